Context: an optimization exercise on an open-source flow, tuned for small area. The choices shown serve that exercise and are no tape-out recipe. At most, simulation tests tie the RTL to the original design; equivalence was not proved. Order is by start time. A run may have started before the one above it ended, and the first run may already hold edits. Some runs may be left out. An edit can pass the tests and still lose a function that they never use. Only the layout flow was run in run 9; the RTL was not checked for function there. Power figures rest on the tool's default switching activity, not on a simulated workload. The flow treats the clock pin as an ideal source, which a real chip does not have.

File: flow/design.v
module vga_color_pipe #(
    parameter int unsigned IN_W     = 8,
    parameter int unsigned CH_W     = 4,
    parameter int unsigned BR_W     = 4,
    parameter int unsigned FADE_DIV = 2
) (
    input  logic                clk_25m,
    input  logic                rst_n,
    input  logic                valid,
    input  logic [IN_W-1:0]     screen_data,
    input  logic [1:0]          mode,
    input  logic                pal_we,
    input  logic [IN_W-1:0]     pal_addr,
    input  logic [3*CH_W-1:0]   pal_wdata,
    input  logic                frame_tick,
    input  logic                fade_start,
    input  logic                fade_dir,
    output logic [3*CH_W-1:0]   rgb,
    output logic                rgb_valid,
    output logic                fade_busy,
    output logic                fade_done
);
    localparam int unsigned RGB_W  = 3 * CH_W;
    localparam int unsigned GREY_W = (CH_W < IN_W) ? CH_W : IN_W;
    localparam int unsigned PROD_W = CH_W + BR_W + 1;
    localparam int unsigned DIV_W  = $clog2(FADE_DIV + 1);
    localparam logic [BR_W:0]    LVL_FULL = {1'b1, {BR_W{1'b0}}};
    localparam logic [BR_W:0]    LVL_ZERO = '0;
    localparam logic [DIV_W-1:0] DIV_LAST = FADE_DIV[DIV_W-1:0];
    typedef enum logic [1:0] {
        IDLE,
        FADE_OUT,
        FADE_IN
    } fade_state_t;
    logic [RGB_W-1:0] r_pal [0:(1<<IN_W)-1];
    logic [RGB_W-1:0] r_s1_pal;
    logic [IN_W-1:0]  r_s1_data;
    logic             r_s1_valid;
    logic [1:0]       r_s1_mode;
    fade_state_t      r_state;
    fade_state_t      w_state_nx;
    logic [BR_W:0]    r_level;
    logic [BR_W:0]    w_level_nx;
    logic [BR_W:0]    w_target;
    logic [DIV_W-1:0] r_div;
    logic [DIV_W-1:0] w_div_nx;
    logic [DIV_W-1:0] w_div_inc;
    logic             r_done;
    logic             w_done_nx;
    logic [3*CH_W-1:0]      w_rep_c0;
    logic [3*CH_W-1:0]      w_rep_c1;
    logic [2*CH_W-1:0]      w_rep_c2;
    logic [GREY_W*CH_W-1:0] w_rep_grey;
    logic [CH_W-1:0]        w_c0;
    logic [CH_W-1:0]        w_c1;
    logic [CH_W-1:0]        w_c2;
    always_ff @(posedge clk_25m) begin
        if (pal_we) begin
            r_pal[pal_addr] <= pal_wdata;
        end
        r_s1_pal <= r_pal[screen_data];
    end
    always_ff @(posedge clk_25m) begin
        if (!rst_n) begin
            r_s1_valid <= 1'b0;
            r_s1_data  <= '0;
            r_s1_mode  <= '0;
        end else begin
            r_s1_valid <= valid;
            r_s1_data  <= screen_data;
            r_s1_mode  <= mode;
        end
    end
    assign w_rep_c0   = {CH_W{r_s1_data[7:5]}};
    assign w_rep_c1   = {CH_W{r_s1_data[4:2]}};
    assign w_rep_c2   = {CH_W{r_s1_data[1:0]}};
    assign w_rep_grey = {CH_W{r_s1_data[IN_W-1 -: GREY_W]}};
    always_comb begin
        w_c0 = w_rep_c0[3*CH_W-1 -: CH_W];
        w_c1 = w_rep_c1[3*CH_W-1 -: CH_W];
        w_c2 = w_rep_c2[2*CH_W-1 -: CH_W];
        case (r_s1_mode)
            2'd1: begin
                w_c0 = r_s1_pal[CH_W-1:0];
                w_c1 = r_s1_pal[2*CH_W-1:CH_W];
                w_c2 = r_s1_pal[3*CH_W-1:2*CH_W];
            end
            2'd2: begin
                w_c0 = w_rep_grey[GREY_W*CH_W-1 -: CH_W];
                w_c1 = w_rep_grey[GREY_W*CH_W-1 -: CH_W];
                w_c2 = w_rep_grey[GREY_W*CH_W-1 -: CH_W];
            end
            default: begin
            end
        endcase
    end
    function automatic logic [CH_W-1:0] scale(input logic [CH_W-1:0] c,
                                              input logic [BR_W:0]   lvl);
        logic [PROD_W-1:0] p;
        p = {{(BR_W+1){1'b0}}, c} * {{CH_W{1'b0}}, lvl};
        scale = p[BR_W +: CH_W];
    endfunction
    always_ff @(posedge clk_25m) begin
        if (!rst_n) begin
            rgb       <= '0;
            rgb_valid <= 1'b0;
        end else begin
            rgb_valid <= r_s1_valid;
            if (r_s1_valid) begin
                rgb <= {scale(w_c2, r_level), scale(w_c1, r_level), scale(w_c0, r_level)};
            end else begin
                rgb <= '0;
            end
        end
    end
    always_ff @(posedge clk_25m) begin
        if (!rst_n) begin
            r_state <= IDLE;
            r_level <= LVL_FULL;
            r_div   <= '0;
            r_done  <= 1'b0;
        end else begin
            r_state <= w_state_nx;
            r_level <= w_level_nx;
            r_div   <= w_div_nx;
            r_done  <= w_done_nx;
        end
    end
    assign w_div_inc = r_div + 1'b1;
    assign w_target  = (r_state == FADE_IN) ? LVL_FULL : LVL_ZERO;
    always_comb begin
        w_state_nx = r_state;
        w_level_nx = r_level;
        w_div_nx   = r_div;
        w_done_nx  = 1'b0;
        case (r_state)
            IDLE: begin
                if (fade_start) begin
                    w_state_nx = fade_dir ? FADE_IN : FADE_OUT;
                    w_div_nx   = '0;
                end
            end
            default: begin
                if (frame_tick) begin
                    if (w_div_inc == DIV_LAST) begin
                        w_div_nx = '0;
                        if (r_level == w_target) begin
                            w_state_nx = IDLE;
                            w_done_nx  = 1'b1;
                        end else begin
                            w_level_nx = (r_state == FADE_IN) ? r_level + 1'b1
                                                              : r_level - 1'b1;
                            if (w_level_nx == w_target) begin
                                w_state_nx = IDLE;
                                w_done_nx  = 1'b1;
                            end
                        end
                    end else begin
                        w_div_nx = w_div_inc;
                    end
                end
            end
        endcase
    end
    assign fade_busy = (r_state != IDLE);
    assign fade_done = r_done;
endmodule
File: flow/run.sh
#!/bin/bash
# synth_recipe.tcl (not shown) runs the flow's synth.tcl, then flattens the netlist and writes it again
# the make line also repeats each setting of config.mk as NAME=value (left out here)
make -C /OpenROAD-flow-scripts/flow DESIGN_CONFIG=/design/flow/config.mk WORK_HOME=/design/flow/orfs CLKGATE_MAP_FILE= SYNTH_SCRIPT=/design/flow/synth_recipe.tcl finish
File: flow/config.mk
export PLATFORM = sky130hd
export DESIGN_NAME = vga_color_pipe
export DESIGN_NICKNAME = vga_color_pipe
export VERILOG_FILES = /design/flow/design.v
export SDC_FILE = /design/flow/constraint.sdc
export NUM_CORES = 4
export LEC_CHECK = 0
export CAP_MARGIN = 20
export CORE_MARGIN = 2
export CORE_UTILIZATION = 40
export SLEW_MARGIN = 20
File: flow/constraint.sdc
create_clock -name core_clock -period 10.0 [get_ports {clk_25m}]
set_input_delay 2.0000 -clock core_clock [delete_from_list [all_inputs] [get_ports {clk_25m}]]
set_output_delay 2.0000 -clock core_clock [all_outputs]
set_load 0.01 [all_outputs]
==> impl_metrics.py, run 1 <==
metrics = {
    "hold_path": {
        "hold-path-endpoint": "r_div[1]",
        "worst_hold_path_type": "reg2reg",
        "min-delay-start": "r_div[1]",
        "holdPathStages": 1,
    },
    "global_route": {
        "globalRoute.totalOverflow": 0,
        "first_global_vias": 59500,
        "gr-usage-all-layers": 0.201,
        "wire_length_of_the_first_global_routing_pass_mm": 446,
        "antenna_found_initial": 15,
        "maximum_number_of_pins_on_one_net_before_global_route_repair": 111,
    },
    "place": {
        "post_dp_cell_area_um2": 128000,
        "routabilityCongestion": 0.828,
        "port_buffers": 51,
        "hpwl_dp_mm": 191,
        "dp_slack_ps": 3410,
    },
    "timing": {
        "rsz0062_at_grt": "false",
        "setup_tns_ps": 0,
        "max_slew.worst_pin.slew_ps": 1170,
        "final.min_clock_period_ps": 5760,
        "report.final.setup_viol": 0,
        "achievable-frequency_mhz": 174,
        "relSlewSlack": 0.220,
        "worst_clock_skew_ps": 58.9,
        "hold_violations": 0,
        "final_number_of_max_transition_violations": 0,
        "timing.final.crit_share": 0.576,
        "final_critical_path_setup_slack_ps": 4240,
    },
    "yosys": {
        "syn_inst": 5611,
        "biggest_area_consumer_among_synthesized_cells": "edfxtp_1",
        "postSynthNetCount": 5697,
        "yosys.cell_types.count": 69,
        "ys_seq_elements": 3118,
        "synthFlopType": "edfxtp_1",
        "yosysMostFrequentCell": "edfxtp_1",
        "synth-seq-area-share": 0.767,
        "synth-edff-count": 3072,
        "synth-async-reset-ratio": 0,
        "synth_top_cells_by_area": "edfxtp_1, mux4_2, mux4_1, mux2i_1, a22oi_1",
        "yosysTopAreaCellShare": 0.759,
        "mean_area_per_synthesized_cell_um2": 21.6,
        "post_synth_most_frequent_cells": "edfxtp_1, mux4_2, nor2_1, a22oi_1, mux2i_1",
        "synthesis.area_um2": 121000,
        "ys.warnings.count": 1,
    },
    "setup_path": {
        "cp_max_fo": 76,
        "cpPeakStageDelay_ps": 880,
        "cp.arrival_ps": 6470,
        "timing.reg2reg.worst_path_depth": 14,
        "critPathKind": "in2reg",
        "r2r_end": "rgb[11]",
        "setup.reg_to_reg.worst_slack_ps": 5810,
        "critical_path_required_ps": 10710,
        "startpoint_type": "input port",
        "worst_setup_path_end_kind": "flop",
        "worstPathCellList": "buf_8 > buf_12 > buf_4 > mux4_2 > mux4_2 > nand2_1 > nand2_1 > nor3_1 > nor4_1",
        "worstReg2RegStart": "r_s1_mode[0]",
        "cp_slowest_cell": "nor3_1",
    },
    "die": {
        "io_pins": 52,
        "die_width_um": 555,
        "coreArea_um2": 303000,
        "initial_core_utilization": 0.402,
        "fp.dieH_um": 555,
        "std_cell_rows": 202,
        "die-area_um2": 308000,
    },
    "finish": {
        "layout_area_growth_over_synthesis_pct": 13.2,
        "post-route-util": 0.455,
        "finalNetCount": 6049,
        "postLayoutCellArea_um2": 138000,
        "multi_input_comb_area_um2": 26200,
        "layout_cell_share_with_drive_strength_beyond_1": 0.245,
        "area.sequential_um2": 93200,
        "num-fill-cells": 24900,
    },
    "detailed_routing": {
        "viasPerCell": 5.84,
        "vias": 59500,
        "drc": 0,
        "detailedRoute.firstPassIterationCount": 5,
        "antenna_violating_nets_post_route": 0,
        "avgRoutedWirePerCell_um": 30.9,
        "totalWireLength_mm": 315,
        "detailedRoute.firstIterationViolations": 7201,
    },
    "power_and_ir_drop": {
        "max-vdd-ir-drop_v": 0.000136,
        "static-leakage-power_nw": 43.1,
        "power_density_nw_per_um2": 198,
    },
    "clock_tree": {
        "clockRootBuffer": "clkbuf_16",
        "post_cts.repair.setup_buffers": 0,
        "cts_made_buffers": 318,
        "ctsLongestPathBuffers": 4,
        "cts.sink_count": 3118,
        "clock_transition_at_the_register_clock_pins_on_the_worst_setup_and_hold_paths_after_cts_ps": 60,
        "clock_latency_ps": 890,
        "post_cts_sizing": 0,
        "cts_tree": "built",
        "cts_hold_buffers": 0,
        "cts_max_level": 5,
    },
    "run": {
        "number_of_violations_of_the_max_capacitance_limit": 0,
    },
    "outcome": {
        "status": "finished clean",
    },
}
==> metrics by stage <==
step                cells  total power [mW]  hold slack [ps]
finish              10200              27.2              464
global route        10200              27.9              482
CTS                 10200              27.4              460
detailed placement   9621              16.0              453
global placement     9614              16.0              440
floorplan            5611              15.4              433
==> worst max-delay path: cells and delay by family <==
kind | cells | cell delay (ps)
multiplexers | 2 | 1140
buffers and inverters | 3 | 1760
AND/OR/NAND/NOR | 4 | 1230
==> power breakdown <==
part           switching [mW]  total (mW)  internal, mW  leakage [nW]
registers              0.0336        14.4          14.4          28.0
logic                   0.852        1.28         0.433          10.3
clock network            4.93        11.5          6.54          4.85
total                    5.82        27.2          21.4          43.1
==> placed cells by master (no fill, tap or decap), drive strengths merged, types with 26 or more instances in the layout <==
| cell type | synthesis | layout |
|---|---|---|
| nor3 | 34 | 34 |
| nand3 | 43 | 43 |
| mux2i | 183 | 183 |
| clkbuf | 109 | 385 |
| a21oi | 79 | 79 |
| clkinv | 1 | 132 |
| a22oi | 192 | 192 |
| o211ai | 40 | 40 |
| edfxtp | 3072 | 3072 |
| ha | 33 | 33 |
| inv | 26 | 38 |
| nand2 | 106 | 106 |
| mux4 | 727 | 727 |
| dfxtp | 46 | 46 |
| and2 | 42 | 42 |
| clkdlybuf4s50 | 0 | 33 |
| buf | 220 | 326 |
| nor4 | 41 | 41 |
| o22ai | 91 | 91 |
| nor2b | 26 | 26 |
| nor2 | 301 | 301 |
==> layer usage <==
layer / vias to the layer above / GRT usage / share of wire
met5: - / 0 / 0.00023
met4: 12 / 0.0706 / 0.035
met3: 484 / 0.0343 / 0.076
met2: 2546 / 0.315 / 0.47
met1: 32100 / 0.285 / 0.42
li1: 24300 / - / -
==> logic make-up after synthesis <==
family / count (synthesis) / synth area share
compound gates: 497 / 0.0283
mux: 912 / 0.152
flops: 3118 / 0.767
fa+ha+maj: 49 / 0.00604
simple gates: 661 / 0.0255
buf+inv: 356 / 0.0197
xor+xnor: 18 / 0.00130
==> flip-flops by register name, summed over array words and instances (netlist names), 2 cells and up <==
name / flops
r_pal: 3072
r_s1_pal: 12
rgb: 12
r_s1_data: 8
r_level: 5
r_div: 2
r_s1_mode: 2
r_state: 2
==> how the worst max path moves through the flow <==
stage                   startpoint             to  cells after the start
floorplan              pal_addr[0]  r_pal[237][0]                      6
global placement    screen_data[0]    r_s1_pal[9]                      8
detailed placement  screen_data[0]    r_s1_pal[2]                      9
CTS                 screen_data[0]    r_s1_pal[2]                      9
global route        screen_data[0]    r_s1_pal[2]                      9
finish              screen_data[0]    r_s1_pal[2]                      9
==> area by class of cell <==
cell class,instances,share of cell area
tap,3978,0.0362
inverter,27,0.000737
clock inverter,175,0.0119
timing repair buffer,361,0.0226
sequential,3118,0.677
antenna,9,0.000164
clock buffer,383,0.0604
multi-input combinational,2137,0.191
==> run 2: changes to the inputs <==
==> flow/design.v (replaced) <==
module vga_color_pipe #(
    parameter int unsigned IN_W     = 8,
    parameter int unsigned CH_W     = 4,
    parameter int unsigned BR_W     = 4,
    parameter int unsigned FADE_DIV = 2
) (
    input  logic                clk_25m,
    input  logic                rst_n,
    input  logic                valid,
    input  logic [IN_W-1:0]     screen_data,
    input  logic [1:0]          mode,
    input  logic                pal_we,
    input  logic [IN_W-1:0]     pal_addr,
    input  logic [3*CH_W-1:0]   pal_wdata,
    input  logic                frame_tick,
    input  logic                fade_start,
    input  logic                fade_dir,
    output logic [3*CH_W-1:0]   rgb,
    output logic                rgb_valid,
    output logic                fade_busy,
    output logic                fade_done
);
    localparam int unsigned RGB_W = 3 * CH_W;
    localparam int unsigned DEPTH = 1 << IN_W;
    logic             r_phase;
    logic [RGB_W-1:0] r_s1_pal;
    logic [IN_W-1:0]  r_s1_data;
    logic             r_s1_valid;
    logic [1:0]       r_s1_mode;
    logic [15:0]      w_whi, w_wlo, w_rhi, w_rlo;
    logic [DEPTH-1:0] w_wsel;     
    logic [DEPTH-1:0] w_wsel_n;
    logic [DEPTH-1:0] w_rsel_n;   
    logic [RGB_W-1:0] w_wcol;
    logic [RGB_W-1:0] w_word [0:DEPTH-1];
    always_comb begin
        for (int k = 0; k < 16; k++) begin
            w_whi[k] = pal_we && (pal_addr[7:4] == k[3:0]);
            w_wlo[k] = (pal_addr[3:0] == k[3:0]);
            w_rhi[k] = (screen_data[7:4] == k[3:0]);
            w_rlo[k] = (screen_data[3:0] == k[3:0]);
        end
        for (int i = 0; i < DEPTH; i++) begin
            w_wsel[i]   = w_whi[i/16] & w_wlo[i%16];
            w_wsel_n[i] = ~(w_whi[i/16] & w_wlo[i%16]);
            w_rsel_n[i] = ~(w_rhi[i/16] & w_rlo[i%16]);
        end
    end
    assign w_wcol = pal_wdata ^ {RGB_W{r_phase}};
    always_ff @(posedge clk_25m) begin
        r_phase <= ~r_phase;
    end
    genvar gi, gj;
    generate
        for (gi = 0; gi < DEPTH; gi++) begin : g_row
            logic [RGB_W-1:0] r_word;
            logic [RGB_W-1:0] w_next;
            for (gj = 0; gj < RGB_W; gj++) begin : g_bit
                vcp_o22ai u_wr (.a1(r_word[gj]), .a2(w_wsel[gi]),
                                .b1(w_wcol[gj]), .b2(w_wsel_n[gi]), .y(w_next[gj]));
            end
            always_ff @(posedge clk_25m) begin
                r_word <= w_next;
            end
            assign w_word[gi] = r_word;
        end
    endgenerate
    logic [RGB_W-1:0] w_l1 [0:DEPTH/2-1];
    logic [RGB_W-1:0] w_l2 [0:DEPTH/32-1];
    logic [RGB_W-1:0] w_rd_n;    
    generate
        for (gi = 0; gi < DEPTH/2; gi++) begin : g_l1
            for (gj = 0; gj < RGB_W; gj++) begin : g_bit
                vcp_o22ai u_rd (.a1(w_word[2*gi][gj]), .a2(w_rsel_n[2*gi]),
                                .b1(w_word[2*gi+1][gj]), .b2(w_rsel_n[2*gi+1]),
                                .y(w_l1[gi][gj]));
            end
        end
        for (gi = 0; gi < DEPTH/32; gi++) begin : g_l2
            for (gj = 0; gj < RGB_W; gj++) begin : g_bit
                logic [15:0] w_in;
                for (genvar gk = 0; gk < 16; gk++) begin : g_in
                    assign w_in[gk] = w_l1[16*gi+gk][gj];
                end
                vcp_or16 u_or (.a(w_in), .y(w_l2[gi][gj]));
            end
        end
        for (gj = 0; gj < RGB_W; gj++) begin : g_l3
            vcp_or8 u_or (.a({w_l2[7][gj], w_l2[6][gj], w_l2[5][gj], w_l2[4][gj],
                               w_l2[3][gj], w_l2[2][gj], w_l2[1][gj], w_l2[0][gj]}),
                           .y(w_rd_n[gj]));
        end
    endgenerate
    always_ff @(posedge clk_25m) begin
        r_s1_pal <= ~(w_rd_n ^ {RGB_W{r_phase}});
    end
    always_ff @(posedge clk_25m) begin
        if (!rst_n) begin
            r_s1_valid <= 1'b0;
            r_s1_data  <= '0;
            r_s1_mode  <= '0;
        end else begin
            r_s1_valid <= valid;
            r_s1_data  <= screen_data;
            r_s1_mode  <= mode;
        end
    end
    logic [RGB_W-1:0] w_pal;
    logic [CH_W-1:0]  w_c0, w_c1, w_c2;
    assign w_pal = r_s1_pal;
    always_comb begin
        w_c0 = {r_s1_data[7:5], r_s1_data[7]};
        w_c1 = {r_s1_data[4:2], r_s1_data[4]};
        w_c2 = {r_s1_data[1:0], r_s1_data[1:0]};
        case (r_s1_mode)
            2'd1: begin
                w_c0 = w_pal[3:0];
                w_c1 = w_pal[7:4];
                w_c2 = w_pal[11:8];
            end
            2'd2: begin
                w_c0 = r_s1_data[7:4];
                w_c1 = r_s1_data[7:4];
                w_c2 = r_s1_data[7:4];
            end
            default: begin
            end
        endcase
    end
    localparam logic [1:0] IDLE = 2'd0, FADE_OUT = 2'd1, FADE_IN = 2'd2;
    logic [1:0]    r_state, w_state_nx;
    logic [BR_W:0] r_level, w_level_nx, w_target, w_step;
    logic          r_div, w_div_nx;
    logic          r_done, w_done_nx;
    function automatic logic [CH_W-1:0] scale(input logic [CH_W-1:0] c,
                                              input logic [BR_W:0]   lvl);
        logic [CH_W+BR_W:0] p;
        p = {{(BR_W+1){1'b0}}, c} * {{CH_W{1'b0}}, lvl};
        scale = p[BR_W +: CH_W];
    endfunction
    always_ff @(posedge clk_25m) begin
        if (!rst_n) begin
            rgb       <= '0;
            rgb_valid <= 1'b0;
        end else begin
            rgb_valid <= r_s1_valid;
            if (r_s1_valid) begin
                rgb <= {scale(w_c2, r_level), scale(w_c1, r_level), scale(w_c0, r_level)};
            end else begin
                rgb <= '0;
            end
        end
    end
    always_ff @(posedge clk_25m) begin
        if (!rst_n) begin
            r_state <= IDLE;
            r_level <= 5'd16;
            r_div   <= 1'b0;
            r_done  <= 1'b0;
        end else begin
            r_state <= w_state_nx;
            r_level <= w_level_nx;
            r_div   <= w_div_nx;
            r_done  <= w_done_nx;
        end
    end
    assign w_target = (r_state == FADE_IN) ? 5'd16 : 5'd0;
    assign w_step   = (r_state == FADE_IN) ? r_level + 1'b1 : r_level - 1'b1;
    always_comb begin
        w_state_nx = r_state;
        w_level_nx = r_level;
        w_div_nx   = r_div;
        w_done_nx  = 1'b0;
        if (r_state == IDLE) begin
            if (fade_start) begin
                w_state_nx = fade_dir ? FADE_IN : FADE_OUT;
                w_div_nx   = 1'b0;
            end
        end else if (frame_tick) begin
            if (r_div) begin
                w_div_nx = 1'b0;
                if (r_level == w_target) begin
                    w_state_nx = IDLE;
                    w_done_nx  = 1'b1;
                end else begin
                    w_level_nx = w_step;
                    if (w_step == w_target) begin
                        w_state_nx = IDLE;
                        w_done_nx  = 1'b1;
                    end
                end
            end else begin
                w_div_nx = 1'b1;
            end
        end
    end
    assign fade_busy = (r_state != IDLE);
    assign fade_done = r_done;
endmodule
module vcp_o22ai (
    input  logic a1, a2, b1, b2,
    output logic y
);
    assign y = ~((a1 | a2) & (b1 | b2));
endmodule
module vcp_or16 (
    input  logic [15:0] a,
    output logic        y
);
    assign y = |a;
endmodule
module vcp_or8 (
    input  logic [7:0] a,
    output logic       y
);
    assign y = |a;
endmodule
--- a/flow/config.mk
+++ b/flow/config.mk
@@ -9,3 +9,5 @@
 export CORE_MARGIN = 2
 export CORE_UTILIZATION = 40
 export SLEW_MARGIN = 20
+export SYNTH_HIERARCHICAL = 1
+export SYNTH_MINIMUM_KEEP_SIZE = 0
==> run 2 against run 1 <==
- critical path depth is 2 higher
- via count rose by 56%
- hold slack got worse by 22 ps
- non-clock buffer count down 188
- global-route usage is 9.9 points higher
- largest cell class unchanged
- die area fell by 17%
- still clean on timing, DRC and antenna
==> impl_metrics.py, run 2 <==
metrics = {
    "detailed_routing": {
        "viasPerCell": 6.88,
        "avgRoutedWirePerCell_um": 30.0,
        "drc": 0,
        "antenna_violating_nets_post_route": 0,
        "vias": 92800,
        "totalWireLength_mm": 405,
        "detailedRoute.firstIterationViolations": 12000,
        "detailedRoute.firstPassIterationCount": 8,
    },
    "yosys": {
        "synth_top_cells_by_area": "dfxtp_1, o22ai_1, nor4_1, nand2_1, inv_1",
        "yosysMostFrequentCell": "o22ai_1",
        "ys.warnings.count": 11,
        "synthesis.area_um2": 100000,
        "yosysTopAreaCellShare": 0.622,
        "synth-async-reset-ratio": 0,
        "yosys.cell_types.count": 52,
        "biggest_area_consumer_among_synthesized_cells": "dfxtp_1",
        "postSynthNetCount": 9565,
        "mean_area_per_synthesized_cell_um2": 10.6,
        "post_synth_most_frequent_cells": "o22ai_1, dfxtp_1, nand2_1, nor4_1, inv_1",
        "synth-seq-area-share": 0.622,
        "ys_seq_elements": 3118,
        "syn_inst": 9479,
        "synthFlopType": "dfxtp_1",
        "synth-edff-count": 0,
    },
    "timing": {
        "rsz0062_at_grt": "false",
        "report.final.setup_viol": 0,
        "timing.final.crit_share": 0.703,
        "timing.hold.ws_ps": 442,
        "worst_clock_skew_ps": 80.4,
        "relSlewSlack": 0.0845,
        "achievable-frequency_mhz": 142,
        "final.min_clock_period_ps": 7030,
        "max_slew.worst_pin.slew_ps": 1370,
        "final_number_of_max_transition_violations": 0,
        "hold_violations": 0,
    },
    "power_and_ir_drop": {
        "max-vdd-ir-drop_v": 0.000183,
        "power_density_nw_per_um2": 236,
        "static-leakage-power_nw": 46.4,
    },
    "die": {
        "die-area_um2": 255000,
        "coreArea_um2": 249000,
        "std_cell_rows": 183,
        "fp.dieH_um": 505,
        "die_width_um": 505,
        "io_pins": 52,
        "initial_core_utilization": 0.403,
    },
    "setup_path": {
        "startpoint_type": "input port",
        "critPathBufInv": 2,
        "critPathKind": "in2reg",
        "cp_slowest_cell": "nor4_1",
        "critical_path_required_ps": 10800,
        "cp_max_fo": 12,
        "cpPeakStageDelay_ps": 1120,
        "worst_setup_path_end_kind": "flop",
        "cp.arrival_ps": 7840,
        "critPathTopFamily": "simple AND/OR/NAND/NOR gates",
        "setup.reg_to_reg.worst_slack_ps": 5740,
        "r2r_end": "rgb[11]",
        "worstPathCellList": "clkdlybuf4s50_1 > nand2b_1 > nor2_4 > buf_4 > nand2_1 > o22ai_1 > nor4_1 > nand4_1 > nor4_1 > nand2_1 > xnor2_1",
        "worstReg2RegStart": "r_s1_mode[0]",
        "timing.reg2reg.worst_path_depth": 14,
    },
    "place": {
        "place.detailed.instances": 12900,
        "port_buffers": 51,
        "routabilityCongestion": 1.01,
        "hpwl_dp_mm": 261,
    },
    "global_route": {
        "antenna_found_initial": 18,
        "globalRoute.totalOverflow": 0,
        "wire_length_of_the_first_global_routing_pass_mm": 586,
        "first_global_vias": 86700,
        "gr-usage-all-layers": 0.301,
        "maximum_number_of_pins_on_one_net_before_global_route_repair": 148,
    },
    "finish": {
        "num-fill-cells": 22700,
        "layout_area_growth_over_synthesis_pct": 17.0,
        "largest_register_ffs": 3072,
        "layout.cells.most_common_list": "o22ai_1, dfxtp_1, nand2_1",
        "largestRegisters": "g_row.r_word: 3072 flops, r_s1_pal: 12 flops, rgb: 12 flops",
        "finish.cell_count_without_fillers": 13500,
        "registers.top_by_ff_count": "g_row.r_word",
        "finalNetCount": 9992,
        "most_frequent_standard_cell_in_the_layout_excluding_fill_and_tap_cells": "o22ai_1",
        "layout_cell_share_with_drive_strength_beyond_1": 0.0709,
    },
    "clock_tree": {
        "ctsLongestPathBuffers": 4,
        "clockRootBuffer": "clkbuf_16",
        "cts.sink_count": 3118,
        "post_cts_sizing": 0,
        "clock_transition_at_the_register_clock_pins_on_the_worst_setup_and_hold_paths_after_cts_ps": 60,
        "cts_made_buffers": 331,
        "cts_max_level": 5,
        "cts_hold_buffers": 0,
        "cts_tree": "built",
        "post_cts.repair.setup_buffers": 0,
        "clock_latency_ps": 990,
    },
    "outcome": {
        "status": "finished clean",
    },
    "hold_path": {
        "holdPathStages": 1,
        "worst_hold_path_type": "reg2reg",
        "min-delay-start": "g_row[16].r_word[5]",
        "hold-path-endpoint": "g_row[16].r_word[5]",
    },
    "run": {
        "number_of_violations_of_the_max_capacitance_limit": 0,
    },
}
-- run 2: changes by cell type after synthesis, sizes merged, moves of 82 or more --
cell,change
mux2i,-176
o22ai,+4519
nor4,+371
buf,-200
nand4,+82
nor2,-248
inv,+259
edfxtp,-3072
dfxtp,+3072
mux4,-727
a22oi,-188
nand2,+465
-- run 2: kinds of logic after synthesis --
group / synth area share
AND/OR/NAND/NOR: 0.0619
AO/OA/AOI/OAI: 0.291
multiplexers: 0.000698
flip-flops: 0.622
adder cells (fa/ha/maj): 0.00730
XOR/XNOR: 0.00366
buffers and inverters: 0.0140
-- run 2: metrics by stage --
| stage | cell area, um2 | worst slack, ps | utilization | total power, mW | TNS [ps] |
|---|---|---|---|---|---|
| after detailed placement | 106000 | 2020 | 0.427 | 15.5 | 0 |
| after global routing | 117000 | 3170 | 0.472 | 28.5 | 0 |
| after floorplan | 100000 | -1140 | - | 14.8 | -878770 |
| final | 117000 | 2970 | 0.472 | 27.7 | 0 |
| after CTS | 117000 | 3010 | 0.471 | 27.7 | 0 |
| after global placement | 106000 | 1390 | 0.427 | 15.4 | 0 |
-- run 2: layout make-up --
class                           instances  area [um2]  share of cell area
Timing Repair Buffer                  173        1610              0.0137
Multi-Input combinational cell       5996       37200               0.317
Inverter                              286        1070             0.00914
Tap cell                             3330        4170              0.0355
Antenna cell                           14        35.0            0.000298
Clock buffer                          479        9710              0.0826
Sequential cell                      3118       62400               0.531
Clock inverter                         96        1230              0.0105
-- run 2: worst register-to-register path, cell delays in order, from the launching register on --
cell      delay [ps]
dfxtp_1          340
inv_1             60
ha_1             500
a221oi_1         570
nor2_1           200
and2_1           220
fa_1             500
inv_1             50
fa_1             530
inv_1             40
ha_1             330
a21o_1           190
a31o_2           240
a31oi_1          220
mux2i_1          200
-- run 2: power breakdown --
part	total [mW]	internal [mW]	switching, mW
combinational	1.48	0.573	0.907
clock	12.4	7.39	5.04
sequential	13.8	13.3	0.516
-- run 2: per-module statistics from Yosys, one instance, submodules excluded --
| module | cells | copies in the design |
|---|---|---|
| vcp_o22ai | 1 | 4608 |
| vcp_or16 | 5 | 96 |
| vcp_or8 | 3 | 12 |
| vga_color_pipe | 4355 | 1 |
-- run 2: layer usage --
metal  track usage  wire (um)
met1         0.402     163000
met2         0.439     172000
met3        0.0850      46000
met4         0.156      23000
met5             0        170
-- run 2: worst max-delay path by stage --
stage / start / to / depth (start not counted)
floorplan: pal_wdata[1] / g_row[0].r_word[1] / 2
global placement: screen_data[2] / r_s1_pal[1] / 11
detailed placement: screen_data[0] / r_s1_pal[11] / 12
CTS: screen_data[0] / r_s1_pal[11] / 12
global route: screen_data[0] / r_s1_pal[11] / 13
finish: screen_data[2] / r_s1_pal[5] / 11
==> run 3: changes to the inputs <==
--- a/flow/config.mk
+++ b/flow/config.mk
@@ -7,7 +7,9 @@
 export LEC_CHECK = 0
 export CAP_MARGIN = 20
 export CORE_MARGIN = 2
-export CORE_UTILIZATION = 40
+export CORE_UTILIZATION = 60
+export CTS_BUF_LIST = sky130_fd_sc_hd__clkbuf_8
+export CTS_CLUSTER_SIZE = 30
 export SLEW_MARGIN = 20
 export SYNTH_HIERARCHICAL = 1
 export SYNTH_MINIMUM_KEEP_SIZE = 0
==> run 3 against run 2 <==
- still clean
- clock skew shrank 21 ps
- critical path depth is the same
- fmax grew 11%
- hold slack lost 1.6 ps
- first-iteration DRC count grew 12%
- wire length shrank 4.0%
- combinational power is essentially flat
==> impl_metrics.py, run 3 <==
metrics = {
    "outcome": {
        "status": "finished clean",
    },
    "finish": {
        "registers.top_by_ff_count": "g_row.r_word",
        "most_frequent_standard_cell_in_the_layout_excluding_fill_and_tap_cells": "o22ai_1",
        "layout_cell_share_with_drive_strength_beyond_1": 0.0844,
        "finalNetCount": 10100,
        "post-route-util": 0.689,
        "largestRegisters": "g_row.r_word: 3072 flops, r_s1_pal: 12 flops, rgb: 12 flops",
        "layout_area_growth_over_synthesis_pct": 14.3,
        "layout.cells.most_common_list": "o22ai_1, dfxtp_1, clkbuf_8",
        "largest_register_ffs": 3072,
    },
    "detailed_routing": {
        "detailedRoute.firstIterationViolations": 13500,
        "viasPerCell": 7.49,
        "avgRoutedWirePerCell_um": 30.8,
        "antenna_violating_nets_post_route": 0,
        "drc": 0,
        "vias": 94600,
        "detailedRoute.firstPassIterationCount": 8,
        "totalWireLength_mm": 389,
    },
    "clock_tree": {
        "cts_tree": "built",
        "post_cts.repair.setup_buffers": 0,
        "clock_transition_at_the_register_clock_pins_on_the_worst_setup_and_hold_paths_after_cts_ps": 60,
        "clock_latency_ps": 1130,
        "cts.sink_count": 3118,
        "cts_made_buffers": 480,
        "cts_hold_buffers": 0,
        "cts_max_level": 5,
        "ctsLongestPathBuffers": 4,
        "clockRootBuffer": "clkbuf_8",
        "post_cts_sizing": 0,
    },
    "setup_path": {
        "cpPeakStageDelay_ps": 1120,
        "cp.arrival_ps": 7280,
        "cp_slowest_cell": "nor4_1",
        "critical_path_required_ps": 10950,
        "cp_max_fo": 16,
        "critPathKind": "in2reg",
        "worstPathCellList": "clkdlybuf4s50_1 > nand2b_1 > nor2_4 > buf_4 > nand2_1 > o22ai_1 > nor4_1 > nand4_1 > nor4_2 > nand2_1 > xnor2_1",
        "startpoint_type": "input port",
        "worst_setup_path_end_kind": "flop",
        "critical_path.most_common_cell": "nand2_1",
    },
    "yosys": {
        "biggest_area_consumer_among_synthesized_cells": "dfxtp_1",
        "synthSimpleGateAreaFrac": 0.0619,
        "yosysMostFrequentCell": "o22ai_1",
        "synthMuxAreaShare": 0.000698,
        "synth-compound-area-share": 0.291,
        "synthXorXnorAreaFrac": 0.00366,
        "adder_cell_area_share_of_the_yosys_netlist": 0.00730,
        "synthFlopType": "dfxtp_1",
        "yosysTopAreaCellShare": 0.622,
        "synth-seq-area-share": 0.622,
        "ys.warnings.count": 11,
        "mean_area_per_synthesized_cell_um2": 10.6,
        "ys_seq_elements": 3118,
        "synth_comb_area_leader": "compound AO/OA/AOI/OAI gates",
        "synth-async-reset-ratio": 0,
        "synth_top_cells_by_area": "dfxtp_1, o22ai_1, nor4_1, nand2_1, inv_1",
        "post_synth_most_frequent_cells": "o22ai_1, dfxtp_1, nand2_1, nor4_1, inv_1",
        "syn_inst": 9479,
        "synthesis.area_um2": 100000,
        "synth-edff-count": 0,
        "postSynthNetCount": 9565,
        "yosys.cell_types.count": 52,
    },
    "hold_path": {
        "worst_hold_path_type": "reg2reg",
    },
    "timing": {
        "timing.hold.ws_ps": 441,
        "relSlewSlack": 0.0811,
        "max_slew.worst_pin.slew_ps": 1370,
        "achievable-frequency_mhz": 158,
        "report.final.setup_viol": 0,
        "hold_violations": 0,
        "worst_clock_skew_ps": 59.3,
        "timing.final.crit_share": 0.633,
        "final_number_of_max_transition_violations": 0,
        "final.min_clock_period_ps": 6330,
        "rsz0062_at_grt": "false",
    },
    "global_route": {
        "first_global_vias": 86700,
        "gr-usage-all-layers": 0.435,
        "wire_length_of_the_first_global_routing_pass_mm": 565,
        "globalRoute.totalOverflow": 0,
        "maximum_number_of_pins_on_one_net_before_global_route_repair": 148,
        "antenna_found_initial": 24,
    },
    "power_and_ir_drop": {
        "clock_power_share": 0.411,
        "combinationalPowerShare": 0.057,
        "seq_power_share": 0.532,
        "p_int_mw": 19.7,
        "switching_share": 0.242,
        "static-leakage-power_nw": 46.6,
        "max-vdd-ir-drop_v": 0.000189,
        "power_density_nw_per_um2": 226,
        "total_switching_power_mw": 6.29,
    },
    "place": {
        "hpwl_dp_mm": 241,
        "routabilityCongestion": 1.06,
        "port_buffers": 51,
    },
    "die": {
        "initial_core_utilization": 0.603,
        "io_pins": 52,
        "die_width_um": 413,
        "die-area_um2": 171000,
        "coreArea_um2": 167000,
        "fp.dieH_um": 413,
        "std_cell_rows": 150,
    },
    "run": {
        "number_of_violations_of_the_max_capacitance_limit": 0,
    },
}
==> run 3: cell counts after synthesis <==
Identical to the previous run, type by type.
==> run 3: path summary, 6_finish.rpt <==
path | start | end | slack [ps] | cells past startpoint
min reg2reg | g_row[187].r_word[10] | g_row[187].r_word[10] | 440 | 1
max | screen_data[2] | r_s1_pal[8] | 3670 | 11
min | g_row[187].r_word[10] | g_row[187].r_word[10] | 440 | 1
max reg2reg | r_s1_mode[0] | rgb[7] | 5820 | 13
==> run 3: routing by layer <==
layer	vias up	GRT usage	routed length (um)
met1	45700	0.579	148000
met4	12	0.284	29100
met3	1522	0.103	46300
met2	6771	0.634	165000
li1	40600	-	-
met5	-	0	77
==> run 3: final cells by class <==
type | count | area [um2]
multi-input cells | 5996 | 37200
clock inverters | 230 | 1350
clock buffers | 606 | 8340
well taps | 2204 | 2760
fillers | 12900 | 51900
flip-flops and latches | 3118 | 62400
repair buffers | 169 | 1600
diodes | 19 | 47.5
inverters | 286 | 1070
==> run 3: cell families after synthesis <==
kind of cell             after synthesis
AO/OA/AOI/OAI                       4659
flip-flops                          3118
AND/OR/NAND/NOR                     1239
buffers and inverters                365
adder cells (fa/ha/maj)               49
XOR/XNOR                              42
multiplexers                           7
==> run 3: modules after synthesis, one instance, submodules excluded <==
module	area (um2)	cells inside	flip-flops and latches
vga_color_pipe	68400	4355	3118
vcp_or16	31.3	5	0
vcp_or8	16.3	3	0
vcp_o22ai	6.26	1	0
==> run 3: metrics by stage <==
stage | cells | setup TNS (ps) | power, mW | cell area [um2] | setup slack [ps]
floorplan | 9479 | -878770 | 14.8 | 100000 | -1140
global placement | 11800 | 0 | 15.4 | 105000 | 1840
detailed placement | 11800 | 0 | 15.5 | 105000 | 3020
CTS | 12600 | 0 | 25.9 | 115000 | 4200
global route | 12600 | 0 | 26.6 | 115000 | 3880
finish | 12600 | 0 | 26.0 | 115000 | 3670
==> run 3: critical path, delay by kind of cell <==
family                 cells  cell delay, ps
AO/OA/AOI/OAI              1             210
AND/OR/NAND/NOR            7            3750
buffers and inverters      2            1090
XOR/XNOR                   1             170
==> run 3: power groups by stage <==
stage	Clock [mW]	Combinational, mW	Sequential [mW]
detailed placement	0	1.42	14.1
finish	10.7	1.48	13.8
global route	11.2	1.52	13.9
global placement	0	1.34	14.0
CTS	10.7	1.41	13.8
floorplan	0	0.889	13.9
==> run 4: changes to the inputs <==
--- a/flow/config.mk
+++ b/flow/config.mk
@@ -7,9 +7,9 @@
 export LEC_CHECK = 0
 export CAP_MARGIN = 20
 export CORE_MARGIN = 2
-export CORE_UTILIZATION = 60
-export CTS_BUF_LIST = sky130_fd_sc_hd__clkbuf_8
-export CTS_CLUSTER_SIZE = 30
+export CORE_UTILIZATION = 40
+export CTS_CLUSTER_DIAMETER = 100
+export CTS_CLUSTER_SIZE = 20
 export SLEW_MARGIN = 20
 export SYNTH_HIERARCHICAL = 1
 export SYNTH_MINIMUM_KEEP_SIZE = 0
==> run 4 against run 3 <==
- combinational power barely moved
- critical endpoint is now r_s1_pal[9]
- critical path depth grew 1
- design area shrank 3.1%
- core utilization is 24 points lower
- critical path type unchanged
- still clean on timing, DRC and antenna
- non-clock buffer count is 3 higher
- via count decreased by 3.1%
- fmax shrank 11%
- synthesized cell count is the same
==> impl_metrics.py, run 4 <==
metrics = {
    "outcome": {
        "status": "finished clean",
    },
    "global_route": {
        "first_global_vias": 84900,
        "wire_length_of_the_first_global_routing_pass_mm": 579,
        "gr-usage-all-layers": 0.297,
        "antenna_found_initial": 25,
        "globalRoute.totalOverflow": 0,
        "maximum_number_of_pins_on_one_net_before_global_route_repair": 148,
    },
    "hold_path": {
        "worst_hold_path_type": "reg2reg",
        "min-delay-start": "g_row[65].r_word[0]",
    },
    "timing": {
        "final.min_clock_period_ps": 7150,
        "setup_tns_ps": 0,
        "rsz0062_at_grt": "false",
        "final_critical_path_setup_slack_ps": 2850,
        "achievable-frequency_mhz": 140,
        "relSlewSlack": 0.126,
        "report.final.setup_viol": 0,
        "final_number_of_max_transition_violations": 0,
        "hold_violations": 0,
        "max_slew.worst_pin.slew_ps": 1310,
        "worst_clock_skew_ps": 42.4,
        "timing.final.crit_share": 0.715,
    },
    "setup_path": {
        "cp_slowest_cell": "nor4_1",
        "worst_setup_path_end_kind": "flop",
        "worstPathCellList": "clkdlybuf4s50_1 > nand2b_1 > nor3_2 > buf_4 > buf_4 > nand2_1 > o22ai_1 > nor4_1 > nand4_1 > nor4_1 > nand2_1 > xnor2_1",
        "cp.arrival_ps": 7880,
        "startpoint_type": "input port",
        "cpPeakStageDelay_ps": 1100,
        "critPathKind": "in2reg",
        "critPathBufInv": 3,
        "setup.reg_to_reg.worst_slack_ps": 5750,
        "critPathLaunch": "screen_data[0]",
        "worstReg2RegStart": "r_s1_mode[0]",
        "critPathTopFamily": "simple AND/OR/NAND/NOR gates",
        "critical_path_required_ps": 10730,
        "cp_max_fo": 12,
    },
    "power_and_ir_drop": {
        "static-leakage-power_nw": 43.3,
        "combinationalPowerShare": 0.065,
        "power_density_nw_per_um2": 203,
        "finalPower_mw": 22.6,
        "p_int_mw": 17.1,
        "switching_share": 0.245,
        "max-vdd-ir-drop_v": 0.000188,
        "seq_power_share": 0.610,
        "clock_power_share": 0.324,
        "total_switching_power_mw": 5.54,
    },
    "yosys": {
        "ys_seq_elements": 3118,
        "synth-seq-area-share": 0.622,
        "adder_cell_area_share_of_the_yosys_netlist": 0.00730,
        "syn_inst": 9479,
        "synthFlopType": "dfxtp_1",
        "synth-async-reset-ratio": 0,
        "synth_comb_area_leader": "compound AO/OA/AOI/OAI gates",
        "synthSimpleGateAreaFrac": 0.0619,
        "synthMuxAreaShare": 0.000698,
        "synth_top_cells_by_area": "dfxtp_1, o22ai_1, nor4_1, nand2_1, inv_1",
        "postSynthNetCount": 9565,
        "synthesis.area_um2": 100000,
        "yosysTopAreaCellShare": 0.622,
        "synth-compound-area-share": 0.291,
        "synth-edff-count": 0,
        "ys.warnings.count": 11,
        "yosys.cell_types.count": 52,
        "biggest_area_consumer_among_synthesized_cells": "dfxtp_1",
        "post_synth_most_frequent_cells": "o22ai_1, dfxtp_1, nand2_1, nor4_1, inv_1",
        "mean_area_per_synthesized_cell_um2": 10.6,
        "synthXorXnorAreaFrac": 0.00366,
        "yosysMostFrequentCell": "o22ai_1",
    },
    "die": {
        "io_pins": 52,
        "die-area_um2": 255000,
        "fp.dieH_um": 505,
        "std_cell_rows": 183,
        "initial_core_utilization": 0.403,
        "coreArea_um2": 249000,
        "die_width_um": 505,
    },
    "clock_tree": {
        "cts_made_buffers": 174,
        "clockRootBuffer": "clkbuf_16",
        "cts_tree": "built",
        "post_cts_sizing": 0,
        "cts_hold_buffers": 0,
        "cts.sink_count": 3118,
        "clock_latency_ps": 890,
        "clock_transition_at_the_register_clock_pins_on_the_worst_setup_and_hold_paths_after_cts_ps": 80,
        "cts_max_level": 4,
        "post_cts.repair.setup_buffers": 0,
        "ctsLongestPathBuffers": 3,
    },
    "finish": {
        "most_frequent_standard_cell_in_the_layout_excluding_fill_and_tap_cells": "o22ai_1",
        "layout_area_growth_over_synthesis_pct": 10.8,
        "largest_register_ffs": 3072,
        "registers.top_by_ff_count": "g_row.r_word",
        "finalNetCount": 9834,
        "largestRegisters": "g_row.r_word: 3072 flops, r_s1_pal: 12 flops, rgb: 12 flops",
        "postLayoutCellArea_um2": 111000,
        "num-fill-cells": 23300,
        "post-route-util": 0.446,
        "layout.cells.most_common_list": "o22ai_1, dfxtp_1, nand2_1",
        "layout_cell_share_with_drive_strength_beyond_1": 0.0412,
    },
    "place": {
        "routabilityCongestion": 1.01,
        "hpwl_dp_mm": 261,
        "post_dp_cell_area_um2": 106000,
        "dp_slack_ps": 2020,
        "port_buffers": 51,
    },
    "detailed_routing": {
        "topRoutingLayerUsed": "met5",
        "detailedRoute.firstIterationViolations": 12700,
        "m1WireLength_mm": 164,
        "antenna_violating_nets_post_route": 0,
        "routed-wl-met3_mm": 43.5,
        "viasPerCell": 6.99,
        "detailedRoute.firstPassIterationCount": 8,
        "totalWireLength_mm": 401,
        "vias": 91700,
        "wl_met2_mm": 173,
        "avgRoutedWirePerCell_um": 30.6,
        "drc": 0,
    },
    "run": {
        "number_of_violations_of_the_max_capacitance_limit": 0,
    },
}
[run 4: cells by family (layout without fill, tap and decap cells)]
| kind of cell | count (synthesis) | in the layout |
|---|---|---|
| AOI/OAI and AO/OA | 4659 | 4659 |
| adders and majority gates | 49 | 49 |
| xor gates and xnor gates | 42 | 42 |
| buffers and inverters | 365 | 652 |
| other | 0 | 19 |
| muxes | 7 | 7 |
| DFF | 3118 | 3118 |
| and+or+nand+nor | 1239 | 1239 |
[run 4: path summary, 6_finish.rpt]
check                           cells after the start                   to
worst max-delay path                               12          r_s1_pal[9]
worst min-delay path                                1  g_row[65].r_word[0]
worst max register to register                     14              rgb[11]
worst min register to register                      1  g_row[65].r_word[0]
[run 4: power groups by stage]
stage               Combinational, mW  Clock [mW]  Sequential [mW]
floorplan                       0.889           0             13.9
global placement                 1.38           0             14.0
detailed placement               1.43           0             14.1
CTS                              1.43        7.40             13.8
global route                     1.53        7.83             13.9
finish                           1.48        7.33             13.8
[run 4: area by class of cell]
class | instances | area (um2) | share of cell area
antenna | 19 | 47.5 | 0.000428
clock buffer | 180 | 4440 | 0.0399
clock inverter | 14 | 225 | 0.00203
inverter | 286 | 1070 | 0.00965
multi-input combinational | 5996 | 37200 | 0.335
sequential | 3118 | 62400 | 0.561
tap | 3330 | 4170 | 0.0375
timing repair buffer | 172 | 1600 | 0.0144
[run 4: Yosys stat by module (local to each module, per instance)]
module          copies in the design  cell area [um2]  flip-flops and latches
vcp_o22ai                       4608             6.26                       0
vga_color_pipe                     1            68400                    3118
vcp_or16                          96             31.3                       0
vcp_or8                           12             16.3                       0
[run 4: worst reg2reg max path, cell delays in order (launching register included)]
cell      delay [ps]
dfxtp_1          360
inv_1             50
ha_1             490
a221oi_1         560
nor2_1           200
and2_1           220
fa_1             500
inv_1             50
fa_1             530
inv_1             40
ha_1             330
a21o_1           190
a31o_2           240
a31oi_1          230
mux2i_1          200
[run 4: routing by layer]
| layer | up-vias | global-route usage |
|---|---|---|
| met5 | - | 0 |
| met4 | 16 | 0.144 |
| met3 | 1059 | 0.0740 |
| met2 | 5434 | 0.440 |
| met1 | 45500 | 0.404 |
| li1 | 39700 | - |
[run 4: stage by stage]
stage / std cells / hold slack, ps
2_1_floorplan: 9479 / 422
3_3_place_gp: 12900 / 430
3_5_place_dp: 12900 / 438
4_1_cts: 13100 / 448
5_1_grt: 13100 / 454
6_report: 13100 / 444
==> run 5: changes to the inputs <==
--- a/flow/config.mk
+++ b/flow/config.mk
@@ -7,9 +7,9 @@
 export LEC_CHECK = 0
 export CAP_MARGIN = 20
 export CORE_MARGIN = 2
-export CORE_UTILIZATION = 40
+export CORE_UTILIZATION = 65
 export CTS_CLUSTER_DIAMETER = 100
-export CTS_CLUSTER_SIZE = 20
+export CTS_CLUSTER_SIZE = 28
 export SLEW_MARGIN = 20
 export SYNTH_HIERARCHICAL = 1
 export SYNTH_MINIMUM_KEEP_SIZE = 0
==> run 5 against run 4 <==
- worst setup slack better by 600 ps
- clock-buffer cell count is 55 lower
- cell count is 10% lower
- combinational power hardly changed
- non-clock buffer count is 2 lower
- first-iteration DRC count is 14% higher
- largest cell class unchanged
==> impl_metrics.py, run 5 <==
metrics = {
    "yosys": {
        "syn_inst": 9479,
        "synth-seq-area-share": 0.622,
        "ys.warnings.count": 11,
        "synthFlopType": "dfxtp_1",
        "biggest_area_consumer_among_synthesized_cells": "dfxtp_1",
        "yosysTopAreaCellShare": 0.622,
        "synth-async-reset-ratio": 0,
        "synthesis.area_um2": 100000,
        "yosysMostFrequentCell": "o22ai_1",
        "postSynthNetCount": 9565,
        "yosys.cell_types.count": 52,
        "ys_seq_elements": 3118,
        "synth-edff-count": 0,
        "post_synth_most_frequent_cells": "o22ai_1, dfxtp_1, nand2_1, nor4_1, inv_1",
        "mean_area_per_synthesized_cell_um2": 10.6,
        "synth_top_cells_by_area": "dfxtp_1, o22ai_1, nor4_1, nand2_1, inv_1",
    },
    "timing": {
        "timing.hold.ws_ps": 449,
        "rsz0062_at_grt": "false",
        "achievable-frequency_mhz": 153,
        "report.final.setup_viol": 0,
        "final_number_of_max_transition_violations": 0,
        "hold_violations": 0,
        "worst_clock_skew_ps": 38.7,
        "max_slew.worst_pin.slew_ps": 1320,
        "final.min_clock_period_ps": 6550,
        "timing.final.crit_share": 0.655,
        "relSlewSlack": 0.109,
    },
    "setup_path": {
        "critPathKind": "in2reg",
        "worst_setup_path_end_kind": "flop",
        "timing.reg2reg.worst_path_depth": 14,
        "critical_path_required_ps": 10680,
        "critPathBufInv": 2,
        "critical_path.most_common_cell": "nand2_1",
        "cp_max_fo": 16,
        "worstReg2RegStart": "r_s1_mode[0]",
        "cp.arrival_ps": 7230,
        "worstPathCellList": "clkdlybuf4s50_1 > nand2b_1 > nor2_4 > buf_4 > nand2_1 > o22ai_1 > nor4_1 > nand4_1 > nor4_2 > nand2_1 > xnor2_1",
        "setup.reg_to_reg.worst_slack_ps": 5760,
        "r2r_end": "rgb[3]",
        "critPathTopFamily": "simple AND/OR/NAND/NOR gates",
        "cpPeakStageDelay_ps": 1030,
        "cp_slowest_cell": "nor4_2",
        "startpoint_type": "input port",
    },
    "clock_tree": {
        "clock_transition_at_the_register_clock_pins_on_the_worst_setup_and_hold_paths_after_cts_ps": 110,
        "cts.sink_count": 3118,
        "cts_hold_buffers": 0,
        "cts_made_buffers": 121,
        "post_cts_sizing": 0,
        "ctsLongestPathBuffers": 3,
        "clockRootBuffer": "clkbuf_16",
        "post_cts.repair.setup_buffers": 0,
        "cts_max_level": 3,
        "clock_latency_ps": 820,
        "cts_tree": "built",
    },
    "power_and_ir_drop": {
        "p_int_mw": 16.1,
        "finalPower_mw": 21.2,
        "power_density_nw_per_um2": 196,
        "total_switching_power_mw": 5.10,
        "combinationalPowerShare": 0.069,
        "seq_power_share": 0.651,
        "switching_share": 0.241,
        "clock_power_share": 0.279,
        "max-vdd-ir-drop_v": 0.000230,
        "static-leakage-power_nw": 42.5,
    },
    "detailed_routing": {
        "avgRoutedWirePerCell_um": 31.2,
        "viasPerCell": 7.85,
        "detailedRoute.firstIterationViolations": 14400,
        "drc": 0,
        "vias": 92400,
        "detailedRoute.firstPassIterationCount": 10,
        "totalWireLength_mm": 368,
        "antenna_violating_nets_post_route": 0,
    },
    "finish": {
        "num-fill-cells": 11700,
        "postLayoutCellArea_um2": 108000,
        "layout.cells.most_common_list": "o22ai_1, dfxtp_1, nand2_1",
        "most_frequent_standard_cell_in_the_layout_excluding_fill_and_tap_cells": "o22ai_1",
        "finalNetCount": 9779,
        "largestRegisters": "g_row.r_word: 3072 flops, r_s1_pal: 12 flops, rgb: 12 flops",
        "largest_register_ffs": 3072,
        "registers.top_by_ff_count": "g_row.r_word",
        "layout_area_growth_over_synthesis_pct": 7.59,
        "layout_cell_share_with_drive_strength_beyond_1": 0.0336,
    },
    "global_route": {
        "first_global_vias": 85300,
        "gr-usage-all-layers": 0.446,
        "wire_length_of_the_first_global_routing_pass_mm": 541,
        "antenna_found_initial": 25,
        "globalRoute.totalOverflow": 0,
        "maximum_number_of_pins_on_one_net_before_global_route_repair": 161,
    },
    "die": {
        "die_width_um": 397,
        "initial_core_utilization": 0.653,
        "fp.dieH_um": 397,
        "die-area_um2": 158000,
        "coreArea_um2": 154000,
        "std_cell_rows": 144,
        "io_pins": 52,
    },
    "hold_path": {
        "worst_hold_path_type": "reg2reg",
        "hold-path-endpoint": "g_row[72].r_word[6]",
        "min-delay-start": "g_row[72].r_word[6]",
        "holdPathStages": 1,
    },
    "run": {
        "number_of_violations_of_the_max_capacitance_limit": 0,
    },
    "place": {
        "post_dp_cell_area_um2": 105000,
        "port_buffers": 51,
        "routabilityCongestion": 1.03,
        "hpwl_dp_mm": 232,
    },
    "outcome": {
        "status": "finished clean",
    },
}
==> run 5: cell types whose count changed in the layout (fill, tap and decap cells not counted), moves of 3 or more <==
cell	change
buf_12	-3
nor4_1	+7
nor2_1	+3
clkinv_16	-3
inv_6	-4
diode_2	+9
nor4_2	-7
clkbuf_16	-53
==> run 5: how the worst max path moves through the flow <==
stage	startpoint	to	slack (ps)	cells past startpoint
floorplan	pal_wdata[1]	g_row[0].r_word[1]	-1140	2
global placement	screen_data[2]	r_s1_pal[6]	2230	11
detailed placement	screen_data[2]	r_s1_pal[10]	2940	11
CTS	screen_data[0]	r_s1_pal[10]	3810	11
global route	screen_data[2]	r_s1_pal[10]	3530	11
finish	screen_data[0]	r_s1_pal[4]	3450	11
==> run 5: cell type report <==
class	count	area, um2	share of cell area
flip-flops and latches	3118	62400	0.578
multi-input cells	5996	37200	0.344
clock buffers	125	3110	0.0288
well taps	2044	2560	0.0237
repair buffers	170	1580	0.0146
inverters	286	1070	0.00994
diodes	28	70.1	0.000649
clock inverters	3	45.0	0.000417
==> run 5: power groups by stage <==
stage | sequential, mW | combinational, mW | clock (mW)
floorplan | 13.9 | 0.889 | 0
finish | 13.8 | 1.47 | 5.92
detailed placement | 14.1 | 1.40 | 0
CTS | 13.8 | 1.40 | 5.91
global placement | 14.0 | 1.33 | 0
global route | 13.9 | 1.51 | 6.34
==> run 5: per-stage QoR <==
| stage | utilization | TNS, ps | std cells | setup WS [ps] |
|---|---|---|---|---|
| floorplan | - | -878770 | 9479 | -1140 |
| finish | 0.703 | 0 | 11800 | 3450 |
| global placement | 0.681 | 0 | 11600 | 2230 |
| global route | 0.703 | 0 | 11700 | 3530 |
| detailed placement | 0.681 | 0 | 11600 | 2940 |
| CTS | 0.702 | 0 | 11700 | 3810 |
==> run 5: cells by family after synthesis <==
kind of cell	count (synthesis)	synth area share
fa+ha+maj	49	0.00730
flops	3118	0.622
xor+xnor	42	0.00366
simple gates	1239	0.0619
mux	7	0.000698
buf+inv	365	0.0140
compound gates	4659	0.291
==> run 5: layer usage <==
metal / GRT usage / wire length, um / up-vias
li1: - / - / 39600
met3: 0.124 / 48200 / 1550
met1: 0.590 / 137000 / 44500
met2: 0.638 / 155000 / 6758
met4: 0.299 / 27000 / 28
met5: 0 / 211 / -
==> run 5: per-module statistics from Yosys (local to each module, per instance) <==
| module | times used | cells inside |
|---|---|---|
| vcp_or8 | 12 | 3 |
| vga_color_pipe | 1 | 4355 |
| vcp_or16 | 96 | 5 |
| vcp_o22ai | 4608 | 1 |
==> run 6: changes to the inputs <==
==> flow/flow/run.sh (new file) <==
#!/bin/bash
# Own flow: the standard layout (standard.sh, unchanged synthesis) with
# different clock-tree and port-buffer options passed through ORFS's own
# environment hooks. Every tool's output goes to a log in this folder.
set -euo pipefail
export CTS_ARGS="-sink_clustering_enable -repair_clock_nets -dont_use_dummy_load -sink_clustering_size 28 -sink_clustering_max_diameter 100"
export BUFFER_PORTS_ARGS="-buffer_cell sky130_fd_sc_hd__buf_1"
bash standard.sh > standard_flow.log 2>&1
==> flow/standard.sh (new file) <==
#!/bin/bash
# synth_recipe.tcl (not shown) runs the flow's synth.tcl, then flattens the netlist and writes it again
# the make line also repeats each setting of config.mk as NAME=value (left out here)
make -C /OpenROAD-flow-scripts/flow DESIGN_CONFIG=/design/flow/config.mk WORK_HOME=/design/flow/orfs CLKGATE_MAP_FILE= SYNTH_SCRIPT=/design/flow/synth_recipe.tcl "${@:-finish}"
--- a/flow/config.mk
+++ b/flow/config.mk
@@ -5,11 +5,12 @@
 export SDC_FILE = /design/flow/constraint.sdc
 export NUM_CORES = 4
 export LEC_CHECK = 0
-export CAP_MARGIN = 20
+export CAP_MARGIN = 5
 export CORE_MARGIN = 2
 export CORE_UTILIZATION = 65
 export CTS_CLUSTER_DIAMETER = 100
 export CTS_CLUSTER_SIZE = 28
-export SLEW_MARGIN = 20
+export GPL_TIMING_DRIVEN = 0
+export SLEW_MARGIN = 5
 export SYNTH_HIERARCHICAL = 1
 export SYNTH_MINIMUM_KEEP_SIZE = 0
removed: flow/run.sh
==> run 6 against run 5 <==
- now fails the layout checks on max-capacitance violations, max-slew violations
- register-to-register slack lost 80 ps
- core utilization grew 1.6 points
- sequential power is essentially flat
- design area grew 2.3%
- wire length shrank 0.52%
==> impl_metrics.py, run 6 <==
metrics = {
    "finish": {
        "layout_cell_share_with_drive_strength_beyond_1": 0.0418,
        "registers.top_by_ff_count": "g_row.r_word",
        "largest_register_ffs": 3072,
        "finalNetCount": 9920,
        "multi_input_comb_area_um2": 37000,
        "layout.cells.most_common_list": "o22ai_1, dfxtp_1, nand2_1",
        "area.sequential_um2": 62400,
        "layout_area_growth_over_synthesis_pct": 10.0,
        "largestRegisters": "g_row.r_word: 3072 flops, r_s1_pal: 12 flops, rgb: 12 flops",
        "num-fill-cells": 11200,
        "most_frequent_standard_cell_in_the_layout_excluding_fill_and_tap_cells": "o22ai_1",
        "postLayoutCellArea_um2": 110000,
    },
    "die": {
        "io_pins": 52,
        "initial_core_utilization": 0.653,
        "die-area_um2": 158000,
        "std_cell_rows": 144,
        "die_width_um": 397,
        "coreArea_um2": 154000,
        "fp.dieH_um": 397,
    },
    "setup_path": {
        "startpoint_type": "input port",
        "worst_setup_path_end_kind": "flop",
        "cpPeakStageDelay_ps": 1240,
        "r2r_end": "r_s1_pal[0]",
        "critPathBufInv": 2,
        "timing.reg2reg.worst_path_depth": 6,
        "worstReg2RegStart": "g_row[244].r_word[0]",
        "cp_max_fo": 12,
        "critical_path_required_ps": 10670,
        "worstPathCellList": "buf_1 > nand2b_1 > nor2_1 > clkbuf_1 > nand2_1 > o22ai_1 > nor4_1 > nand4_1 > nor4_1 > nand2_1 > xnor2_1",
        "setup.reg_to_reg.worst_slack_ps": 5680,
        "cp.arrival_ps": 8200,
        "cp_slowest_cell": "nor4_1",
        "critPathLaunch": "screen_data[4]",
        "critPathKind": "in2reg",
        "critPathTopFamily": "simple AND/OR/NAND/NOR gates",
    },
    "global_route": {
        "globalRoute.totalOverflow": 0,
        "first_global_vias": 83500,
        "maximum_number_of_pins_on_one_net_before_global_route_repair": 29,
        "gr-usage-all-layers": 0.441,
        "antenna_found_initial": 25,
        "wire_length_of_the_first_global_routing_pass_mm": 534,
    },
    "clock_tree": {
        "ctsLongestPathBuffers": 3,
        "clock_latency_ps": 830,
        "cts_max_level": 3,
        "cts_made_buffers": 121,
        "cts.sink_count": 3118,
        "clockRootBuffer": "clkbuf_16",
        "post_cts_sizing": 0,
        "cts_tree": "built",
        "clock_transition_at_the_register_clock_pins_on_the_worst_setup_and_hold_paths_after_cts_ps": 100,
        "post_cts.repair.setup_buffers": 0,
        "cts_hold_buffers": 0,
    },
    "place": {
        "routabilityCongestion": 0.948,
        "hpwl_dp_mm": 255,
        "port_buffers": 51,
        "dp_slack_ps": 2260,
        "post_dp_cell_area_um2": 107000,
    },
    "yosys": {
        "post_synth_most_frequent_cells": "o22ai_1, dfxtp_1, nand2_1, nor4_1, inv_1",
        "yosys.cell_types.count": 52,
        "ys_seq_elements": 3118,
        "synthFlopType": "dfxtp_1",
        "synth_top_cells_by_area": "dfxtp_1, o22ai_1, nor4_1, nand2_1, inv_1",
        "synthesis.area_um2": 100000,
        "yosysMostFrequentCell": "o22ai_1",
        "syn_inst": 9479,
        "synth-async-reset-ratio": 0,
        "postSynthNetCount": 9565,
        "biggest_area_consumer_among_synthesized_cells": "dfxtp_1",
        "ys.warnings.count": 11,
        "synth-edff-count": 0,
        "synth-seq-area-share": 0.622,
        "yosysTopAreaCellShare": 0.622,
        "mean_area_per_synthesized_cell_um2": 10.6,
    },
    "detailed_routing": {
        "drc": 0,
        "avgRoutedWirePerCell_um": 30.8,
        "vias": 92300,
        "detailedRoute.firstPassIterationCount": 10,
        "antenna_violating_nets_post_route": 0,
        "viasPerCell": 7.76,
        "totalWireLength_mm": 366,
        "detailedRoute.firstIterationViolations": 14100,
    },
    "outcome": {
        "checkFailReasons": "max-capacitance violations, max-slew violations",
        "status": "finished with violations",
    },
    "timing": {
        "hold_violations": 0,
        "achievable-frequency_mhz": 133,
        "report.final.setup_viol": 0,
        "relSlewSlack": -0.142,
        "final_critical_path_setup_slack_ps": 2470,
        "rsz0062_at_grt": "false",
        "max_slew.worst_pin.slew_ps": 1700,
        "final_number_of_max_transition_violations": 4,
        "timing.final.crit_share": 0.753,
        "final.min_clock_period_ps": 7530,
        "worst_clock_skew_ps": 60.4,
    },
    "power_and_ir_drop": {
        "power_density_nw_per_um2": 192,
        "finalPower_mw": 21.2,
        "max-vdd-ir-drop_v": 0.000193,
        "static-leakage-power_nw": 43.7,
    },
    "hold_path": {
        "min-delay-start": "g_row[100].r_word[6]",
        "worst_hold_path_type": "reg2reg",
        "holdPathStages": 1,
        "hold-path-endpoint": "g_row[100].r_word[6]",
    },
    "run": {
        "number_of_violations_of_the_max_capacitance_limit": 2,
    },
}
[run 6: cell types whose count changed in the layout (fill, tap and decap cells not counted), sizes merged]
cell           before  now
diode              28   12
clkbuf            125  181
buf               119  251
clkinv              2    1
clkdlybuf4s50      51    0
inv               287  285
[run 6: per-module statistics from Yosys (local to each module, per instance)]
module,times used,cells
vga_color_pipe,1,4355
vcp_or16,96,5
vcp_o22ai,4608,1
vcp_or8,12,3
[run 6: cell type report]
type	instances	share of cell area
antenna	12	0.000272
buffer	79	0.00333
clock buffer	121	0.0274
inverter	286	0.00972
multi-input combinational	5996	0.335
sequential	3118	0.565
tap	2044	0.0231
timing repair buffer	232	0.0364
[run 6: cell families after synthesis]
kind of cell	Yosys count	share of synthesized area
adder cells (fa/ha/maj)	49	0.00730
AND/OR/NAND/NOR	1239	0.0619
AO/OA/AOI/OAI	4659	0.291
XOR/XNOR	42	0.00366
buffers and inverters	365	0.0140
multiplexers	7	0.000698
flip-flops	3118	0.622
[run 6: worst reg2reg max path, delay by kind of cell, from the launching register on]
| kind | cells | cell delay (ps) |
|---|---|---|
| AND/OR/NAND/NOR | 4 | 3490 |
| flip-flops | 1 | 350 |
| XOR/XNOR | 1 | 230 |
| AO/OA/AOI/OAI | 1 | 110 |
[run 6: routing by layer]
layer | vias to the layer above | GRT usage | share of wire | wire length (um)
met5 | - | 0 | 0.00088 | 322
met4 | 22 | 0.246 | 0.070 | 25400
met3 | 1262 | 0.131 | 0.13 | 49100
met2 | 6503 | 0.628 | 0.42 | 153000
met1 | 44800 | 0.601 | 0.38 | 138000
li1 | 39800 | - | - | -
[run 6: metrics by stage]
stage                     TNS [ps]  std cells  utilization  hold WS, ps
after floorplan            -878770       9479            -          422
after global placement           -      11600        0.672          429
after detailed placement         0      11800        0.698          438
after CTS                        0      11900        0.718          445
after global routing             0      11900        0.719          458
final                            0      11900        0.719          444
[run 6: worst max-delay path by stage]
stage	to	slack [ps]	cells past startpoint
4_1_cts	r_s1_pal[1]	3030	11
6_report	r_s1_pal[10]	2470	11
3_3_place_gp	g_row[34].r_word[3]	-11440	3
2_1_floorplan	g_row[0].r_word[1]	-1140	2
5_1_grt	r_s1_pal[10]	2900	11
3_5_place_dp	r_s1_pal[9]	2260	11
[run 6: power breakdown]
part           internal (mW)  switching, mW  total, mW  leakage [nW]
registers               13.3          0.459       13.7          28.1
clock network           2.17           3.65       5.81          1.49
logic                  0.674          0.936       1.61          14.1
total                   16.1           5.04       21.2          43.7
==> run 7: changes to the inputs <==
==> flow/config.mk (replaced) <==
export PLATFORM = sky130hd
export DESIGN_NAME = vga_color_pipe
export DESIGN_NICKNAME = vga_color_pipe
export VERILOG_FILES = /design/flow/design.v
export SDC_FILE = /design/flow/constraint.sdc
export NUM_CORES = 4
export LEC_CHECK = 0
export CAP_MARGIN = 20
export CORE_MARGIN = 2
export CORE_UTILIZATION = 65
export CTS_CLUSTER_DIAMETER = 100
export CTS_CLUSTER_SIZE = 28
export SLEW_MARGIN = 20
export SYNTH_HIERARCHICAL = 1
export SYNTH_MINIMUM_KEEP_SIZE = 0
==> run 7 against run 6 <==
- now clean on timing, DRC and antenna
- synthesized area unchanged
- first-iteration DRC count up 3.2%
- register-to-register slack worse by 100 ps
- total power about the same
- via count up 0.69%
- sequential share of layout area rose by 1.5 points
- global-route usage increased by 1.5 points
- synthesized cell count stayed put
- clock-buffer cell count stayed put
- wire length up 3.0%
==> impl_metrics.py, run 7 <==
metrics = {
    "timing": {
        "rsz0062_at_grt": "false",
        "final_critical_path_setup_slack_ps": 3920,
        "hold_violations": 0,
        "final.min_clock_period_ps": 6080,
        "max_slew.worst_pin.slew_ps": 1310,
        "timing.hold.ws_ps": 449,
        "relSlewSlack": 0.127,
        "final_number_of_max_transition_violations": 0,
        "achievable-frequency_mhz": 165,
        "report.final.setup_viol": 0,
        "setup_tns_ps": 0,
        "timing.final.crit_share": 0.608,
        "worst_clock_skew_ps": 74.8,
    },
    "finish": {
        "largestRegisters": "g_row.r_word: 3072 flops, r_s1_pal: 12 flops, rgb: 12 flops",
        "finalNetCount": 9779,
        "most_frequent_standard_cell_in_the_layout_excluding_fill_and_tap_cells": "o22ai_1",
        "layout.cells.most_common_list": "o22ai_1, dfxtp_1, nand2_1",
        "layout_area_growth_over_synthesis_pct": 7.14,
        "registers.top_by_ff_count": "g_row.r_word",
        "largest_register_ffs": 3072,
        "num-fill-cells": 11600,
        "layout_cell_share_with_drive_strength_beyond_1": 0.0331,
        "postLayoutCellArea_um2": 108000,
    },
    "die": {
        "die_width_um": 397,
        "initial_core_utilization": 0.653,
        "fp.dieH_um": 397,
        "std_cell_rows": 144,
        "coreArea_um2": 154000,
        "die-area_um2": 158000,
        "io_pins": 52,
    },
    "detailed_routing": {
        "antenna_violating_nets_post_route": 0,
        "detailedRoute.firstIterationViolations": 14600,
        "viasPerCell": 7.90,
        "vias": 92900,
        "avgRoutedWirePerCell_um": 32.0,
        "detailedRoute.firstPassIterationCount": 17,
        "totalWireLength_mm": 377,
        "drc": 0,
    },
    "power_and_ir_drop": {
        "max-vdd-ir-drop_v": 0.000188,
        "clock_power_share": 0.276,
        "power_density_nw_per_um2": 197,
        "p_int_mw": 16.0,
        "combinationalPowerShare": 0.070,
        "total_switching_power_mw": 5.13,
        "switching_share": 0.242,
        "seq_power_share": 0.654,
        "static-leakage-power_nw": 42.3,
    },
    "place": {
        "post_dp_cell_area_um2": 104000,
        "dp_slack_ps": 3410,
        "port_buffers": 51,
        "routabilityCongestion": 1.07,
        "hpwl_dp_mm": 237,
    },
    "clock_tree": {
        "cts.sink_count": 3118,
        "clockRootBuffer": "clkbuf_16",
        "cts_hold_buffers": 0,
        "cts_max_level": 3,
        "clock_latency_ps": 820,
        "cts_made_buffers": 121,
        "cts_tree": "built",
        "post_cts_sizing": 0,
        "ctsLongestPathBuffers": 3,
        "clock_transition_at_the_register_clock_pins_on_the_worst_setup_and_hold_paths_after_cts_ps": 110,
        "post_cts.repair.setup_buffers": 0,
    },
    "yosys": {
        "yosysTopAreaCellShare": 0.622,
        "postSynthNetCount": 9565,
        "yosys.cell_types.count": 52,
        "ys.warnings.count": 11,
        "synth-async-reset-ratio": 0,
        "synth-edff-count": 0,
        "synth_top_cells_by_area": "dfxtp_1, o22ai_1, nor4_1, nand2_1, inv_1",
        "ys_seq_elements": 3118,
        "mean_area_per_synthesized_cell_um2": 10.6,
        "synthFlopType": "dfxtp_1",
        "synth-seq-area-share": 0.622,
        "yosysMostFrequentCell": "o22ai_1",
        "syn_inst": 9479,
        "synthesis.area_um2": 100000,
        "post_synth_most_frequent_cells": "o22ai_1, dfxtp_1, nand2_1, nor4_1, inv_1",
        "biggest_area_consumer_among_synthesized_cells": "dfxtp_1",
    },
    "run": {
        "number_of_violations_of_the_max_capacitance_limit": 0,
    },
    "global_route": {
        "first_global_vias": 85400,
        "maximum_number_of_pins_on_one_net_before_global_route_repair": 157,
        "gr-usage-all-layers": 0.456,
        "wire_length_of_the_first_global_routing_pass_mm": 549,
        "antenna_found_initial": 30,
        "globalRoute.totalOverflow": 0,
    },
    "setup_path": {
        "startpoint_type": "input port",
        "worst_setup_path_end_kind": "flop",
        "critical_path_required_ps": 10660,
        "critPathKind": "in2reg",
        "cp_max_fo": 12,
        "cp.arrival_ps": 6730,
    },
    "hold_path": {
        "worst_hold_path_type": "reg2reg",
    },
    "outcome": {
        "status": "finished clean",
    },
}
==> run 7: cell counts after synthesis <==
No cell type changed its count.
==> run 7: kinds of logic (layout without fill, tap and decap cells) <==
group,Yosys count,after routing,synth area share
XOR/XNOR,42,42,0.00366
adder cells (fa/ha/maj),49,49,0.00730
multiplexers,7,7,0.000698
flip-flops,3118,3118,0.622
AO/OA/AOI/OAI,4659,4659,0.291
AND/OR/NAND/NOR,1239,1239,0.0619
other,0,34,0
buffers and inverters,365,577,0.0140
==> run 7: per-stage QoR <==
step                      power, mW  cells  utilization
after floorplan                14.8   9479            -
after global placement         15.4  11600        0.679
after detailed placement       15.5  11600        0.680
after CTS                      21.0  11700        0.699
after global routing           21.7  11700        0.699
final                          21.1  11800        0.700
==> run 7: cell type report <==
cell class / count / area [um2] / area share
inverters: 286 / 1070 / 0.00998
flip-flops and latches: 3118 / 62400 / 0.580
well taps: 2044 / 2560 / 0.0238
repair buffers: 170 / 1240 / 0.0115
clock buffers: 121 / 3030 / 0.0281
diodes: 34 / 85.1 / 0.000791
multi-input cells: 5996 / 37200 / 0.346
==> run 7: worst max-delay path, cell delays in order <==
cell,delay (ps)
buf_1,450
nand2b_1,420
nor2_4,250
buf_4,370
nand2_1,450
o22ai_1,220
nor4_1,670
nand4_1,510
nor4_1,1050
nand2_1,150
xnor2_1,180
==> run 7: per-module statistics from Yosys, one instance, submodules excluded <==
module,flops+latches,times used,cells
vcp_o22ai,0,4608,1
vcp_or16,0,96,5
vcp_or8,0,12,3
vga_color_pipe,3118,1,4355
==> run 7: worst paths after layout <==
path,from,endpoint,slack [ps],cells after the start
min reg2reg,g_row[74].r_word[2],g_row[74].r_word[2],450,1
min,g_row[74].r_word[2],g_row[74].r_word[2],450,1
max,screen_data[1],r_s1_pal[8],3920,11
max reg2reg,r_s1_mode[0],rgb[7],5580,12
==> run 7: layer usage <==
layer	up-vias	track usage	share of wire	routed length, um
met5	-	0.00272	0.00097	364
met1	44500	0.588	0.36	137000
li1	39500	-	-	-
met2	7092	0.660	0.42	158000
met3	1743	0.145	0.14	52100
met4	40	0.295	0.077	28800
==> run 7: power groups by stage <==
stage / Sequential (mW) / Combinational [mW] / Clock, mW
after floorplan: 13.9 / 0.889 / 0
after global placement: 14.1 / 1.32 / 0
after detailed placement: 14.1 / 1.40 / 0
after CTS: 13.8 / 1.40 / 5.82
after global routing: 13.9 / 1.51 / 6.24
final: 13.8 / 1.47 / 5.85
==> run 8: changes to the inputs <==
--- a/flow/config.mk
+++ b/flow/config.mk
@@ -5,11 +5,11 @@
 export SDC_FILE = /design/flow/constraint.sdc
 export NUM_CORES = 4
 export LEC_CHECK = 0
-export CAP_MARGIN = 20
+export CAP_MARGIN = 10
 export CORE_MARGIN = 2
 export CORE_UTILIZATION = 65
 export CTS_CLUSTER_DIAMETER = 100
 export CTS_CLUSTER_SIZE = 28
-export SLEW_MARGIN = 20
+export SLEW_MARGIN = 10
 export SYNTH_HIERARCHICAL = 1
 export SYNTH_MINIMUM_KEEP_SIZE = 0
==> run 8 against run 7 <==
- clock skew decreased by 19 ps
- global-route usage down 0.12 points
- cell count about the same
- register-to-register slack hardly changed
- critical endpoint is now r_s1_pal[1]
- largest cell class unchanged
- largest power group unchanged
==> impl_metrics.py, run 8 <==
metrics = {
    "finish": {
        "postLayoutCellArea_um2": 108000,
        "largestRegisters": "g_row.r_word: 3072 flops, r_s1_pal: 12 flops, rgb: 12 flops",
        "finalNetCount": 9776,
        "layout_area_growth_over_synthesis_pct": 7.06,
        "most_frequent_standard_cell_in_the_layout_excluding_fill_and_tap_cells": "o22ai_1",
        "largest_register_ffs": 3072,
        "layout_cell_share_with_drive_strength_beyond_1": 0.0323,
        "registers.top_by_ff_count": "g_row.r_word",
        "finish.cell_count_without_fillers": 11800,
        "multi_input_comb_area_um2": 37100,
        "num-fill-cells": 11600,
        "layout.cells.most_common_list": "o22ai_1, dfxtp_1, nand2_1",
        "area.sequential_um2": 62400,
    },
    "power_and_ir_drop": {
        "power_density_nw_per_um2": 197,
        "static-leakage-power_nw": 42.3,
        "max-vdd-ir-drop_v": 0.000222,
    },
    "timing": {
        "rsz0062_at_grt": "false",
        "max_slew.worst_pin.slew_ps": 1390,
        "timing.final.crit_share": 0.659,
        "timing.hold.ws_ps": 447,
        "setup_tns_ps": 0,
        "final_number_of_max_transition_violations": 0,
        "relSlewSlack": 0.0620,
        "final.min_clock_period_ps": 6590,
        "achievable-frequency_mhz": 152,
        "worst_clock_skew_ps": 55.4,
        "report.final.setup_viol": 0,
        "hold_violations": 0,
    },
    "setup_path": {
        "critical_path.most_common_cell": "nand2_1",
        "startpoint_type": "input port",
        "cp_slowest_cell": "nor4_2",
        "cp.arrival_ps": 7260,
        "critPathTopFamily": "simple AND/OR/NAND/NOR gates",
        "cp_max_fo": 12,
        "critPathKind": "in2reg",
        "worst_setup_path_end_kind": "flop",
        "cpPeakStageDelay_ps": 1140,
        "worstPathCellList": "buf_1 > nand2b_1 > nor2_4 > buf_4 > nand2_1 > o22ai_1 > nor4_1 > nand4_1 > nor4_2 > nand2_1 > xnor2_1",
        "critPathBufInv": 2,
        "critical_path_required_ps": 10670,
    },
    "die": {
        "initial_core_utilization": 0.653,
        "io_pins": 52,
        "die_width_um": 397,
        "coreArea_um2": 154000,
        "fp.dieH_um": 397,
        "die-area_um2": 158000,
        "std_cell_rows": 144,
    },
    "place": {
        "hpwl_dp_mm": 236,
        "routabilityCongestion": 1.07,
        "post_dp_cell_area_um2": 104000,
        "place.detailed.instances": 11600,
        "port_buffers": 51,
    },
    "yosys": {
        "synth-compound-area-share": 0.291,
        "synthXorXnorAreaFrac": 0.00366,
        "synthSimpleGateAreaFrac": 0.0619,
        "yosys.cell_types.count": 52,
        "synth_comb_area_leader": "compound AO/OA/AOI/OAI gates",
        "ys.warnings.count": 11,
        "synthMuxAreaShare": 0.000698,
        "syn_inst": 9479,
        "postSynthNetCount": 9565,
        "adder_cell_area_share_of_the_yosys_netlist": 0.00730,
        "ys_seq_elements": 3118,
        "synthFlopType": "dfxtp_1",
        "biggest_area_consumer_among_synthesized_cells": "dfxtp_1",
        "post_synth_most_frequent_cells": "o22ai_1, dfxtp_1, nand2_1, nor4_1, inv_1",
        "yosysTopAreaCellShare": 0.622,
        "synth-edff-count": 0,
        "mean_area_per_synthesized_cell_um2": 10.6,
        "synth-async-reset-ratio": 0,
        "synthesis.area_um2": 100000,
        "synth-seq-area-share": 0.622,
        "yosysMostFrequentCell": "o22ai_1",
        "synth_top_cells_by_area": "dfxtp_1, o22ai_1, nor4_1, nand2_1, inv_1",
    },
    "global_route": {
        "wire_length_of_the_first_global_routing_pass_mm": 548,
        "first_global_vias": 85100,
        "maximum_number_of_pins_on_one_net_before_global_route_repair": 157,
        "antenna_found_initial": 25,
        "gr-usage-all-layers": 0.455,
        "globalRoute.totalOverflow": 0,
    },
    "clock_tree": {
        "cts_hold_buffers": 0,
        "cts.sink_count": 3118,
        "post_cts_sizing": 0,
        "ctsLongestPathBuffers": 3,
        "post_cts.repair.setup_buffers": 0,
        "cts_tree": "built",
        "cts_made_buffers": 121,
        "cts_max_level": 3,
        "clock_latency_ps": 810,
        "clock_transition_at_the_register_clock_pins_on_the_worst_setup_and_hold_paths_after_cts_ps": 110,
        "clockRootBuffer": "clkbuf_16",
    },
    "detailed_routing": {
        "totalWireLength_mm": 376,
        "vias": 92900,
        "detailedRoute.firstPassIterationCount": 10,
        "detailedRoute.firstIterationViolations": 14300,
        "antenna_violating_nets_post_route": 0,
        "viasPerCell": 7.90,
        "drc": 0,
        "avgRoutedWirePerCell_um": 32.0,
    },
    "hold_path": {
        "worst_hold_path_type": "reg2reg",
    },
    "run": {
        "number_of_violations_of_the_max_capacitance_limit": 0,
    },
    "outcome": {
        "status": "finished clean",
    },
}
==> run 8: layout make-up <==
type | count | area share
antenna | 31 | 0.000722
clock buffer | 121 | 0.0282
inverter | 286 | 0.00999
multi-input combinational | 5996 | 0.346
sequential | 3118 | 0.581
tap | 2044 | 0.0238
timing repair buffer | 167 | 0.0112
==> run 8: worst register-to-register path: stages, from the launching register on <==
cell and delay (ps):
dfxtp_1 380, inv_1 60, ha_1 510, o21ai_0 730, nand2_1 220, fa_1 540, fa_1 550, inv_1 40
ha_1 260, and4_1 230, a41oi_2 240, a2111oi_2 400, o21bai_1 160
==> run 8: metal layers <==
| layer | GRT usage | vias up | share of wire |
|---|---|---|---|
| met5 | 0 | - | 0.0011 |
| met4 | 0.297 | 28 | 0.079 |
| met3 | 0.148 | 1710 | 0.14 |
| met2 | 0.652 | 7214 | 0.42 |
| met1 | 0.588 | 44400 | 0.36 |
| li1 | - | 39600 | - |
==> run 8: modules after synthesis, one instance, submodules excluded <==
module          cells  times used
vga_color_pipe   4355           1
vcp_or16            5          96
vcp_or8             3          12
vcp_o22ai           1        4608
==> run 8: worst paths after layout <==
path                         from              endpoint  slack, ps  cells after the start
max reg2reg          r_s1_mode[0]                rgb[7]       5590                     12
max                screen_data[1]           r_s1_pal[1]       3410                     11
min reg2reg  g_row[126].r_word[1]  g_row[126].r_word[1]        450                      1
min          g_row[126].r_word[1]  g_row[126].r_word[1]        450                      1
==> run 8: stage by stage <==
stage	power, mW	utilization	worst slack [ps]
2_1_floorplan	14.8	-	-1140
3_3_place_gp	15.4	0.679	2580
3_5_place_dp	15.5	0.679	3030
4_1_cts	21.0	0.699	3880
5_1_grt	21.7	0.699	3520
6_report	21.2	0.700	3410
==> run 8: cell families after synthesis <==
group,after synthesis
AND/OR/NAND/NOR,1239
flip-flops,3118
buffers and inverters,365
adder cells (fa/ha/maj),49
XOR/XNOR,42
multiplexers,7
AO/OA/AOI/OAI,4659
==> run 8: report_power, final <==
part | total, mW | internal (mW) | switching [mW]
clock | 5.85 | 2.17 | 3.68
combinational | 1.47 | 0.570 | 0.904
sequential | 13.8 | 13.3 | 0.545
==> run 9: changes to the inputs <==
--- a/flow/design.v
+++ b/flow/design.v
@@ -23,10 +23,8 @@
     localparam int unsigned RGB_W = 3 * CH_W;
     localparam int unsigned DEPTH = 1 << IN_W;
     logic             r_phase;
-    logic [RGB_W-1:0] r_s1_pal;
-    logic [IN_W-1:0]  r_s1_data;
+    logic [RGB_W-1:0] r_s1_ch;      
     logic             r_s1_valid;
-    logic [1:0]       r_s1_mode;
     logic [15:0]      w_whi, w_wlo, w_rhi, w_rlo;
     logic [DEPTH-1:0] w_wsel;     
     logic [DEPTH-1:0] w_wsel_n;
@@ -91,41 +89,18 @@
                            .y(w_rd_n[gj]));
         end
     endgenerate
-    always_ff @(posedge clk_25m) begin
-        r_s1_pal <= ~(w_rd_n ^ {RGB_W{r_phase}});
+    logic [RGB_W-1:0] w_s1_nx;
+    vcp_colour u_colour (.rd_n(w_rd_n), .phase(r_phase), .d(screen_data), .mode(mode),
+                         .keep(rst_n & valid), .ch(w_s1_nx));
+    always_ff @(posedge clk_25m) begin
+        r_s1_ch <= w_s1_nx;
     end
     always_ff @(posedge clk_25m) begin
         if (!rst_n) begin
             r_s1_valid <= 1'b0;
-            r_s1_data  <= '0;
-            r_s1_mode  <= '0;
         end else begin
             r_s1_valid <= valid;
-            r_s1_data  <= screen_data;
-            r_s1_mode  <= mode;
-        end
-    end
-    logic [RGB_W-1:0] w_pal;
-    logic [CH_W-1:0]  w_c0, w_c1, w_c2;
-    assign w_pal = r_s1_pal;
-    always_comb begin
-        w_c0 = {r_s1_data[7:5], r_s1_data[7]};
-        w_c1 = {r_s1_data[4:2], r_s1_data[4]};
-        w_c2 = {r_s1_data[1:0], r_s1_data[1:0]};
-        case (r_s1_mode)
-            2'd1: begin
-                w_c0 = w_pal[3:0];
-                w_c1 = w_pal[7:4];
-                w_c2 = w_pal[11:8];
-            end
-            2'd2: begin
-                w_c0 = r_s1_data[7:4];
-                w_c1 = r_s1_data[7:4];
-                w_c2 = r_s1_data[7:4];
-            end
-            default: begin
-            end
-        endcase
+        end
     end
     localparam logic [1:0] IDLE = 2'd0, FADE_OUT = 2'd1, FADE_IN = 2'd2;
     logic [1:0]    r_state, w_state_nx;
@@ -144,11 +119,8 @@
             rgb_valid <= 1'b0;
         end else begin
             rgb_valid <= r_s1_valid;
-            if (r_s1_valid) begin
-                rgb <= {scale(w_c2, r_level), scale(w_c1, r_level), scale(w_c0, r_level)};
-            end else begin
-                rgb <= '0;
-            end
+            rgb       <= {scale(r_s1_ch[11:8], r_level), scale(r_s1_ch[7:4], r_level),
+                          scale(r_s1_ch[3:0], r_level)};
         end
     end
     always_ff @(posedge clk_25m) begin
@@ -215,3 +187,35 @@
 );
     assign y = |a;
 endmodule
+module vcp_colour (
+    input  logic [11:0] rd_n,
+    input  logic        phase,
+    input  logic [7:0]  d,
+    input  logic [1:0]  mode,
+    input  logic        keep,
+    output logic [11:0] ch
+);
+    logic [11:0] pal;
+    logic [3:0]  c0, c1, c2;
+    assign pal = ~(rd_n ^ {12{phase}});
+    always_comb begin
+        c0 = {d[7:5], d[7]};
+        c1 = {d[4:2], d[4]};
+        c2 = {d[1:0], d[1:0]};
+        case (mode)
+            2'd1: begin
+                c0 = pal[3:0];
+                c1 = pal[7:4];
+                c2 = pal[11:8];
+            end
+            2'd2: begin
+                c0 = d[7:4];
+                c1 = d[7:4];
+                c2 = d[7:4];
+            end
+            default: begin
+            end
+        endcase
+    end
+    assign ch = keep ? {c2, c1, c0} : 12'd0;
+endmodule
--- a/flow/config.mk
+++ b/flow/config.mk
@@ -5,11 +5,11 @@
 export SDC_FILE = /design/flow/constraint.sdc
 export NUM_CORES = 4
 export LEC_CHECK = 0
-export CAP_MARGIN = 10
+export CAP_MARGIN = 20
 export CORE_MARGIN = 2
 export CORE_UTILIZATION = 65
 export CTS_CLUSTER_DIAMETER = 100
 export CTS_CLUSTER_SIZE = 28
-export SLEW_MARGIN = 10
+export SLEW_MARGIN = 20
 export SYNTH_HIERARCHICAL = 1
 export SYNTH_MINIMUM_KEEP_SIZE = 0
==> run 9 against run 8 <==
- synthesized cell count increased by 0.51%
- via count increased by 0.53%
- critical endpoint is now r_s1_ch[2]
- design area about the same
- sequential cell count decreased by 10
- core utilization decreased by 0.14 points
- register-to-register slack improved by 160 ps
- hold slack improved by 1.0 ps
- highest routed layer unchanged
- largest cell class unchanged
- cell count increased by 0.18%
- critical path depth increased by 1
==> impl_metrics.py, run 9 <==
metrics = {
    "outcome": {
        "status": "finished clean",
    },
    "detailed_routing": {
        "antenna_violating_nets_post_route": 0,
        "viasPerCell": 7.93,
        "vias": 93400,
        "detailedRoute.firstPassIterationCount": 9,
        "detailedRoute.firstIterationViolations": 14200,
        "avgRoutedWirePerCell_um": 32.0,
        "drc": 0,
        "totalWireLength_mm": 378,
    },
    "power_and_ir_drop": {
        "finalPower_mw": 21.1,
        "seq_power_share": 0.651,
        "p_int_mw": 16.0,
        "total_switching_power_mw": 5.16,
        "static-leakage-power_nw": 41.6,
        "combinationalPowerShare": 0.072,
        "max-vdd-ir-drop_v": 0.000230,
        "clock_power_share": 0.276,
        "switching_share": 0.244,
        "power_density_nw_per_um2": 197,
    },
    "clock_tree": {
        "post_cts.repair.setup_buffers": 0,
        "cts_tree": "built",
        "cts_made_buffers": 120,
        "post_cts_sizing": 0,
        "clock_latency_ps": 830,
        "clockRootBuffer": "clkbuf_16",
        "cts_hold_buffers": 0,
        "cts_max_level": 3,
        "cts.sink_count": 3108,
        "clock_transition_at_the_register_clock_pins_on_the_worst_setup_and_hold_paths_after_cts_ps": 110,
        "ctsLongestPathBuffers": 3,
    },
    "yosys": {
        "synth_comb_area_leader": "compound AO/OA/AOI/OAI gates",
        "synth-seq-area-share": 0.617,
        "mean_area_per_synthesized_cell_um2": 10.6,
        "adder_cell_area_share_of_the_yosys_netlist": 0.00740,
        "synthFlopType": "dfxtp_1",
        "synthesis.area_um2": 101000,
        "synthXorXnorAreaFrac": 0.00304,
        "ys_seq_elements": 3108,
        "synth-edff-count": 0,
        "postSynthNetCount": 9614,
        "biggest_area_consumer_among_synthesized_cells": "dfxtp_1",
        "synth-compound-area-share": 0.291,
        "synth_top_cells_by_area": "dfxtp_1, o22ai_1, nor4_1, nand2_1, inv_1",
        "yosysMostFrequentCell": "o22ai_1",
        "ys.warnings.count": 12,
        "yosysTopAreaCellShare": 0.617,
        "syn_inst": 9527,
        "synthMuxAreaShare": 0.000149,
        "post_synth_most_frequent_cells": "o22ai_1, dfxtp_1, nand2_1, nor4_1, inv_1",
        "synthSimpleGateAreaFrac": 0.0683,
        "synth-async-reset-ratio": 0,
        "yosys.cell_types.count": 56,
    },
    "timing": {
        "worst_clock_skew_ps": 56.9,
        "final_number_of_max_transition_violations": 0,
        "final.min_clock_period_ps": 7380,
        "relSlewSlack": 0.108,
        "timing.final.crit_share": 0.738,
        "hold_violations": 0,
        "report.final.setup_viol": 0,
        "achievable-frequency_mhz": 135,
        "setup_tns_ps": 0,
        "max_slew.worst_pin.slew_ps": 1340,
        "rsz0062_at_grt": "false",
    },
    "global_route": {
        "first_global_vias": 84200,
        "antenna_found_initial": 21,
        "gr-usage-all-layers": 0.454,
        "wire_length_of_the_first_global_routing_pass_mm": 550,
        "globalRoute.totalOverflow": 0,
        "maximum_number_of_pins_on_one_net_before_global_route_repair": 157,
    },
    "die": {
        "fp.dieH_um": 398,
        "std_cell_rows": 144,
        "die-area_um2": 158000,
        "io_pins": 52,
        "die_width_um": 398,
        "coreArea_um2": 154000,
        "initial_core_utilization": 0.654,
    },
    "setup_path": {
        "timing.reg2reg.worst_path_depth": 7,
        "cp_slowest_cell": "nor4_1",
        "r2r_end": "r_s1_ch[2]",
        "worstPathCellList": "buf_1 > nand2b_4 > nor2_4 > buf_4 > nand2_1 > o22ai_1 > nor4_1 > nand4_1 > nor4_1 > nand2_1 > xor2_1 > o32ai_1",
        "startpoint_type": "input port",
        "critPathKind": "in2reg",
        "cp.arrival_ps": 8070,
        "setup.reg_to_reg.worst_slack_ps": 5750,
        "critPathLaunch": "screen_data[1]",
        "timing.critical_path.to": "r_s1_ch[2]",
        "worstReg2RegStart": "g_row[28].r_word[2]",
        "cp_max_fo": 16,
        "worst_setup_path_end_kind": "flop",
        "cpPeakStageDelay_ps": 1020,
        "critical_path_required_ps": 10690,
    },
    "hold_path": {
        "worst_hold_path_type": "reg2reg",
    },
    "finish": {
        "largest_register_ffs": 3072,
        "registers.top_by_ff_count": "g_row.r_word",
        "num-fill-cells": 11600,
        "largestRegisters": "g_row.r_word: 3072 flops, r_s1_ch: 12 flops, rgb: 12 flops",
        "layout_area_growth_over_synthesis_pct": 6.73,
        "layout_cell_share_with_drive_strength_beyond_1": 0.0324,
        "most_frequent_standard_cell_in_the_layout_excluding_fill_and_tap_cells": "o22ai_1",
        "layout.cells.most_common_list": "o22ai_1, dfxtp_1, nand2_1",
        "finish.cell_count_without_fillers": 11800,
        "finalNetCount": 9810,
        "post-route-util": 0.698,
    },
    "run": {
        "number_of_violations_of_the_max_capacitance_limit": 0,
    },
    "place": {
        "port_buffers": 51,
        "hpwl_dp_mm": 242,
        "routabilityCongestion": 1.05,
        "place.detailed.instances": 11600,
    },
}
## run 9: cell count changes after synthesis, sizes merged, moves of 7 or more
| cell | change |
|---|---|
| a21oi | +10 |
| and2 | -8 |
| buf | +49 |
| clkbuf | -40 |
| dfxtp | -10 |
| inv | -57 |
| mux2i | -7 |
| nand2 | +36 |
| nand3 | +10 |
| nor2 | +61 |
## run 9: per-module statistics from Yosys, one instance, submodules excluded
module / times used / flops+latches / area [um2] / cells
vcp_colour: 1 / 0 / 379 / 63
vcp_o22ai: 4608 / 0 / 6.26 / 1
vcp_or16: 96 / 0 / 31.3 / 5
vcp_or8: 12 / 0 / 16.3 / 3
vga_color_pipe: 1 / 3108 / 68400 / 4340
## run 9: layout make-up
| cell class | instances | area (um2) | area share |
|---|---|---|---|
| inverters | 229 | 860 | 0.00799 |
| flip-flops and latches | 3108 | 62200 | 0.579 |
| multi-input cells | 6102 | 37600 | 0.350 |
| well taps | 2044 | 2560 | 0.0238 |
| diodes | 19 | 47.5 | 0.000442 |
| clock buffers | 120 | 3000 | 0.0279 |
| repair buffers | 162 | 1230 | 0.0114 |
## run 9: layer usage
| layer | track usage | wire [um] |
|---|---|---|
| met1 | 0.613 | 141000 |
| met3 | 0.150 | 54200 |
| met2 | 0.643 | 156000 |
| met5 | 0.0103 | 264 |
| met4 | 0.244 | 25900 |
## run 9: cells by family (layout without fill, tap and decap cells)
logic type | count (synthesis) | count (layout)
fa+ha+maj | 50 | 50
compound gates | 4671 | 4671
mux | 1 | 1
simple gates | 1345 | 1345
buf+inv | 317 | 511
xor+xnor | 35 | 35
flops | 3108 | 3108
other cells | 0 | 19
## run 9: power by group through the flow
stage	sequential (mW)	clock (mW)	combinational [mW]
after global routing	13.8	6.20	1.57
after floorplan	13.9	0	0.956
after global placement	14.0	0	1.39
after detailed placement	14.0	0	1.45
after CTS	13.7	5.80	1.45
final	13.8	5.84	1.53
## run 9: worst min-delay path by stage
| stage | startpoint | cells after the start | endpoint |
|---|---|---|---|
| 5_1_grt | g_row[241].r_word[4] | 1 | g_row[241].r_word[4] |
| 4_1_cts | g_row[82].r_word[8] | 1 | g_row[82].r_word[8] |
| 6_report | g_row[247].r_word[10] | 1 | g_row[247].r_word[10] |
| 2_1_floorplan | r_s1_valid | 1 | rgb_valid |
| 3_3_place_gp | g_row[93].r_word[0] | 1 | g_row[93].r_word[0] |
| 3_5_place_dp | g_row[217].r_word[10] | 1 | g_row[217].r_word[10] |
## run 9: metrics by stage
stage	hold slack, ps	worst slack, ps	area, um2
after global routing	459	2810	108000
after floorplan	412	2480	101000
after detailed placement	438	2270	104000
after CTS	452	3120	107000
final	448	2620	108000
after global placement	430	2360	104000
## run 9: critical path: cells and delay by family
family	cells	cell delay [ps]
AND/OR/NAND/NOR	7	4060
XOR/XNOR	1	240
AO/OA/AOI/OAI	2	620
buffers and inverters	2	1100
==> run 10: changes to the inputs <==
--- a/flow/design.v
+++ b/flow/design.v
@@ -113,14 +113,17 @@
         p = {{(BR_W+1){1'b0}}, c} * {{CH_W{1'b0}}, lvl};
         scale = p[BR_W +: CH_W];
     endfunction
+    logic [11:0] w_scaled;
+    vcp_scale u_s0 (.c(r_s1_ch[3:0]), .l(r_level), .y(w_scaled[3:0]));
+    vcp_scale u_s1 (.c(r_s1_ch[7:4]), .l(r_level), .y(w_scaled[7:4]));
+    vcp_scale u_s2 (.c(r_s1_ch[11:8]), .l(r_level), .y(w_scaled[11:8]));
     always_ff @(posedge clk_25m) begin
         if (!rst_n) begin
             rgb       <= '0;
             rgb_valid <= 1'b0;
         end else begin
             rgb_valid <= r_s1_valid;
-            rgb       <= {scale(r_s1_ch[11:8], r_level), scale(r_s1_ch[7:4], r_level),
-                          scale(r_s1_ch[3:0], r_level)};
+            rgb       <= w_scaled;
         end
     end
     always_ff @(posedge clk_25m) begin
@@ -219,3 +222,34 @@
     end
     assign ch = keep ? {c2, c1, c0} : 12'd0;
 endmodule
+module vcp_scale (input logic [3:0] c, input logic [4:0] l, output logic [3:0] y);
+    logic [3:0] pa, pb, pd, pe;    
+    assign pa = {4{c[0]}} & l[3:0];
+    assign pb = {4{c[1]}} & l[3:0];
+    assign pd = {4{c[2]}} & l[3:0];
+    assign pe = {4{c[3]}} & l[3:0];
+    logic k1, s2, k2, s3, k3, s4, k4;
+    assign k1 = pa[1] & pb[0];
+    vcp_fa u_r1_2 (.a(pa[2]), .b(pb[1]), .ci(k1), .s(s2), .co(k2));
+    vcp_fa u_r1_3 (.a(pa[3]), .b(pb[2]), .ci(k2), .s(s3), .co(k3));
+    vcp_ha u_r1_4 (.a(pb[3]), .b(k3), .s(s4), .co(k4));
+    logic m2, t3, m3, t4, m4, t5, m5;
+    assign m2 = s2 & pd[0];
+    vcp_fa u_r2_3 (.a(s3), .b(pd[1]), .ci(m2), .s(t3), .co(m3));
+    vcp_fa u_r2_4 (.a(s4), .b(pd[2]), .ci(m3), .s(t4), .co(m4));
+    vcp_fa u_r2_5 (.a(k4), .b(pd[3]), .ci(m4), .s(t5), .co(m5));
+    logic n3, n4, n5, p4, p5, p6, p7;
+    assign n3 = t3 & pe[0];
+    vcp_fa u_r3_4 (.a(t4), .b(pe[1]), .ci(n3), .s(p4), .co(n4));
+    vcp_fa u_r3_5 (.a(t5), .b(pe[2]), .ci(n4), .s(p5), .co(n5));
+    vcp_fa u_r3_6 (.a(m5), .b(pe[3]), .ci(n5), .s(p6), .co(p7));
+    assign y = {p7, p6, p5, p4} | ({4{l[4]}} & c);
+endmodule
+module vcp_fa (input logic a, b, ci, output logic s, co);
+    assign s  = a ^ b ^ ci;
+    assign co = (a & b) | (a & ci) | (b & ci);
+endmodule
+module vcp_ha (input logic a, b, output logic s, co);
+    assign s  = a ^ b;
+    assign co = a & b;
+endmodule
--- a/flow/config.mk
+++ b/flow/config.mk
@@ -5,11 +5,11 @@
 export SDC_FILE = /design/flow/constraint.sdc
 export NUM_CORES = 4
 export LEC_CHECK = 0
-export CAP_MARGIN = 20
+export CAP_MARGIN = 10
 export CORE_MARGIN = 2
 export CORE_UTILIZATION = 65
 export CTS_CLUSTER_DIAMETER = 100
 export CTS_CLUSTER_SIZE = 28
-export SLEW_MARGIN = 20
+export SLEW_MARGIN = 10
 export SYNTH_HIERARCHICAL = 1
 export SYNTH_MINIMUM_KEEP_SIZE = 0
==> run 10 against run 9 <==
- now fails the layout checks on max-slew violations
- sequential share of layout area up 0.25 points
- core utilization down 0.15 points
- critical endpoint unchanged
- cell count down 0.82%
- die area down 0.40%
- clock skew down 18 ps
- combinational power about the same
- highest routed layer unchanged
- fmax up 3.5%
==> impl_metrics.py, run 10 <==
metrics = {
    "yosys": {
        "postSynthNetCount": 9509,
        "syn_inst": 9437,
        "synth-seq-area-share": 0.620,
        "synth_top_cells_by_area": "dfxtp_1, o22ai_1, nor4_1, nand2_1, inv_1",
        "synth-edff-count": 0,
        "post_synth_most_frequent_cells": "o22ai_1, dfxtp_1, nand2_1, nor4_1, inv_1",
        "yosysTopAreaCellShare": 0.620,
        "mean_area_per_synthesized_cell_um2": 10.6,
        "ys_seq_elements": 3108,
        "yosys.cell_types.count": 54,
        "yosysMostFrequentCell": "o22ai_1",
        "synthFlopType": "dfxtp_1",
        "synth-async-reset-ratio": 0,
        "biggest_area_consumer_among_synthesized_cells": "dfxtp_1",
        "ys.warnings.count": 12,
        "synthesis.area_um2": 100000,
    },
    "detailed_routing": {
        "avgRoutedWirePerCell_um": 31.7,
        "wl_met2_mm": 152,
        "antenna_violating_nets_post_route": 0,
        "vias": 91900,
        "detailedRoute.firstPassIterationCount": 7,
        "viasPerCell": 7.87,
        "detailedRoute.firstIterationViolations": 14100,
        "drc": 0,
        "m1WireLength_mm": 141,
        "routed-wl-met3_mm": 52.8,
        "topRoutingLayerUsed": "met5",
        "totalWireLength_mm": 370,
    },
    "clock_tree": {
        "cts_hold_buffers": 0,
        "post_cts_sizing": 0,
        "cts_made_buffers": 120,
        "post_cts.repair.setup_buffers": 0,
        "clockRootBuffer": "clkbuf_16",
        "cts_max_level": 3,
        "ctsLongestPathBuffers": 3,
        "cts.sink_count": 3108,
        "clock_latency_ps": 830,
        "cts_tree": "built",
        "clock_transition_at_the_register_clock_pins_on_the_worst_setup_and_hold_paths_after_cts_ps": 110,
    },
    "power_and_ir_drop": {
        "finalPower_mw": 21.1,
        "total_switching_power_mw": 5.09,
        "max-vdd-ir-drop_v": 0.000195,
        "seq_power_share": 0.653,
        "static-leakage-power_nw": 41.4,
        "power_density_nw_per_um2": 197,
        "combinationalPowerShare": 0.071,
        "clock_power_share": 0.276,
        "switching_share": 0.242,
        "p_int_mw": 16.0,
    },
    "setup_path": {
        "worst_setup_path_end_kind": "flop",
        "cp.arrival_ps": 7820,
        "critPathKind": "in2reg",
        "critical_path_required_ps": 10690,
        "startpoint_type": "input port",
        "cp_max_fo": 16,
    },
    "die": {
        "io_pins": 52,
        "coreArea_um2": 154000,
        "fp.dieH_um": 397,
        "die-area_um2": 158000,
        "die_width_um": 397,
        "std_cell_rows": 144,
        "initial_core_utilization": 0.653,
    },
    "global_route": {
        "globalRoute.totalOverflow": 0,
        "antenna_found_initial": 20,
        "first_global_vias": 83500,
        "maximum_number_of_pins_on_one_net_before_global_route_repair": 177,
        "gr-usage-all-layers": 0.449,
        "wire_length_of_the_first_global_routing_pass_mm": 543,
    },
    "timing": {
        "final_critical_path_setup_slack_ps": 2870,
        "final.min_clock_period_ps": 7130,
        "max_slew.worst_pin.slew_ps": 1520,
        "final_number_of_max_transition_violations": 40,
        "worst_clock_skew_ps": 38.9,
        "timing.final.crit_share": 0.713,
        "relSlewSlack": -0.0161,
        "setup_tns_ps": 0,
        "report.final.setup_viol": 0,
        "rsz0062_at_grt": "false",
        "hold_violations": 0,
        "achievable-frequency_mhz": 140,
    },
    "place": {
        "routabilityCongestion": 1.01,
        "hpwl_dp_mm": 238,
        "port_buffers": 51,
        "dp_slack_ps": 2570,
    },
    "run": {
        "number_of_violations_of_the_max_capacitance_limit": 0,
    },
    "finish": {
        "largestRegisters": "g_row.r_word: 3072 flops, r_s1_ch: 12 flops, rgb: 12 flops",
        "registers.top_by_ff_count": "g_row.r_word",
        "layout_cell_share_with_drive_strength_beyond_1": 0.0336,
        "finalNetCount": 9704,
        "layout_area_growth_over_synthesis_pct": 6.69,
        "most_frequent_standard_cell_in_the_layout_excluding_fill_and_tap_cells": "o22ai_1",
        "largest_register_ffs": 3072,
        "layout.cells.most_common_list": "o22ai_1, dfxtp_1, nand2_1",
        "post-route-util": 0.697,
    },
    "outcome": {
        "status": "finished with violations",
        "checkFailReasons": "max-slew violations",
    },
    "hold_path": {
        "worst_hold_path_type": "reg2reg",
    },
}
-- run 10: cell count changes in the layout (fill, tap and decap cells not counted), moves of 11 or more --
| cell | previous run | this run |
|---|---|---|
| nor2_1 | 89 | 78 |
| nand2_1 | 605 | 569 |
| ha_1 | 34 | 10 |
| and2_1 | 30 | 41 |
| inv_1 | 228 | 203 |
-- run 10: cell families after synthesis --
logic type	share of synthesized area
AO/OA/AOI/OAI	0.291
flip-flops	0.620
AND/OR/NAND/NOR	0.0684
buffers and inverters	0.0121
adder cells (fa/ha/maj)	0.00623
XOR/XNOR	0.00227
multiplexers	0.000112
-- run 10: final cells by class --
class / instances / area (um2)
Sequential cell: 3108 / 62200
Clock buffer: 120 / 3000
Antenna cell: 13 / 32.5
Inverter: 203 / 762
Fill cell: 11800 / 46600
Tap cell: 2044 / 2560
Multi-Input combinational cell: 6043 / 37400
Timing Repair Buffer: 156 / 1100
-- run 10: routing by layer --
metal	global-route usage	up-vias
met5	0	-
met4	0.232	22
met3	0.140	1324
met2	0.633	6715
met1	0.619	44500
li1	-	39400
-- run 10: path summary, 6_finish.rpt --
| kind | from | endpoint | slack [ps] | cells after the start |
|---|---|---|---|---|
| setup reg to reg | r_s1_ch[8] | rgb[10] | 5670 | 10 |
| hold / removal | r_s1_valid | rgb_valid | 430 | 1 |
| hold reg to reg | r_s1_valid | rgb_valid | 430 | 1 |
| setup / recovery | screen_data[1] | r_s1_ch[2] | 2870 | 12 |
-- run 10: power groups by stage --
stage / Sequential (mW) / Combinational (mW) / Clock, mW
2_1_floorplan: 13.9 / 0.935 / 0
3_3_place_gp: 14.0 / 1.37 / 0
3_5_place_dp: 14.0 / 1.43 / 0
4_1_cts: 13.7 / 1.43 / 5.79
5_1_grt: 13.8 / 1.55 / 6.21
6_report: 13.7 / 1.50 / 5.81
-- run 10: per-module statistics from Yosys (local to each module, per instance) --
| module | cells | copies in the design | flops+latches | cell area (um2) |
|---|---|---|---|---|
| vcp_scale | 18 | 3 | 0 | 125 |
| vcp_colour | 63 | 1 | 0 | 379 |
| vga_color_pipe | 4169 | 1 | 3108 | 67100 |
| vcp_o22ai | 1 | 4608 | 0 | 6.26 |
| vcp_or8 | 3 | 12 | 0 | 16.3 |
| vcp_fa | 1 | 24 | 0 | 20.0 |
| vcp_or16 | 5 | 96 | 0 | 31.3 |
| vcp_ha | 1 | 3 | 0 | 12.5 |
-- run 10: critical path, stage by stage --
cell and delay [ps]:
buf_1 570, nand2b_1 440, nor2_4 60, buf_4 350
nand2_1 470, o22ai_1 200, nor4_1 860, nand4_1 740
nor4_1 1180, nand2_1 400, xor2_1 240, o32ai_1 280
-- run 10: per-stage QoR --
stage | cells | hold WS (ps) | instance area (um2)
6_report | 11700 | 428 | 107000
4_1_cts | 11700 | 442 | 107000
3_5_place_dp | 11600 | 433 | 104000
3_3_place_gp | 11600 | 418 | 104000
5_1_grt | 11700 | 459 | 107000
2_1_floorplan | 9437 | 412 | 100000
==> run 11: changes to the inputs <==
--- a/flow/config.mk
+++ b/flow/config.mk
@@ -5,11 +5,11 @@
 export SDC_FILE = /design/flow/constraint.sdc
 export NUM_CORES = 4
 export LEC_CHECK = 0
-export CAP_MARGIN = 10
+export CAP_MARGIN = 20
 export CORE_MARGIN = 2
 export CORE_UTILIZATION = 65
 export CTS_CLUSTER_DIAMETER = 100
 export CTS_CLUSTER_SIZE = 28
-export SLEW_MARGIN = 10
+export SLEW_MARGIN = 20
 export SYNTH_HIERARCHICAL = 1
 export SYNTH_MINIMUM_KEEP_SIZE = 0
==> run 11 against run 10 <==
- now clean on timing, DRC and antenna
- via count rose by 0.15%
- critical endpoint is now r_s1_ch[11]
- sequential power is essentially flat
- core utilization hardly changed
- highest routed layer unchanged
- die area unchanged
- total power is essentially flat
- critical path type unchanged
==> impl_metrics.py, run 11 <==
metrics = {
    "clock_tree": {
        "post_cts_sizing": 0,
        "cts_max_level": 3,
        "cts_hold_buffers": 0,
        "clockRootBuffer": "clkbuf_16",
        "cts_tree": "built",
        "clock_transition_at_the_register_clock_pins_on_the_worst_setup_and_hold_paths_after_cts_ps": 110,
        "cts.sink_count": 3108,
        "ctsLongestPathBuffers": 3,
        "cts_made_buffers": 120,
        "clock_latency_ps": 800,
        "post_cts.repair.setup_buffers": 0,
    },
    "yosys": {
        "synth-async-reset-ratio": 0,
        "synthesis.area_um2": 100000,
        "synth-edff-count": 0,
        "synth_top_cells_by_area": "dfxtp_1, o22ai_1, nor4_1, nand2_1, inv_1",
        "yosysMostFrequentCell": "o22ai_1",
        "synthFlopType": "dfxtp_1",
        "synth-seq-area-share": 0.620,
        "postSynthNetCount": 9509,
        "ys.warnings.count": 12,
        "ys_seq_elements": 3108,
        "post_synth_most_frequent_cells": "o22ai_1, dfxtp_1, nand2_1, nor4_1, inv_1",
        "yosys.cell_types.count": 54,
        "mean_area_per_synthesized_cell_um2": 10.6,
        "syn_inst": 9437,
        "biggest_area_consumer_among_synthesized_cells": "dfxtp_1",
        "yosysTopAreaCellShare": 0.620,
    },
    "detailed_routing": {
        "totalWireLength_mm": 370,
        "antenna_violating_nets_post_route": 0,
        "detailedRoute.firstIterationViolations": 14300,
        "drc": 0,
        "viasPerCell": 7.87,
        "avgRoutedWirePerCell_um": 31.6,
        "detailedRoute.firstPassIterationCount": 8,
        "vias": 92100,
    },
    "finish": {
        "post-route-util": 0.697,
        "multi_input_comb_area_um2": 37400,
        "largestRegisters": "g_row.r_word: 3072 flops, r_s1_ch: 12 flops, rgb: 12 flops",
        "num-fill-cells": 11700,
        "layout_area_growth_over_synthesis_pct": 6.76,
        "registers.top_by_ff_count": "g_row.r_word",
        "layout_cell_share_with_drive_strength_beyond_1": 0.0341,
        "finalNetCount": 9706,
        "area.sequential_um2": 62200,
        "most_frequent_standard_cell_in_the_layout_excluding_fill_and_tap_cells": "o22ai_1",
        "largest_register_ffs": 3072,
        "finish.cell_count_without_fillers": 11700,
        "layout.cells.most_common_list": "o22ai_1, dfxtp_1, nand2_1",
        "postLayoutCellArea_um2": 107000,
    },
    "global_route": {
        "gr-usage-all-layers": 0.449,
        "maximum_number_of_pins_on_one_net_before_global_route_repair": 177,
        "globalRoute.totalOverflow": 0,
        "first_global_vias": 83400,
        "antenna_found_initial": 19,
        "wire_length_of_the_first_global_routing_pass_mm": 543,
    },
    "die": {
        "io_pins": 52,
        "std_cell_rows": 144,
        "die_width_um": 397,
        "initial_core_utilization": 0.653,
        "die-area_um2": 158000,
        "coreArea_um2": 154000,
        "fp.dieH_um": 397,
    },
    "setup_path": {
        "critPathKind": "in2reg",
        "setup.reg_to_reg.worst_slack_ps": 5640,
        "worstReg2RegStart": "r_level[2]",
        "r2r_end": "rgb[6]",
        "startpoint_type": "input port",
        "timing.critical_path.to": "r_s1_ch[11]",
        "critPathLaunch": "screen_data[1]",
        "cp_max_fo": 16,
        "critical_path_required_ps": 10730,
        "worst_setup_path_end_kind": "flop",
        "cp.arrival_ps": 7600,
        "timing.reg2reg.worst_path_depth": 10,
    },
    "timing": {
        "worst_clock_skew_ps": 46.8,
        "final_critical_path_setup_slack_ps": 3130,
        "hold_violations": 0,
        "achievable-frequency_mhz": 146,
        "final.min_clock_period_ps": 6870,
        "report.final.setup_viol": 0,
        "setup_tns_ps": 0,
        "max_slew.worst_pin.slew_ps": 1310,
        "final_number_of_max_transition_violations": 0,
        "timing.hold.ws_ps": 423,
        "timing.final.crit_share": 0.687,
        "relSlewSlack": 0.128,
        "rsz0062_at_grt": "false",
    },
    "place": {
        "dp_slack_ps": 2880,
        "post_dp_cell_area_um2": 104000,
        "place.detailed.instances": 11600,
        "routabilityCongestion": 1.01,
        "port_buffers": 51,
        "hpwl_dp_mm": 238,
    },
    "power_and_ir_drop": {
        "finalPower_mw": 21.1,
        "static-leakage-power_nw": 41.5,
        "max-vdd-ir-drop_v": 0.000211,
        "power_density_nw_per_um2": 197,
    },
    "hold_path": {
        "worst_hold_path_type": "reg2reg",
    },
    "outcome": {
        "status": "finished clean",
    },
    "run": {
        "number_of_violations_of_the_max_capacitance_limit": 0,
    },
}
run 11: cell counts after synthesis:
No cell type changed its count.
run 11: critical path, cell delays in order:
cell,delay (ps)
buf_1,580
nand2b_1,440
nor2_4,60
buf_4,340
nand2_1,450
o22ai_1,210
nor4_1,920
nand4_1,690
nor4_1,1120
nand2_1,290
xnor2_1,230
nand2_1,80
a21oi_1,170
run 11: power by group:
group | internal [mW] | switching (mW) | total, mW
logic | 0.579 | 0.928 | 1.51
registers | 13.2 | 0.503 | 13.7
clock network | 2.15 | 3.66 | 5.81
run 11: final cells by class:
type,instances,share of cell area
diodes,24,0.000561
clock buffers,120,0.0280
inverters,203,0.00711
multi-input cells,6043,0.349
flip-flops and latches,3108,0.581
well taps,2044,0.0239
repair buffers,158,0.0106
run 11: per-layer routing:
| metal | routed length, um | global-route usage |
|---|---|---|
| met1 | 140000 | 0.619 |
| met2 | 153000 | 0.635 |
| met3 | 53400 | 0.138 |
| met4 | 23300 | 0.229 |
| met5 | 130 | 0 |
run 11: Yosys stat by module, one instance, submodules excluded, excerpt:
module / times used / cells / cell area [um2]
vcp_fa: 24 / 1 / 20.0
vcp_colour: 1 / 63 / 379
vcp_or16: 96 / 5 / 31.3
vcp_ha: 3 / 1 / 12.5
vcp_o22ai: 4608 / 1 / 6.26
vcp_or8: 12 / 3 / 16.3
vcp_scale: 3 / 18 / 125
run 11: worst min-delay path by stage:
stage | endpoint | cells past startpoint | start
global route | rgb_valid | 1 | r_s1_valid
global placement | rgb_valid | 1 | r_s1_valid
CTS | rgb_valid | 1 | r_s1_valid
detailed placement | rgb_valid | 1 | r_s1_valid
floorplan | rgb_valid | 1 | r_s1_valid
finish | rgb_valid | 1 | r_s1_valid
run 11: kinds of logic after synthesis:
group	synth area share
AO/OA/AOI/OAI	0.291
XOR/XNOR	0.00227
adder cells (fa/ha/maj)	0.00623
buffers and inverters	0.0121
flip-flops	0.620
multiplexers	0.000112
AND/OR/NAND/NOR	0.0684
==> run 12: changes to the inputs <==
--- a/flow/design.v
+++ b/flow/design.v
@@ -26,11 +26,14 @@
     logic [RGB_W-1:0] r_s1_ch;      
     logic             r_s1_valid;
     logic [15:0]      w_whi, w_wlo, w_rhi, w_rlo;
+    logic [15:0]      w_whi_n, w_wlo_n;
     logic [DEPTH-1:0] w_wsel;     
     logic [DEPTH-1:0] w_wsel_n;
     logic [DEPTH-1:0] w_rsel_n;   
     logic [RGB_W-1:0] w_wcol;
     logic [RGB_W-1:0] w_word [0:DEPTH-1];
+    assign w_whi_n = ~w_whi;
+    assign w_wlo_n = ~w_wlo;
     always_comb begin
         for (int k = 0; k < 16; k++) begin
             w_whi[k] = pal_we && (pal_addr[7:4] == k[3:0]);
@@ -39,7 +42,7 @@
             w_rlo[k] = (screen_data[3:0] == k[3:0]);
         end
         for (int i = 0; i < DEPTH; i++) begin
-            w_wsel[i]   = w_whi[i/16] & w_wlo[i%16];
+            w_wsel[i]   = ~(w_whi_n[i/16] | w_wlo_n[i%16]);
             w_wsel_n[i] = ~(w_whi[i/16] & w_wlo[i%16]);
             w_rsel_n[i] = ~(w_rhi[i/16] & w_rlo[i%16]);
         end
==> run 12 against run 11 <==
- still clean on timing, DRC and antenna
- clock-buffer cell count stayed put
- sequential power hardly changed
- die area decreased by 0.33%
- sequential cell count is the same
- total power down 0.13%
- largest power group unchanged
- highest routed layer unchanged
==> impl_metrics.py, run 12 <==
metrics = {
    "yosys": {
        "synth-async-reset-ratio": 0,
        "synth-seq-area-share": 0.622,
        "synthesis.area_um2": 100000,
        "synth_top_cells_by_area": "dfxtp_1, o22ai_1, nor4_1, nand2_1, inv_1",
        "synth-edff-count": 0,
        "yosysTopAreaCellShare": 0.622,
        "postSynthNetCount": 9509,
        "biggest_area_consumer_among_synthesized_cells": "dfxtp_1",
        "ys_seq_elements": 3108,
        "yosys.cell_types.count": 48,
        "syn_inst": 9437,
        "post_synth_most_frequent_cells": "o22ai_1, dfxtp_1, nand2_1, nor4_1, inv_1",
        "yosysMostFrequentCell": "o22ai_1",
        "synthFlopType": "dfxtp_1",
        "mean_area_per_synthesized_cell_um2": 10.6,
        "ys.warnings.count": 12,
    },
    "power_and_ir_drop": {
        "power_density_nw_per_um2": 197,
        "static-leakage-power_nw": 41.4,
        "finalPower_mw": 21.0,
        "max-vdd-ir-drop_v": 0.000189,
    },
    "finish": {
        "finalNetCount": 9702,
        "post-route-util": 0.701,
        "postLayoutCellArea_um2": 107000,
        "largest_register_ffs": 3072,
        "registers.top_by_ff_count": "g_row.r_word",
        "layout.cells.most_common_list": "o22ai_1, dfxtp_1, nand2_1",
        "most_frequent_standard_cell_in_the_layout_excluding_fill_and_tap_cells": "o22ai_1",
        "finish.cell_count_without_fillers": 11700,
        "layout_area_growth_over_synthesis_pct": 6.88,
        "largestRegisters": "g_row.r_word: 3072 flops, r_s1_ch: 12 flops, rgb: 12 flops",
        "layout_cell_share_with_drive_strength_beyond_1": 0.0321,
    },
    "place": {
        "hpwl_dp_mm": 234,
        "post_dp_cell_area_um2": 104000,
        "dp_slack_ps": 2900,
        "port_buffers": 51,
        "place.detailed.instances": 11500,
        "routabilityCongestion": 1.04,
    },
    "detailed_routing": {
        "avgRoutedWirePerCell_um": 31.6,
        "totalWireLength_mm": 369,
        "drc": 0,
        "routed-wl-met3_mm": 53.1,
        "viasPerCell": 7.90,
        "wl_met2_mm": 151,
        "detailedRoute.firstPassIterationCount": 8,
        "m1WireLength_mm": 138,
        "antenna_violating_nets_post_route": 0,
        "topRoutingLayerUsed": "met5",
        "detailedRoute.firstIterationViolations": 14400,
        "vias": 92300,
    },
    "clock_tree": {
        "cts_tree": "built",
        "clock_transition_at_the_register_clock_pins_on_the_worst_setup_and_hold_paths_after_cts_ps": 110,
        "cts_max_level": 3,
        "post_cts.repair.setup_buffers": 0,
        "cts_hold_buffers": 0,
        "post_cts_sizing": 0,
        "clockRootBuffer": "clkbuf_16",
        "ctsLongestPathBuffers": 3,
        "clock_latency_ps": 810,
        "cts_made_buffers": 120,
        "cts.sink_count": 3108,
    },
    "timing": {
        "final.min_clock_period_ps": 6840,
        "max_slew.worst_pin.slew_ps": 1300,
        "hold_violations": 0,
        "achievable-frequency_mhz": 146,
        "final_number_of_max_transition_violations": 0,
        "timing.final.crit_share": 0.684,
        "report.final.setup_viol": 0,
        "final_critical_path_setup_slack_ps": 3160,
        "worst_clock_skew_ps": 51.2,
        "rsz0062_at_grt": "false",
        "relSlewSlack": 0.122,
        "setup_tns_ps": 0,
        "timing.hold.ws_ps": 444,
    },
    "setup_path": {
        "cp_slowest_cell": "nor4_1",
        "cp_max_fo": 12,
        "cp.arrival_ps": 7580,
        "cpPeakStageDelay_ps": 1090,
        "critPathKind": "in2reg",
        "setup.reg_to_reg.worst_slack_ps": 5660,
        "worst_setup_path_end_kind": "flop",
        "critical_path.most_common_cell": "nand2_1",
        "critical_path_required_ps": 10740,
        "critPathBufInv": 2,
        "startpoint_type": "input port",
        "critPathTopFamily": "simple AND/OR/NAND/NOR gates",
        "worstPathCellList": "buf_1 > nand2b_1 > nor2_4 > buf_4 > nand2_1 > o22ai_1 > nor4_1 > nand4_1 > nor4_1 > nand2_1 > xnor2_1 > nand2_1 > a31oi_1",
    },
    "die": {
        "io_pins": 52,
        "die_width_um": 396,
        "std_cell_rows": 143,
        "die-area_um2": 157000,
        "coreArea_um2": 152000,
        "fp.dieH_um": 396,
        "initial_core_utilization": 0.656,
    },
    "run": {
        "number_of_violations_of_the_max_capacitance_limit": 0,
    },
    "global_route": {
        "first_global_vias": 83800,
        "maximum_number_of_pins_on_one_net_before_global_route_repair": 155,
        "gr-usage-all-layers": 0.447,
        "globalRoute.totalOverflow": 0,
        "wire_length_of_the_first_global_routing_pass_mm": 540,
        "antenna_found_initial": 16,
    },
    "hold_path": {
        "worst_hold_path_type": "reg2reg",
    },
    "outcome": {
        "status": "finished clean",
    },
}
run 12: kinds of logic (layout without fill, tap and decap cells):
logic type,after synthesis,count (layout),share of synthesized area
xor gates and xnor gates,26,26,0.00228
and+or+nand+nor,1322,1322,0.0662
buffers and inverters,286,477,0.0112
adders and majority gates,35,35,0.00625
AOI/OAI and AO/OA,4659,4659,0.292
other,0,21,0
DFF,3108,3108,0.622
muxes,1,1,0.000113
run 12: layer usage:
metal,vias to the layer above,GRT usage
met5,-,0
met4,18,0.250
met1,44400,0.613
met2,6876,0.632
met3,1488,0.130
li1,39500,-
run 12: where the power goes:
group,internal [mW],switching [mW]
registers,13.2,0.509
clock network,2.15,3.65
logic,0.572,0.912
total,16.0,5.07
run 12: worst reg2reg max path, stage by stage (launching register included):
cell     delay [ps]
dfxtp_1         520
and2_1          280
fa_1            430
fa_1            470
fa_1            460
fa_1            480
fa_1            450
fa_1            390
fa_1            440
a21o_1          170
and2_1          140
run 12: area by class of cell:
class                   count  area (um2)
fillers                 11600       45500
clock buffers             120        3000
well taps                2030        2540
inverters                 203         762
repair buffers            154        1110
multi-input cells        6043       37200
diodes                     21        52.6
flip-flops and latches   3108       62200
run 12: path summary, 6_finish.rpt:
check,cells after the start,start,endpoint
worst max-delay path,13,screen_data[2],r_s1_ch[9]
worst min-delay path,1,r_s1_valid,rgb_valid
worst max register to register,10,r_level[2],rgb[6]
worst min register to register,1,r_s1_valid,rgb_valid
run 12: per-module statistics from Yosys (local to each module, per instance), a selection:
module	copies in the design	flip-flops and latches	cell area, um2
vcp_fa	24	0	20.0
vcp_ha	3	0	12.5
vcp_or8	12	0	16.3
vcp_colour	1	0	379
vcp_or16	96	0	31.3
vcp_scale	3	0	125

re-timing with driven ports:
The results above use ideal ports. As a check the final layouts listed here were re-extracted and re-timed, cells and wires unchanged.
Step 1 sets driving cells, clkbuf_16 on the clock port and buf_2 on the other inputs (assumed; they add their load-dependent delay and slew).
Step 2 adds t to the input delays and takes it off the output delays; t is the mean of the earliest and latest rising clock arrival at the registers after step 1. Input paths then give back, and output paths get back, about the clock's delay inside the block.
Slacks: no drivers / after step 1 / after step 2; pairs: no drivers / after step 1.
run	t, ns	slack for setup (ns)	worst setup path at the end	slew at the worst register clock pin (ns)	pins driven straight from the clock port
run 1	0.974	4.240 / 4.306 / 3.332	input to register	0.07 / 0.07	1
run 2	1.054	2.966 / 3.037 / 1.982	input to register	0.07 / 0.07	1
run 3	1.179	3.666 / 3.726 / 2.547	input to register	0.07 / 0.07	1
run 4	0.974	2.849 / 2.923 / 1.949	input to register	0.10 / 0.10	1
run 5	0.889	3.449 / 3.502 / 2.613	input to register	0.11 / 0.11	1
run 6	0.884	2.467 / 2.520 / 1.636	input to register	0.11 / 0.11	1
run 7	0.871	3.925 / 3.981 / 3.110	input to register	0.11 / 0.11	1
run 8	0.878	3.412 / 3.473 / 2.595	input to register	0.11 / 0.11	1
run 9	0.883	2.619 / 2.660 / 1.776	input to register	0.12 / 0.12	1
run 10	0.892	2.872 / 2.933 / 2.041	input to register	0.11 / 0.11	1
run 11	0.877	3.133 / 3.187 / 2.311	input to register	0.12 / 0.12	1
run 12	0.869	3.160 / 3.159 / 2.290	input to register	0.11 / 0.11	1
The setup slack of run 3, which loses most, moves by +0.060 ns with the drivers and by -1.119 ns with both steps.
